This design comes from an exercise in tuning for a short achievable clock period and few clock cycles on the open sky130 flow, not from production work.
The RTL was checked by simulation tests, not by an equivalence proof against the original design.
The runs stand in the order in which they began. Some may have run side by side, so a run need not build on the results above it, and the first need not be the original design.
Some runs may be left out. An edit can pass the tests and still lose a function that they never use.

--- flow/config.mk ---
export PLATFORM = sky130hd
export DESIGN_NAME = proc
export DESIGN_NICKNAME = proc
export VERILOG_FILES = /design/flow/design.v
export SDC_FILE = /design/flow/constraint.sdc
export NUM_CORES = 4
export LEC_CHECK = 0
export CAP_MARGIN = 20
export CORE_MARGIN = 2
export CORE_UTILIZATION = 45
export PLACE_DENSITY = 0.6
export SLEW_MARGIN = 20
--- flow/constraint.sdc ---
create_clock -name core_clock -period 8.0 [get_ports {clk}]
set_input_delay 1.6000 -clock core_clock [delete_from_list [all_inputs] [get_ports {clk}]]
set_output_delay 1.6000 -clock core_clock [all_outputs]
set_load 0.01 [all_outputs]
--- flow/design.v ---
`default_nettype none
package procPkg;
	localparam int wordWidth     = 16;
	localparam int numRegs       = 8;
	localparam int dmemDepth     = 256;
	localparam int regIdxWidth   = $clog2(numRegs);
	localparam int dmemAddrWidth = $clog2(dmemDepth);
	typedef logic [wordWidth-1:0]     word_t;
	typedef logic [regIdxWidth-1:0]   regIdx_t;
	typedef logic [dmemAddrWidth-1:0] dmemAddr_t;
	typedef enum logic [3:0] {
		opNop  = 4'd0,
		opAdd  = 4'd1,
		opSub  = 4'd2,
		opAnd  = 4'd3,
		opXor  = 4'd4,
		opAddi = 4'd5,
		opLbi  = 4'd6,
		opLd   = 4'd7,
		opSt   = 4'd8,
		opBeqz = 4'd9,
		opJ    = 4'd10,
		opHalt = 4'd15
	} opcode_t;
	typedef enum logic [2:0] {
		aluAdd,
		aluSub,
		aluAnd,
		aluXor,
		aluPassB
	} aluOp_t;
	localparam int opHi = 15;
	localparam int opLo = 12;
	localparam int rdHi = 11;
	localparam int rdLo = 9;
	localparam int rsHi = 8;
	localparam int rsLo = 6;
	localparam int rtHi = 5;
	localparam int rtLo = 3;
	localparam int immIWidth = 6;
	localparam int immLWidth = 9;
	localparam int immJWidth = 12;
	localparam word_t nopInstr = '0;
endpackage
`default_nettype wire
`timescale 1ns/100ps
`default_nettype none
module fetchStage (
	input  logic           clk,
	input  logic           rstN,
	input  logic           stall,
	input  logic           branchTaken,
	input  procPkg::word_t branchTarget,
	input  logic           haltSeen,
	input  procPkg::word_t imemData,
	output procPkg::word_t imemAddr,
	output procPkg::word_t instr,
	output procPkg::word_t pcInc
);
	procPkg::word_t pc;
	procPkg::word_t pcNext;
	logic  stopped;
	assign pcNext   = pc + procPkg::word_t'(1);
	assign imemAddr = pc;
	always_ff @(posedge clk) begin
		if (!rstN) begin
			stopped <= 1'b0;
		end else if (haltSeen && !stall) begin
			stopped <= 1'b1;
		end
	end
	always_ff @(posedge clk) begin
		if (!rstN) begin
			pc <= '0;
		end else if (!stall) begin
			if (branchTaken) begin
				pc <= branchTarget;
			end else if (!haltSeen && !stopped) begin
				pc <= pcNext;
			end
		end
	end
	always_ff @(posedge clk) begin
		if (!rstN) begin
			instr <= procPkg::nopInstr;
		end else if (!stall) begin
			instr <= (branchTaken || haltSeen || stopped) ? procPkg::nopInstr : imemData;
		end
	end
	always_ff @(posedge clk) begin
		if (!stall) begin
			pcInc <= pcNext;
		end
	end
endmodule
`default_nettype wire
`timescale 1ns/100ps
`default_nettype none
module decodeStage (
	input  logic             clk,
	input  logic             rstN,
	input  procPkg::word_t   instr,
	input  procPkg::word_t   pcInc,
	input  logic             stall,
	input  logic             commitValid,
	input  procPkg::regIdx_t commitReg,
	input  procPkg::word_t   commitData,
	output procPkg::regIdx_t srcA,
	output procPkg::regIdx_t srcB,
	output logic             useA,
	output logic             useB,
	output logic             branchTaken,
	output procPkg::word_t   branchTarget,
	output logic             haltSeen,
	output procPkg::word_t   exOpA,
	output procPkg::word_t   exOpB,
	output procPkg::word_t   exStoreData,
	output procPkg::aluOp_t  exAluOp,
	output logic             exUseImm,
	output procPkg::word_t   exImm,
	output logic             exMemRead,
	output logic             exMemWrite,
	output logic             exRegWrite,
	output procPkg::regIdx_t exDest,
	output logic             exHalt,
	output logic             err
);
	procPkg::word_t   regFile [procPkg::numRegs];
	procPkg::opcode_t opcode;
	procPkg::word_t   immI;
	procPkg::word_t   immL;
	procPkg::word_t   offJ;
	procPkg::word_t   readA;
	procPkg::word_t   readB;
	procPkg::word_t   imm;
	procPkg::aluOp_t  aluOp;
	logic    useImm;
	logic    memRead;
	logic    memWrite;
	logic    regWrite;
	logic    isBeqz;
	logic    isJump;
	logic    illegal;
	assign opcode = procPkg::opcode_t'(instr[procPkg::opHi:procPkg::opLo]);
	assign immI   = {{(procPkg::wordWidth-procPkg::immIWidth){instr[procPkg::immIWidth-1]}}, instr[procPkg::immIWidth-1:0]};
	assign immL   = {{(procPkg::wordWidth-procPkg::immLWidth){instr[procPkg::immLWidth-1]}}, instr[procPkg::immLWidth-1:0]};
	assign offJ   = {{(procPkg::wordWidth-procPkg::immJWidth){instr[procPkg::immJWidth-1]}}, instr[procPkg::immJWidth-1:0]};
	assign srcA = (opcode == procPkg::opBeqz) ? instr[procPkg::rdHi:procPkg::rdLo] : instr[procPkg::rsHi:procPkg::rsLo];
	assign srcB = (opcode == procPkg::opSt) ? instr[procPkg::rdHi:procPkg::rdLo] : instr[procPkg::rtHi:procPkg::rtLo];
	assign readA = (commitValid && commitReg == srcA) ? commitData : regFile[srcA];
	assign readB = (commitValid && commitReg == srcB) ? commitData : regFile[srcB];
	always_ff @(posedge clk) begin
		if (!rstN) begin
			for (int i = 0; i < procPkg::numRegs; i++) begin
				regFile[i] <= '0;
			end
		end else if (commitValid) begin
			regFile[commitReg] <= commitData;
		end
	end
	always_comb begin
		useA     = 1'b0;
		useB     = 1'b0;
		aluOp    = procPkg::aluAdd;
		useImm   = 1'b0;
		imm      = immI;
		memRead  = 1'b0;
		memWrite = 1'b0;
		regWrite = 1'b0;
		isBeqz   = 1'b0;
		isJump   = 1'b0;
		haltSeen = 1'b0;
		illegal  = 1'b0;
		case (opcode)
			procPkg::opNop: ;
			procPkg::opAdd, procPkg::opSub, procPkg::opAnd, procPkg::opXor: begin
				useA     = 1'b1;
				useB     = 1'b1;
				regWrite = 1'b1;
				aluOp    = (opcode == procPkg::opSub) ? procPkg::aluSub :
				           (opcode == procPkg::opAnd) ? procPkg::aluAnd :
				           (opcode == procPkg::opXor) ? procPkg::aluXor : procPkg::aluAdd;
			end
			procPkg::opAddi: begin
				useA     = 1'b1;
				useImm   = 1'b1;
				regWrite = 1'b1;
			end
			procPkg::opLbi: begin
				aluOp    = procPkg::aluPassB;
				useImm   = 1'b1;
				imm      = immL;
				regWrite = 1'b1;
			end
			procPkg::opLd: begin
				useA     = 1'b1;
				useImm   = 1'b1;
				memRead  = 1'b1;
				regWrite = 1'b1;
			end
			procPkg::opSt: begin
				useA     = 1'b1;
				useB     = 1'b1;
				useImm   = 1'b1;
				memWrite = 1'b1;
			end
			procPkg::opBeqz: begin
				useA   = 1'b1;
				isBeqz = 1'b1;
			end
			procPkg::opJ:     isJump = 1'b1;
			procPkg::opHalt:  haltSeen = 1'b1;
			default: illegal = 1'b1;
		endcase
	end
	assign branchTaken  = !stall && (isJump || (isBeqz && readA == '0));
	assign branchTarget = pcInc + (isJump ? offJ : immL);
	always_ff @(posedge clk) begin
		if (!rstN || stall) begin
			exMemRead  <= 1'b0;
			exMemWrite <= 1'b0;
			exRegWrite <= 1'b0;
			exHalt     <= 1'b0;
		end else begin
			exMemRead  <= memRead;
			exMemWrite <= memWrite;
			exRegWrite <= regWrite;
			exHalt     <= haltSeen;
		end
	end
	always_ff @(posedge clk) begin
		exOpA       <= readA;
		exOpB       <= readB;
		exStoreData <= readB;
		exAluOp     <= aluOp;
		exUseImm    <= useImm;
		exImm       <= imm;
		exDest      <= instr[procPkg::rdHi:procPkg::rdLo];
	end
	always_ff @(posedge clk) begin
		if (!rstN) begin
			err <= 1'b0;
		end else if (illegal) begin
			err <= 1'b1;
		end
	end
endmodule
`default_nettype wire
`timescale 1ns/100ps
`default_nettype none
module hazardUnit (
	input  procPkg::regIdx_t srcA,
	input  procPkg::regIdx_t srcB,
	input  logic             useA,
	input  logic             useB,
	input  logic             exRegWrite,
	input  procPkg::regIdx_t exDest,
	input  logic             memRegWrite,
	input  procPkg::regIdx_t memDest,
	output logic             stall
);
	logic exHitA;
	logic exHitB;
	logic memHitA;
	logic memHitB;
	assign exHitA = exRegWrite && exDest == srcA;
	assign exHitB = exRegWrite && exDest == srcB;
	assign memHitA = memRegWrite && memDest == srcA;
	assign memHitB = memRegWrite && memDest == srcB;
	assign stall = (useA && (exHitA || memHitA)) || (useB && (exHitB || memHitB));
endmodule
`default_nettype wire
`timescale 1ns/100ps
`default_nettype none
module executeStage (
	input  logic               clk,
	input  logic               rstN,
	input  procPkg::word_t     opA,
	input  procPkg::word_t     opB,
	input  procPkg::word_t     storeData,
	input  procPkg::aluOp_t    aluOp,
	input  logic               useImm,
	input  procPkg::word_t     imm,
	input  logic               memRead,
	input  logic               memWrite,
	input  logic               regWrite,
	input  procPkg::regIdx_t   dest,
	input  logic               halt,
	output procPkg::dmemAddr_t memAddr,
	output procPkg::word_t     memStoreData,
	output procPkg::word_t     memResult,
	output logic               memLoad,
	output logic               memStore,
	output logic               memRegWrite,
	output procPkg::regIdx_t   memDest,
	output logic               memHalt
);
	procPkg::word_t aluB;
	procPkg::word_t aluOut;
	assign aluB = useImm ? imm : opB;
	always_comb begin
		case (aluOp)
			procPkg::aluAdd:  aluOut = opA + aluB;
			procPkg::aluSub:  aluOut = opA - aluB;
			procPkg::aluAnd:  aluOut = opA & aluB;
			procPkg::aluXor:  aluOut = opA ^ aluB;
			default: aluOut = aluB;
		endcase
	end
	always_ff @(posedge clk) begin
		if (!rstN) begin
			memLoad     <= 1'b0;
			memStore    <= 1'b0;
			memRegWrite <= 1'b0;
			memHalt     <= 1'b0;
		end else begin
			memLoad     <= memRead;
			memStore    <= memWrite;
			memRegWrite <= regWrite;
			memHalt     <= halt;
		end
	end
	always_ff @(posedge clk) begin
		memAddr      <= aluOut[procPkg::dmemAddrWidth-1:0];
		memResult    <= aluOut;
		memStoreData <= storeData;
		memDest      <= dest;
	end
endmodule
`default_nettype wire
`timescale 1ns/100ps
`default_nettype none
module memoryStage (
	input  logic               clk,
	input  logic               rstN,
	input  procPkg::dmemAddr_t memAddr,
	input  procPkg::word_t     memStoreData,
	input  procPkg::word_t     memResult,
	input  logic               memLoad,
	input  logic               memStore,
	input  logic               memRegWrite,
	input  procPkg::regIdx_t   memDest,
	input  logic               memHalt,
	output logic               commitValid,
	output procPkg::regIdx_t   commitReg,
	output procPkg::word_t     commitData,
	output logic               halted
);
	procPkg::word_t dmem [procPkg::dmemDepth];
	procPkg::word_t loadData;
	assign loadData = dmem[memAddr];
	always_ff @(posedge clk) begin
		if (memStore) begin
			dmem[memAddr] <= memStoreData;
		end
	end
	always_ff @(posedge clk) begin
		if (!rstN) begin
			commitValid <= 1'b0;
		end else begin
			commitValid <= memRegWrite;
		end
	end
	always_ff @(posedge clk) begin
		commitReg  <= memDest;
		commitData <= memLoad ? loadData : memResult;
	end
	always_ff @(posedge clk) begin
		if (!rstN) begin
			halted <= 1'b0;
		end else if (memHalt) begin
			halted <= 1'b1;
		end
	end
endmodule
`default_nettype wire
`timescale 1ns/100ps
`default_nettype none
module proc (
	input  logic             clk,
	input  logic             rstN,
	input  procPkg::word_t   imemData,
	output procPkg::word_t   imemAddr,
	output logic             commitValid,
	output procPkg::regIdx_t commitReg,
	output procPkg::word_t   commitData,
	output logic             halted,
	output logic             err
);
	procPkg::word_t     instr;
	procPkg::word_t     pcInc;
	logic      branchTaken;
	procPkg::word_t     branchTarget;
	logic      haltSeen;
	logic      stall;
	procPkg::regIdx_t   srcA;
	procPkg::regIdx_t   srcB;
	logic      useA;
	logic      useB;
	procPkg::word_t     exOpA;
	procPkg::word_t     exOpB;
	procPkg::word_t     exStoreData;
	procPkg::aluOp_t    exAluOp;
	logic      exUseImm;
	procPkg::word_t     exImm;
	logic      exMemRead;
	logic      exMemWrite;
	logic      exRegWrite;
	procPkg::regIdx_t   exDest;
	logic      exHalt;
	procPkg::dmemAddr_t memAddr;
	procPkg::word_t     memStoreData;
	procPkg::word_t     memResult;
	logic      memLoad;
	logic      memStore;
	logic      memRegWrite;
	procPkg::regIdx_t   memDest;
	logic      memHalt;
	logic      decodeErr;
	fetchStage fetch (
		.clk(clk), .rstN(rstN), .stall(stall), .branchTaken(branchTaken),
		.branchTarget(branchTarget), .haltSeen(haltSeen), .imemData(imemData),
		.imemAddr(imemAddr), .instr(instr), .pcInc(pcInc)
	);
	decodeStage decode (
		.clk(clk), .rstN(rstN), .instr(instr), .pcInc(pcInc), .stall(stall),
		.commitValid(commitValid), .commitReg(commitReg), .commitData(commitData),
		.srcA(srcA), .srcB(srcB), .useA(useA), .useB(useB),
		.branchTaken(branchTaken), .branchTarget(branchTarget), .haltSeen(haltSeen),
		.exOpA(exOpA), .exOpB(exOpB), .exStoreData(exStoreData), .exAluOp(exAluOp),
		.exUseImm(exUseImm), .exImm(exImm), .exMemRead(exMemRead),
		.exMemWrite(exMemWrite), .exRegWrite(exRegWrite), .exDest(exDest),
		.exHalt(exHalt), .err(decodeErr)
	);
	hazardUnit hazard (
		.srcA(srcA), .srcB(srcB), .useA(useA), .useB(useB),
		.exRegWrite(exRegWrite), .exDest(exDest),
		.memRegWrite(memRegWrite), .memDest(memDest), .stall(stall)
	);
	executeStage execute (
		.clk(clk), .rstN(rstN), .opA(exOpA), .opB(exOpB), .storeData(exStoreData),
		.aluOp(exAluOp), .useImm(exUseImm), .imm(exImm), .memRead(exMemRead),
		.memWrite(exMemWrite), .regWrite(exRegWrite), .dest(exDest), .halt(exHalt),
		.memAddr(memAddr), .memStoreData(memStoreData), .memResult(memResult),
		.memLoad(memLoad), .memStore(memStore), .memRegWrite(memRegWrite),
		.memDest(memDest), .memHalt(memHalt)
	);
	memoryStage memory (
		.clk(clk), .rstN(rstN), .memAddr(memAddr), .memStoreData(memStoreData),
		.memResult(memResult), .memLoad(memLoad), .memStore(memStore),
		.memRegWrite(memRegWrite), .memDest(memDest), .memHalt(memHalt),
		.commitValid(commitValid), .commitReg(commitReg), .commitData(commitData),
		.halted(halted)
	);
	assign err = decodeErr;
endmodule
`default_nettype wire
--- flow/run.sh ---
#!/bin/bash
# synth_recipe.tcl (not shown) runs the flow's synth.tcl, then flattens the netlist and writes it again
# the make line also repeats each setting of config.mk as NAME=value (left out here)
make -C /OpenROAD-flow-scripts/flow DESIGN_CONFIG=/design/flow/config.mk WORK_HOME=/design/flow/orfs CLKGATE_MAP_FILE= SYNTH_SCRIPT=/design/flow/synth_recipe.tcl finish
==> results of run 1 <==
[layout make-up]
type	instances	area share (%)
Timing Repair Buffer	461	2.05
Multi-Input combinational cell	2866	20.7
Clock buffer	563	5.96
Clock inverter	234	1.05
Antenna cell	12	0.0154
Inverter	51	0.0982
Tap cell	5038	3.23
Sequential cell	4386	66.9
[cell families after synthesis]
kind of cell	after synthesis	share of synthesized area, %
xor+xnor	79	0.407
buf+inv	498	1.33
flops	4386	75.7
simple gates	951	2.59
compound gates	325	1.33
mux	1461	18.3
fa+ha+maj	50	0.372
[worst max-delay path: cells and delay by family (launching register included)]
kind / cells / cell delay, ns
buffers and inverters: 2 / 1.39
multiplexers: 2 / 1.14
AND/OR/NAND/NOR: 3 / 1.09
flip-flops: 1 / 0.81
AO/OA/AOI/OAI: 2 / 0.46
[metal layers]
metal  part of all wire [%]  global-route usage [%]  up-vias
li1                       -                       -    33600
met1                     41                    33.4    45400
met2                     48                    36.8     3691
met3                    8.6                    4.49      652
met4                    3.0                    6.37        4
met5                  0.021                       0        -
[cells in the final DEF, fill, tap and decap left out, types with 62 or more instances in the layout]
cell	instances
buf_4	374
mux4_2	1335
nand2_1	205
and2_1	139
a21oi_1	62
edfxtp_1	4240
clkinv_1	103
clkbuf_1	113
clkinv_2	68
clkbuf_16	444
dfxtp_1	122
nor2_1	123
mux2i_1	102
nor2_2	229
[flip-flops by register name, summed over array words and instances, names as in the netlist, 3 cells and up]
| register | flops |
|---|---|
| fetch.pc | 16 |
| memory.dmem | 4096 |
| decode.exOpB | 16 |
| decode.regFile | 128 |
| decode.exAluOp | 3 |
| memory.commitReg | 3 |
| decode.exDest | 3 |
| execute.memDest | 3 |
| execute.memStoreData | 16 |
| fetch.instr | 16 |
| fetch.pcInc | 16 |
| execute.memAddr | 7 |
| execute.memResult | 9 |
| decode.exOpA | 16 |
| memory.commitData | 16 |
| decode.exImm | 9 |
[worst max-delay path by stage]
stage	startpoint	end	slack, ns	depth (start not counted)
finish	execute.memAddr[0]	memory.commitData[3]	2.86	9
global route	execute.memAddr[0]	memory.commitData[3]	2.56	9
CTS	execute.memAddr[0]	memory.commitData[3]	2.78	9
detailed placement	execute.memAddr[0]	memory.commitData[3]	2.79	9
global placement	execute.memAddr[0]	memory.commitData[11]	2.53	7
floorplan	execute.memStoreData[0]	memory.dmem[0][0]	3.77	0
[cell usage after synthesis (11+ instances only)]
master    number
nand2_1      217
a21oi_1       62
o21ai_0       47
nand2b_1      23
a22oi_1       37
xor2_1        24
buf_1         44
edfxtp_1    4240
dfxtp_1      146
nor2b_1       20
nand3_1       53
a31oi_1       16
inv_1         48
nor4_1        16
xnor2_1       54
nor3_1        39
clkbuf_1     233
nand4_1       16
and2_1       139
buf_4         26
and3_1        23
ha_1          48
a211oi_1      21
o211ai_1      11
nor2_1       369
buf_2        122
buf_6         22
a32oi_1       35
mux2i_1      105
mux4_2      1335
mux2_2        14
[per-stage QoR]
| stage | util [%] | cell area (um2) | hold WS (ns) | setup WS [ns] | std cells |
|---|---|---|---|---|---|
| floorplan | - | 172000 | 0.329 | 3.77 | 7750 |
| global placement | 47.4 | 181000 | 0.341 | 2.53 | 12800 |
| detailed placement | 47.5 | 181000 | 0.340 | 2.79 | 12800 |
| CTS | 51.0 | 195000 | 0.349 | 2.78 | 13600 |
| global route | 51.1 | 195000 | 0.356 | 2.56 | 13600 |
| finish | 51.1 | 195000 | 0.348 | 2.86 | 13600 |
==> flow_summary_export.csv, run 1 <==
group,metric,value,unit
synth,yosys_register_bits,4386,
run_status,status,"complete, no violations",
setup_path,r2r_end,"memory.commitData[3]",
synth,synth_edf_count,4240,
clock_network,cts-buffers-inserted,434,
global_routing,grt_usage,23.3,%
detailed_routing,wl_per_cell,33.4,um
synth,synth_cell_types,84,
detailed_routing,viasPerCell,6.12,
cells_and_area,drive_gt1_share,31.2,%
die,coreArea,381000,um2
cells_and_area,nets,8268,
timing,clock.fmax,0.195,GHz
setup_path,worstPathArrival,6.02,ns
die,start_util,45.1,%
die,die-area,387000,um2
cells_and_area,seq_area,130000,um2
timing,relSlewSlack,18.1,%
cells_and_area,multi_input_area,40400,um2
detailed_routing,ant_nets,0,
placed_design,dp_hpwl,263000,um
timing,clock_skew,0.0577,ns
setup_path,end_kind,"register",
detailed_routing,drc,0,
detailed_routing,dr.pass1.iters,7,
synth,synthCells,7750,
detailed_routing,initialDrtViolationCount,10900,
detailed_routing,drt-total-wl,454000,um
die,die_y,622,um
clock_network,clkTransAtPathRegs,0.06,ns
global_routing,grt_max_degree,209,
cells_and_area,syn_to_final_growth,13.3,%
synth,synth.area.top_cells,"edfxtp_1 (74%), mux4_2 (17%), dfxtp_1 (1.7%)",
clock_network,cts_num_sinks,4386,
synth,synth_top_area_share,74.0,%
setup_path,ff2ff_setup_slack,2.86,ns
global_routing,antenna_found_initial,16,
setup_path,cp_slowest_cell,"buf_4",
setup_path,cp_data_required_time,8.88,ns
synth,async_flop_share,0,%
setup_path,worst-setup-path-type,"register to register",
synth,yosysSeqAreaShare,75.7,%
setup_path,reg2reg_depth,9,
timing,finalSetupViolCount,0,
synth,synth_nets,7818,
setup_path,worst_path_largest_cell_delay,0.89,ns
timing,worstMarginPinSlew,1.23,ns
min_path,hold_path.class,"register to register",
timing,tns,0,ns
timing,hold_viol_final,0,
synth,synth_top_area_cell,"edfxtp_1",
synth,yosysWarnings,4,
die,io_pins,56,
timing,slew_viol_final,0,
flow_run,max_cap_violations,0,
timing,post-route-min-period,5.14,ns
setup_path,r2r-start,"execute.memAddr[0]",
timing,finalCritPeriodShare,64.2,%
setup_path,crit_chain,"buf_4 > buf_4 > mux4_2 > mux4_2 > nand2_1 > nand3_1 > nor3_1 > o221ai_1 > o21a_1",
clock_network,cts-htree-levels,5,
setup_path,worstSetupStartpointType,"register",
clock_network,root_buffer,"clkbuf_16",
setup_path,crit_fanout,47,
synth,synth_area_per_cell,22.2,um2
clock_network,cts_setup_buffers,0,
synth,synthFlopType,"edfxtp_1",
clock_network,clk_latency,0.99,ns
clock_network,cts_hold_buf,0,
die,die_w,622,um
placed_design,routabilityCongestion,0.870,
global_routing,overflow,0,
global_routing,grt_first_pass_wirelength,642000,um
die,fp-row-count,227,
min_path,hp-start,"decode.exOpB[9]",
synth,syn-cell-area,172000,um2
clock_network,cts_resized,0,
detailed_routing,via_count,83300,
global_routing,grt_pass1_vias,84100,
clock_network,cts_tree,"built",
placed_design,io_buffers,55,
clock_network,clk_path_buf_depth,4,
cells_and_area,n_fill_cell,29400,
timing,grt_setup_unrepaired,"no",
min_path,hold_depth,0,
min_path,hold-path-endpoint,"execute.memStoreData[9]",
Testbench counts, summed over its fixed seeds: cycles 260,550.
Power of run 1 is not shown: the default activity estimate is doubtful for this run.
==> run 2: changes to the inputs <==
==> flow/design.v (replaced) <==
`default_nettype none
package procPkg;
	localparam int wordWidth     = 16;
	localparam int numRegs       = 8;
	localparam int dmemDepth     = 256;
	localparam int regIdxWidth   = $clog2(numRegs);
	localparam int dmemAddrWidth = $clog2(dmemDepth);
	typedef logic [wordWidth-1:0]     word_t;
	typedef logic [regIdxWidth-1:0]   regIdx_t;
	typedef logic [dmemAddrWidth-1:0] dmemAddr_t;
	typedef enum logic [3:0] {
		opNop  = 4'd0,
		opAdd  = 4'd1,
		opSub  = 4'd2,
		opAnd  = 4'd3,
		opXor  = 4'd4,
		opAddi = 4'd5,
		opLbi  = 4'd6,
		opLd   = 4'd7,
		opSt   = 4'd8,
		opBeqz = 4'd9,
		opJ    = 4'd10,
		opHalt = 4'd15
	} opcode_t;
	typedef enum logic [2:0] {
		aluAdd,
		aluSub,
		aluAnd,
		aluXor,
		aluPassB
	} aluOp_t;
	localparam int opHi = 15;
	localparam int opLo = 12;
	localparam int rdHi = 11;
	localparam int rdLo = 9;
	localparam int rsHi = 8;
	localparam int rsLo = 6;
	localparam int rtHi = 5;
	localparam int rtLo = 3;
	localparam int immIWidth = 6;
	localparam int immLWidth = 9;
	localparam int immJWidth = 12;
	localparam word_t nopInstr = '0;
endpackage
`default_nettype wire
`timescale 1ns/100ps
`default_nettype none
module proc (
	input  logic             clk,
	input  logic             rstN,
	input  procPkg::word_t   imemData,
	output procPkg::word_t   imemAddr,
	output logic             commitValid,
	output procPkg::regIdx_t commitReg,
	output procPkg::word_t   commitData,
	output logic             halted,
	output logic             err
);
	localparam int nBtb = 4;
	logic [15:0] pc;
	logic [15:0] pcNext;
	logic        stopped;
	logic        btbValid [nBtb];
	logic [15:0] btbTag   [nBtb];
	logic [15:0] btbTgt   [nBtb];
	logic [11:0] btbOff   [nBtb];
	logic [1:0]  btbPtr;
	logic        btbHit;
	logic [1:0]  btbIdx;
	logic [15:0] btbHitTgt;
	logic [11:0] btbHitOff;
	assign imemAddr = pc;
	assign pcNext   = pc + 16'd1;
	always_comb begin
		btbHit    = 1'b0;
		btbIdx    = '0;
		btbHitTgt = '0;
		btbHitOff = '0;
		for (int i = 0; i < nBtb; i++) begin
			if (btbValid[i] && btbTag[i] == pc) begin
				btbHit    = 1'b1;
				btbIdx    = 2'(i);
				btbHitTgt = btbTgt[i];
				btbHitOff = btbOff[i];
			end
		end
	end
	logic        idValid;
	logic [15:0] idInstr;
	logic [15:0] idPc;
	logic [15:0] idPc1;
	logic        idPred;
	logic [1:0]  idPredIdx;
	logic [11:0] idPredOff;
	logic [3:0]  op;
	logic [2:0]  rd, rs, rt;
	logic        dAlu, dAdd, dSub, dAnd, dXor, dAddi, dLbi, dLd, dSt, dBeqz, dJ, dHalt, dIll;
	logic        useA, useB, useS, regWrite;
	logic [2:0]  srcA;
	logic [15:0] immI, immL, offJ;
	logic [15:0] jTgt;
	logic        jOk;
	logic        idRedirect;
	logic [15:0] idRedirectPc;
	logic        stall;
	logic [15:0] regFile [8];
	logic [15:0] rfA, rfB, rfS;
	logic        exValid;
	logic        exRegWrite, exLoad, exStore, exBeqz, exHalt, exIll;
	logic        exSub, exAnd, exXor;
	logic [2:0]  exDest;
	logic [15:0] exA, exB, exS;
	logic        exAFwdM, exAFwdW, exAReg;
	logic        exBFwdM, exBFwdW, exBReg;
	logic        exSFwdM, exSFwdW, exSReg;
	logic [15:0] exBrTgt;
	logic [15:0] fA, fB, fS, bIn, sum, aluOut;
	logic        exRedirect;
	logic        memRegWrite, memLoad, memStore, memHalt, memIll;
	logic [2:0]  memDest;
	logic [15:0] memRes;
	logic [7:0]  memAddr;
	logic [15:0] memSD;
	logic [15:0] dmem [256];
	always_ff @(posedge clk) begin
		if (!rstN) begin
			pc <= '0;
		end else if (exRedirect) begin
			pc <= exBrTgt;
		end else if (stall) begin
			pc <= pc;
		end else if (idRedirect) begin
			pc <= idRedirectPc;
		end else if (btbHit) begin
			pc <= btbHitTgt;
		end else begin
			pc <= pcNext;
		end
	end
	always_ff @(posedge clk) begin
		if (!rstN) begin
			stopped <= 1'b0;
		end else if (idValid && dHalt && !exRedirect) begin
			stopped <= 1'b1;
		end
	end
	always_ff @(posedge clk) begin
		if (!rstN) begin
			idValid <= 1'b0;
		end else if (exRedirect) begin
			idValid <= 1'b0;
		end else if (!stall) begin
			idValid <= !idRedirect && !stopped && !(idValid && dHalt);
		end
	end
	always_ff @(posedge clk) begin
		if (!stall) begin
			idInstr   <= imemData;
			idPc      <= pc;
			idPc1     <= pcNext;
			idPred    <= btbHit;
			idPredIdx <= btbIdx;
			idPredOff <= btbHitOff;
		end
	end
	always_ff @(posedge clk) begin
		if (!rstN) begin
			for (int i = 0; i < nBtb; i++) begin
				btbValid[i] <= 1'b0;
			end
			btbPtr <= '0;
		end else if (idRedirect && !stall && !exRedirect) begin
			if (dJ) begin
				if (idPred) begin
					btbTag[idPredIdx] <= idPc;
					btbTgt[idPredIdx] <= jTgt;
					btbOff[idPredIdx] <= idInstr[11:0];
				end else begin
					btbValid[btbPtr] <= 1'b1;
					btbTag[btbPtr]   <= idPc;
					btbTgt[btbPtr]   <= jTgt;
					btbOff[btbPtr]   <= idInstr[11:0];
					btbPtr           <= btbPtr + 2'd1;
				end
			end else begin
				btbValid[idPredIdx] <= 1'b0;
			end
		end
	end
	assign op = idInstr[15:12];
	assign rd = idInstr[11:9];
	assign rs = idInstr[8:6];
	assign rt = idInstr[5:3];
	assign dAdd  = op == 4'd1;
	assign dSub  = op == 4'd2;
	assign dAnd  = op == 4'd3;
	assign dXor  = op == 4'd4;
	assign dAlu  = dAdd || dSub || dAnd || dXor;
	assign dAddi = op == 4'd5;
	assign dLbi  = op == 4'd6;
	assign dLd   = op == 4'd7;
	assign dSt   = op == 4'd8;
	assign dBeqz = op == 4'd9;
	assign dJ    = op == 4'd10;
	assign dHalt = op == 4'd15;
	assign dIll  = op >= 4'd11 && op <= 4'd14;
	assign useA     = dAlu || dAddi || dLd || dSt || dBeqz;
	assign useB     = dAlu;
	assign useS     = dSt;
	assign regWrite = dAlu || dAddi || dLbi || dLd;
	assign srcA     = dBeqz ? rd : rs;
	assign immI = {{10{idInstr[5]}}, idInstr[5:0]};
	assign immL = {{7{idInstr[8]}}, idInstr[8:0]};
	assign offJ = {{4{idInstr[11]}}, idInstr[11:0]};
	assign jTgt = idPc1 + offJ;
	assign jOk          = dJ && idInstr[11:0] == idPredOff;
	assign idRedirect   = idValid && (idPred ? !jOk : dJ);
	assign idRedirectPc = dJ ? jTgt : idPc1;
	assign stall = idValid && exValid && exLoad &&
	               ((useA && exDest == srcA) || (useB && exDest == rt) || (useS && exDest == rd));
	assign rfA = (commitValid && commitReg == srcA) ? commitData : regFile[srcA];
	assign rfB = (commitValid && commitReg == rt)   ? commitData : regFile[rt];
	assign rfS = (commitValid && commitReg == rd)   ? commitData : regFile[rd];
	always_ff @(posedge clk) begin
		if (!rstN) begin
			for (int i = 0; i < 8; i++) begin
				regFile[i] <= '0;
			end
		end else if (commitValid) begin
			regFile[commitReg] <= commitData;
		end
	end
	always_ff @(posedge clk) begin
		if (!rstN || exRedirect || stall || !idValid) begin
			exValid    <= 1'b0;
			exRegWrite <= 1'b0;
			exLoad     <= 1'b0;
			exStore    <= 1'b0;
			exBeqz     <= 1'b0;
			exHalt     <= 1'b0;
			exIll      <= 1'b0;
		end else begin
			exValid    <= 1'b1;
			exRegWrite <= regWrite;
			exLoad     <= dLd;
			exStore    <= dSt;
			exBeqz     <= dBeqz;
			exHalt     <= dHalt;
			exIll      <= dIll;
		end
	end
	logic aM, aW, bM, bW, sM, sW;
	assign aM = useA && exValid && exRegWrite && exDest == srcA;
	assign aW = useA && memRegWrite && memDest == srcA;
	assign bM = useB && exValid && exRegWrite && exDest == rt;
	assign bW = useB && memRegWrite && memDest == rt;
	assign sM = useS && exValid && exRegWrite && exDest == rd;
	assign sW = useS && memRegWrite && memDest == rd;
	always_ff @(posedge clk) begin
		exSub   <= dSub;
		exAnd   <= dAnd;
		exXor   <= dXor;
		exDest  <= rd;
		exA     <= dLbi ? 16'd0 : rfA;
		exB     <= dLbi ? immL : (dAddi || dLd || dSt) ? immI : rfB;
		exS     <= rfS;
		exAFwdM <= aM;
		exAFwdW <= aW && !aM;
		exAReg  <= !aM && !aW;
		exBFwdM <= bM;
		exBFwdW <= bW && !bM;
		exBReg  <= !bM && !bW;
		exSFwdM <= sM;
		exSFwdW <= sW && !sM;
		exSReg  <= !sM && !sW;
		exBrTgt <= idPc1 + immL;
	end
	assign fA = ({16{exAFwdM}} & memRes) | ({16{exAFwdW}} & commitData) | ({16{exAReg}} & exA);
	assign fB = ({16{exBFwdM}} & memRes) | ({16{exBFwdW}} & commitData) | ({16{exBReg}} & exB);
	assign fS = ({16{exSFwdM}} & memRes) | ({16{exSFwdW}} & commitData) | ({16{exSReg}} & exS);
	assign bIn = exSub ? ~fB : fB;
	assign sum = fA + bIn + {15'd0, exSub};
	always_comb begin
		if (exAnd) begin
			aluOut = fA & fB;
		end else if (exXor) begin
			aluOut = fA ^ fB;
		end else begin
			aluOut = sum;
		end
	end
	assign exRedirect = exBeqz && fA == 16'd0;
	always_ff @(posedge clk) begin
		if (!rstN) begin
			memRegWrite <= 1'b0;
			memLoad     <= 1'b0;
			memStore    <= 1'b0;
			memHalt     <= 1'b0;
			memIll      <= 1'b0;
		end else begin
			memRegWrite <= exRegWrite;
			memLoad     <= exLoad;
			memStore    <= exStore;
			memHalt     <= exHalt;
			memIll      <= exIll;
		end
	end
	always_ff @(posedge clk) begin
		memDest <= exDest;
		memRes  <= aluOut;
	end
	always_ff @(posedge clk) begin
		if (exLoad || exStore) begin
			memAddr <= sum[7:0];
			memSD   <= fS;
		end
	end
	always_ff @(posedge clk) begin
		if (memStore) begin
			dmem[memAddr] <= memSD;
		end
	end
	always_ff @(posedge clk) begin
		if (!rstN) begin
			commitValid <= 1'b0;
		end else begin
			commitValid <= memRegWrite;
		end
	end
	always_ff @(posedge clk) begin
		commitReg  <= memDest;
		commitData <= memLoad ? dmem[memAddr] : memRes;
	end
	always_ff @(posedge clk) begin
		if (!rstN) begin
			halted <= 1'b0;
		end else if (memHalt) begin
			halted <= 1'b1;
		end
	end
	always_ff @(posedge clk) begin
		if (!rstN) begin
			err <= 1'b0;
		end else if (memIll) begin
			err <= 1'b1;
		end
	end
endmodule
`default_nettype wire
--- a/flow/config.mk
+++ b/flow/config.mk
@@ -5,8 +5,10 @@
 export SDC_FILE = /design/flow/constraint.sdc
 export NUM_CORES = 4
 export LEC_CHECK = 0
+export ABC_CLOCK_PERIOD_IN_PS = 2500
 export CAP_MARGIN = 20
 export CORE_MARGIN = 2
 export CORE_UTILIZATION = 45
 export PLACE_DENSITY = 0.6
+export SETUP_SLACK_MARGIN = 5
 export SLEW_MARGIN = 20
==> run 2 against run 1 <==
Design area increased by 11%. Clock skew is 0.025 ns higher. Critical path depth did not move. First-iteration DRC count is 26% higher.
==> flow_summary_export.csv, run 2 <==
group,metric,value,unit
run_status,status,"complete, no violations",
setup_path,end_kind,"register",
min_path,hold_depth,0,
synth,synth_cell_types,77,
global_routing,grtUsageMet2,38.6,%
global_routing,grt_max_degree,235,
die,fp-row-count,234,
global_routing,grt_pass1_vias,93300,
placed_design,routabilityCongestion,0.850,
synth,yosysSeqAreaShare,75.4,%
placed_design,io_buffers,55,
global_routing,grt_usage,24.0,%
timing,finalSetupViolCount,0,
detailed_routing,drt-total-wl,509000,um
timing,hold_ws,0.412,ns
die,io_pins,56,
detailed_routing,ant_nets,0,
die,die-area,412000,um2
cells_and_area,syn_to_final_growth,18.1,%
global_routing,antenna_found_initial,17,
die,die_w,642,um
min_path,hold_path.class,"register to register",
cells_and_area,nets,9604,
timing,hold_viol_final,0,
cells_and_area,drive_gt1_share,34.3,%
synth,synth.area.top_cells,"edfxtp_1 (74%), mux4_2 (17%), dfxtp_1 (1.8%)",
timing,slew_viol_final,0,
global_routing,grtUsageMet3,3.84,%
clock_network,clkTransAtPathRegs,0.06,ns
detailed_routing,via_count,94600,
global_routing,overflow,0,
synth,yosysWarnings,1,
clock_network,cts-buffers-inserted,460,
synth,synth_nets,8777,
detailed_routing,dr.pass1.iters,9,
cells_and_area,reg_top3,"dmem (4096), regFile (128)",
min_path,hold-path-endpoint,"commitReg[1]",
clock_network,root_buffer,"clkbuf_16",
detailed_routing,initialDrtViolationCount,13700,
clock_network,cts-htree-levels,5,
synth,synth_top_area_cell,"edfxtp_1",
clock_network,cts_tree,"built",
synth,synthFlopType,"edfxtp_1",
synth,synth_edf_count,4488,
global_routing,busiest_layer,"met2",
setup_path,worst-setup-path-type,"register to register",
synth,synthCells,8705,
synth,synth_top_area_share,73.5,%
setup_path,reg2reg_depth,9,
setup_path,cp_data_required_time,8.85,ns
setup_path,crit_fanout,12,
clock_network,clk_latency,1.00,ns
timing,relSlewSlack,22.2,%
setup_path,worstSetupStartpointType,"register",
timing,worstMarginPinSlew,1.17,ns
setup_path,ff2ff_setup_slack,4.48,ns
die,start_util,45.2,%
cells_and_area,mostFrequentLayoutCell,"edfxtp_1",
die,coreArea,406000,um2
global_routing,met1_usage,33.8,%
timing,finalCritPeriodShare,44.0,%
setup_path,worstPathArrival,4.38,ns
min_path,hp-start,"memDest[1]",
timing,tns,0,ns
die,die_y,642,um
detailed_routing,wl_per_cell,33.1,um
clock_network,cts_num_sinks,4657,
synth,syn-cell-area,183000,um2
placed_design,dp_hpwl,276000,um
cells_and_area,mostFrequentLayoutCells,"edfxtp_1 (4488), mux4_2 (1344), buf_4 (526)",
synth,synth.most_common_cell,"edfxtp_1",
timing,clock.fmax,0.284,GHz
synth,synth_area_per_cell,21.1,um2
global_routing,grt_first_pass_wirelength,710000,um
timing,clock_skew,0.0831,ns
cells_and_area,top_register,"dmem",
timing,post-route-min-period,3.52,ns
flow_run,max_cap_violations,0,
clock_network,clk_path_buf_depth,4,
detailed_routing,drc,0,
synth,synthTopCellsByCount,"edfxtp_1 (4488), mux4_2 (1344), nand2_1 (387), nor2_1 (384), clkbuf_1 (345)",
synth,yosys_register_bits,4657,
cells_and_area,largest_reg_flops,4096,
synth,async_flop_share,0,%
timing,grt_setup_unrepaired,"yes",
setup_path,r2r_end,"commitData[0]",
detailed_routing,viasPerCell,6.16,
==> run 2: final cells by class <==
class	count	area [um2]
clock buffer	572	12100
timing repair inverter	3	38.8
inverter	59	250
clock inverter	280	2790
multi-input combinational	3463	45300
fill	30900	189000
timing repair buffer	888	10900
sequential	4657	138000
antenna	8	20.0
tap	5428	6790
==> run 2: logic make-up after synthesis <==
kind of cell / share of synthesized area, %
DFF: 75.4
muxes: 16.9
and+or+nand+nor: 2.98
AOI/OAI and AO/OA: 2.36
buffers and inverters: 1.26
xor gates and xnor gates: 0.779
adders and majority gates: 0.377
==> run 2: worst max-delay path by stage <==
stage | start | to | slack [ns] | cells after the start
floorplan | memSD[0] | dmem[0][0] | 3.95 | 0
global placement | idInstr[13] | btbValid[1] | 2.70 | 10
detailed placement | idInstr[15] | btbPtr[1] | 2.78 | 10
CTS | register | commitData[5] | 4.53 | 9
global route | register | commitData[12] | 4.49 | 11
finish | register | commitData[0] | 4.48 | 9
==> run 2: metrics by stage <==
| stage | utilization, % | cells | setup slack, ns | cell area [um2] |
|---|---|---|---|---|
| floorplan | - | 8705 | 3.95 | 183000 |
| global placement | 47.5 | 14100 | 2.70 | 193000 |
| detailed placement | 47.5 | 14100 | 2.78 | 193000 |
| CTS | 52.6 | 15200 | 4.53 | 214000 |
| global route | 53.3 | 15400 | 4.49 | 216000 |
| finish | 53.3 | 15400 | 4.48 | 216000 |
==> run 2: repair_timing <==
action | in CTS | in global routing
resized for setup | 730 | 270
hold buffers | 0 | 0
cloned | 64 | 34
setup buffers | 196 | 96
endpoints found under the setup margin | 1703 | 893
pin swaps | 98 | 138
==> run 2: metal layers <==
layer,share of wire [%],vias to the layer above
li1,-,38000
met1,39,50900
met2,48,4853
met3,9.1,904
met4,3.9,2
met5,0.0022,-
==> run 2: critical path: stages, from the launching register on <==
cell and delay, ns:
dfxtp_4 0.43, buf_12 0.17, buf_16 0.17, buf_16 0.17, mux4_2 0.59, mux4_2 0.49
a22oi_2 0.44, a21oi_2 0.14, a211oi_4 0.59, nor2_1 0.12
Testbench counts for the RTL of run 2, summed over its fixed seeds: cycles 172,317.
Power of run 2 is not shown: the default activity estimate is doubtful for this run.
==> run 3: changes to the inputs <==
--- a/flow/design.v
+++ b/flow/design.v
@@ -119,8 +119,9 @@
 	logic        memRegWrite, memLoad, memStore, memHalt, memIll;
 	logic [2:0]  memDest;
 	logic [15:0] memRes;
-	logic [7:0]  memAddr;
+	logic [255:0] memSel;
 	logic [15:0] memSD;
+	logic [15:0] loadData;
 	logic [15:0] dmem [256];
 	always_ff @(posedge clk) begin
 		if (!rstN) begin
@@ -311,13 +312,23 @@
 	end
 	always_ff @(posedge clk) begin
 		if (exLoad || exStore) begin
-			memAddr <= sum[7:0];
-			memSD   <= fS;
+			for (int i = 0; i < 256; i++) begin
+				memSel[i] <= sum[7:0] == 8'(i);
+			end
+			memSD <= fS;
 		end
 	end
 	always_ff @(posedge clk) begin
-		if (memStore) begin
-			dmem[memAddr] <= memSD;
+		for (int i = 0; i < 256; i++) begin
+			if (memStore && memSel[i]) begin
+				dmem[i] <= memSD;
+			end
+		end
+	end
+	always_comb begin
+		loadData = '0;
+		for (int i = 0; i < 256; i++) begin
+			loadData = loadData | ({16{memSel[i]}} & dmem[i]);
 		end
 	end
 	always_ff @(posedge clk) begin
@@ -329,7 +340,7 @@
 	end
 	always_ff @(posedge clk) begin
 		commitReg  <= memDest;
-		commitData <= memLoad ? dmem[memAddr] : memRes;
+		commitData <= memLoad ? loadData : memRes;
 	end
 	always_ff @(posedge clk) begin
 		if (!rstN) begin
==> run 3 against run 2 <==
Synthesized cell count is 19% higher. Area after synthesis is 0.68% lower. The run now fails in global routing.
==> flow_summary_export.csv, run 3 <==
group,metric,value,unit
run_status,status,"stopped before the end",
run_status,stop_stage,"global routing",
run_status,stop_error,"[ERROR GRT-0116] Global routing finished with congestion. Check the congestion regions in the DRC Viewer.",
clock_network,clk_path_buf_depth,4,
clock_network,cts-buffers-inserted,536,
placed_design,routabilityCongestion,1.19,
synth,async_flop_share,0,%
synth,synthXorXnorAreaFrac,0.832,%
die,io_pins,56,
synth,synth.most_common_cell,"edfxtp_1",
synth,syn-cell-area,182000,um2
global_routing,grt_max_degree,159,
synth,yosys_register_bits,4897,
placed_design,dp_hpwl,850000,um
global_routing,overflow,3,
synth,synth_mux_area_share,1.21,%
synth,synth.area.top_cells,"edfxtp_1 (78%), a22oi_1 (4.0%), a22o_1 (2.6%)",
placed_design,place_ws,3.23,ns
synth,synth_edf_count,4736,
synth,synth_compound_area_share,10.7,%
synth,synth_nets,10400,
die,start_util,45.2,%
global_routing,grt_first_pass_wirelength,1660000,um
global_routing,grt_usage,66.6,%
synth,synth_cell_types,78,
synth,synthCells,10400,
synth,synthAdderAreaFrac,0.379,%
synth,synth_top_area_share,78.1,%
placed_design,io_buffers,55,
clock_network,cts_num_sinks,4897,
synth,synth-simple-area-share,5.28,%
synth,synth_comb_area_leader,"compound AO/OA/AOI/OAI gates",
clock_network,cts-htree-levels,6,
synth,synth_area_per_cell,17.6,um2
synth,synthFlopType,"edfxtp_1",
synth,synth_top_area_cell,"edfxtp_1",
synth,yosysSeqAreaShare,79.9,%
synth,synthTopCellsByCount,"edfxtp_1 (4736), a22oi_1 (968), clkbuf_1 (668), a22o_1 (544), a221oi_1 (541)",
synth,yosysWarnings,2,
die,die_y,640,um
placed_design,post_dp_cell_area,196000,um2
die,die_w,640,um
global_routing,grt_pass1_vias,128000,
die,fp-row-count,233,
clock_network,root_buffer,"clkbuf_16",
==> run 3: logic make-up after synthesis <==
group / after synthesis
xor gates and xnor gates: 173
DFF: 4897
and+or+nand+nor: 1855
AOI/OAI and AO/OA: 2449
buffers and inverters: 807
adders and majority gates: 54
muxes: 136
==> run 3: what timing repair did <==
action                                  4_1_cts
pin swaps                                   236
cloned                                       33
resized for setup                          1456
hold buffers                                  0
setup buffers                               370
endpoints found under the setup margin     1223
==> run 3: routing by layer <==
layer / global-route usage (%) / GRT overflow
met1: 70.5 / 0
met2: 75.3 / 0
met3: 58.9 / 0
met4: 56.9 / 2
met5: 38.7 / 1
==> run 3: worst max-delay path by stage <==
stage	startpoint	end	slack (ns)	cells after the start
after floorplan	memSD[0]	dmem[0][0]	3.95	0
after global placement	commitData[1]	memSel[164]	1.71	9
after detailed placement	exAFwdM	memSel[231]	3.23	10
after CTS	memSel[178]	commitData[10]	4.44	7
==> run 3: through the flow <==
stage | std cells | utilization [%] | hold slack (ns)
after floorplan | 10400 | - | 0.395
after global placement | 16000 | 48.3 | 0.409
after CTS | 17400 | 55.3 | 0.422
after detailed placement | 16000 | 48.6 | 0.409
Testbench counts for the RTL of run 3, summed over its fixed seeds: cycles 172,317.
==> run 4: changes to the inputs <==
==> flow/design.v (replaced) <==
`default_nettype none
package procPkg;
	localparam int wordWidth     = 16;
	localparam int numRegs       = 8;
	localparam int dmemDepth     = 256;
	localparam int regIdxWidth   = $clog2(numRegs);
	localparam int dmemAddrWidth = $clog2(dmemDepth);
	typedef logic [wordWidth-1:0]     word_t;
	typedef logic [regIdxWidth-1:0]   regIdx_t;
	typedef logic [dmemAddrWidth-1:0] dmemAddr_t;
	typedef enum logic [3:0] {
		opNop  = 4'd0,
		opAdd  = 4'd1,
		opSub  = 4'd2,
		opAnd  = 4'd3,
		opXor  = 4'd4,
		opAddi = 4'd5,
		opLbi  = 4'd6,
		opLd   = 4'd7,
		opSt   = 4'd8,
		opBeqz = 4'd9,
		opJ    = 4'd10,
		opHalt = 4'd15
	} opcode_t;
	typedef enum logic [2:0] {
		aluAdd,
		aluSub,
		aluAnd,
		aluXor,
		aluPassB
	} aluOp_t;
	localparam int opHi = 15;
	localparam int opLo = 12;
	localparam int rdHi = 11;
	localparam int rdLo = 9;
	localparam int rsHi = 8;
	localparam int rsLo = 6;
	localparam int rtHi = 5;
	localparam int rtLo = 3;
	localparam int immIWidth = 6;
	localparam int immLWidth = 9;
	localparam int immJWidth = 12;
	localparam word_t nopInstr = '0;
endpackage
`default_nettype wire
`timescale 1ns/100ps
`default_nettype none
module proc (
	input  logic             clk,
	input  logic             rstN,
	input  procPkg::word_t   imemData,
	output procPkg::word_t   imemAddr,
	output logic             commitValid,
	output procPkg::regIdx_t commitReg,
	output procPkg::word_t   commitData,
	output logic             halted,
	output logic             err
);
	logic [15:0] pc;
	logic [15:0] pcNext;
	logic        stopped;
	logic        fJ;
	logic [15:0] fJTgt;
	assign imemAddr = pc;
	assign pcNext   = pc + 16'd1;
	assign fJ    = imemData[15:12] == 4'd10;
	assign fJTgt = pcNext + {{4{imemData[11]}}, imemData[11:0]};
	logic        idValid;
	logic [15:0] idInstr;
	logic [15:0] idPc1;
	logic [3:0]  op;
	logic [2:0]  rd, rs, rt;
	logic        dAlu, dAdd, dSub, dAnd, dXor, dAddi, dLbi, dLd, dSt, dBeqz, dJ, dHalt, dIll;
	logic        useA, useB, useS, regWrite;
	logic [2:0]  srcA;
	logic [15:0] immI, immL;
	logic        idRedirect;
	logic [15:0] brTgt;
	logic        zFromEx, zFromMem, zFromWb;
	logic [15:0] idA, idB, idBx;
	logic        idAKnown, idBKnown, idZ, idZKnown;
	logic        exZ, exZKnown, memZero;
	logic [7:0]  regZero;
	logic        zOperand;
	logic        beqzTaken;
	logic        stall;
	logic [15:0] regFile [8];
	logic [15:0] rfA, rfB, rfS;
	logic        exValid;
	logic        exRegWrite, exLoad, exStore, exHalt, exIll;
	logic        exSub, exAnd, exXor;
	logic [2:0]  exDest;
	logic [15:0] exA, exB, exS;
	logic        exAFwdM, exAFwdW, exAReg;
	logic        exBFwdM, exBFwdW, exBReg;
	logic        exSFwdM, exSFwdW, exSReg;
	logic [15:0] fA, fB, fS, bIn, sum, aluOut;
	logic        zEx, zAdd, zAnd, zXor;
	logic        memRegWrite, memLoad, memHalt, memIll;
	logic [2:0]  memDest;
	logic [15:0] memRes;
	logic [15:0] memSelHi;
	logic [15:0] memPart [16];
	logic [15:0] loadData;
	logic [15:0] exSelHi, exSelLo;
	logic [15:0] addrBase;
	logic [4:0]  addrLo;
	logic [3:0]  addrHi;
	logic [15:0] hiOh;
	logic        dMem;
	logic [15:0] dmem [256];
	always_ff @(posedge clk) begin
		if (!rstN) begin
			pc <= '0;
		end else if (stall) begin
			pc <= pc;
		end else if (beqzTaken) begin
			pc <= brTgt;
		end else if (fJ) begin
			pc <= fJTgt;
		end else begin
			pc <= pcNext;
		end
	end
	always_ff @(posedge clk) begin
		if (!rstN) begin
			stopped <= 1'b0;
		end else if (idValid && dHalt) begin
			stopped <= 1'b1;
		end
	end
	always_ff @(posedge clk) begin
		if (!rstN) begin
			idValid <= 1'b0;
		end else if (!stall) begin
			idValid <= !idRedirect && !stopped && !(idValid && dHalt);
		end
	end
	always_ff @(posedge clk) begin
		if (!stall) begin
			idInstr   <= imemData;
			idPc1     <= pcNext;
		end
	end
	assign op = idInstr[15:12];
	assign rd = idInstr[11:9];
	assign rs = idInstr[8:6];
	assign rt = idInstr[5:3];
	assign dAdd  = op == 4'd1;
	assign dSub  = op == 4'd2;
	assign dAnd  = op == 4'd3;
	assign dXor  = op == 4'd4;
	assign dAlu  = dAdd || dSub || dAnd || dXor;
	assign dAddi = op == 4'd5;
	assign dLbi  = op == 4'd6;
	assign dLd   = op == 4'd7;
	assign dSt   = op == 4'd8;
	assign dBeqz = op == 4'd9;
	assign dJ    = op == 4'd10;
	assign dHalt = op == 4'd15;
	assign dIll  = op >= 4'd11 && op <= 4'd14;
	assign useA     = dAlu || dAddi || dLd || dSt;
	assign useB     = dAlu;
	assign useS     = dSt;
	assign regWrite = dAlu || dAddi || dLbi || dLd;
	assign srcA     = rs;
	assign immI = {{10{idInstr[5]}}, idInstr[5:0]};
	assign immL = {{7{idInstr[8]}}, idInstr[8:0]};
	assign zFromEx   = exRegWrite && exDest == rd;
	assign zFromMem  = memRegWrite && memDest == rd;
	assign zFromWb   = commitValid && commitReg == rd;
	assign zOperand  = zFromEx ? exZ : zFromMem ? memZero : zFromWb ? commitData == 16'd0 : regZero[rd];
	assign beqzTaken = idValid && dBeqz && zOperand;
	assign idA      = (memRegWrite && memDest == srcA) ? memRes : rfA;
	assign idB      = (memRegWrite && memDest == rt) ? memRes : rfB;
	assign idAKnown = !(exRegWrite && exDest == srcA) && !(memLoad && memDest == srcA);
	assign idBKnown = !(exRegWrite && exDest == rt) && !(memLoad && memDest == rt);
	assign idBx     = (dAddi ? immI : idB) ^ {16{dSub}};
	assign idZ      = dLbi ? idInstr[8:0] == 9'd0 :
	                  dAnd ? (idA & idB) == 16'd0 :
	                  dXor ? idA == idB :
	                  (idA ^ idBx) == {idA[14:0] | idBx[14:0], dSub};
	assign idZKnown = dLbi || (dAddi && idAKnown) || (dAlu && idAKnown && idBKnown);
	assign brTgt      = idPc1 + immL;
	assign idRedirect = beqzTaken;
	assign dMem  = dLd || dSt;
	assign stall = idValid && ((exValid && exLoad &&
	               ((useA && exDest == srcA) || (useB && exDest == rt) || (useS && exDest == rd))) ||
	               (dBeqz && memLoad && memDest == rd && !(exRegWrite && exDest == rd)) ||
	               (dBeqz && zFromEx && !exZKnown) ||
	               (dMem && exRegWrite && exDest == rs) ||
	               (dMem && memLoad && memDest == rs));
	assign addrBase = idA;
	assign addrLo   = {1'b0, addrBase[3:0]} + {1'b0, immI[3:0]};
	assign addrHi   = addrBase[7:4] + immI[7:4];
	always_comb begin
		for (int i = 0; i < 16; i++) begin
			hiOh[i] = addrHi == 4'(i);
		end
	end
	always_ff @(posedge clk) begin
		for (int i = 0; i < 16; i++) begin
			exSelLo[i] <= addrLo[3:0] == 4'(i);
		end
		exSelHi <= addrLo[4] ? {hiOh[14:0], hiOh[15]} : hiOh;
	end
	assign rfA = (commitValid && commitReg == srcA) ? commitData : regFile[srcA];
	assign rfB = (commitValid && commitReg == rt)   ? commitData : regFile[rt];
	assign rfS = (commitValid && commitReg == rd)   ? commitData : regFile[rd];
	always_ff @(posedge clk) begin
		if (!rstN) begin
			for (int i = 0; i < 8; i++) begin
				regFile[i] <= '0;
				regZero[i] <= 1'b1;
			end
		end else if (commitValid) begin
			regFile[commitReg] <= commitData;
			regZero[commitReg] <= commitData == 16'd0;
		end
	end
	always_ff @(posedge clk) begin
		if (!rstN || stall || !idValid) begin
			exValid    <= 1'b0;
			exRegWrite <= 1'b0;
			exLoad     <= 1'b0;
			exStore    <= 1'b0;
			exHalt     <= 1'b0;
			exIll      <= 1'b0;
		end else begin
			exValid    <= 1'b1;
			exRegWrite <= regWrite;
			exLoad     <= dLd;
			exStore    <= dSt;
			exHalt     <= dHalt;
			exIll      <= dIll;
		end
	end
	logic aM, aW, bM, bW, sM, sW;
	assign aM = useA && exValid && exRegWrite && exDest == srcA;
	assign aW = useA && memRegWrite && memDest == srcA;
	assign bM = useB && exValid && exRegWrite && exDest == rt;
	assign bW = useB && memRegWrite && memDest == rt;
	assign sM = useS && exValid && exRegWrite && exDest == rd;
	assign sW = useS && memRegWrite && memDest == rd;
	always_ff @(posedge clk) begin
		exSub   <= dSub;
		exAnd   <= dAnd;
		exXor   <= dXor;
		exDest  <= rd;
		exZ     <= idZ;
		exZKnown <= idZKnown;
		exA     <= dLbi ? 16'd0 : rfA;
		exB     <= dLbi ? immL : (dAddi || dLd || dSt) ? immI : rfB;
		exS     <= rfS;
		exAFwdM <= aM;
		exAFwdW <= aW && !aM;
		exAReg  <= !aM && !aW;
		exBFwdM <= bM;
		exBFwdW <= bW && !bM;
		exBReg  <= !bM && !bW;
		exSFwdM <= sM;
		exSFwdW <= sW && !sM;
		exSReg  <= !sM && !sW;
	end
	assign fA = ({16{exAFwdM}} & memRes) | ({16{exAFwdW}} & commitData) | ({16{exAReg}} & exA);
	assign fB = ({16{exBFwdM}} & memRes) | ({16{exBFwdW}} & commitData) | ({16{exBReg}} & exB);
	assign fS = ({16{exSFwdM}} & memRes) | ({16{exSFwdW}} & commitData) | ({16{exSReg}} & exS);
	assign bIn = exSub ? ~fB : fB;
	assign sum = fA + bIn + {15'd0, exSub};
	always_comb begin
		if (exAnd) begin
			aluOut = fA & fB;
		end else if (exXor) begin
			aluOut = fA ^ fB;
		end else begin
			aluOut = sum;
		end
	end
	assign zAdd = (fA ^ bIn) == {fA[14:0] | bIn[14:0], exSub};
	assign zAnd = (fA & fB) == 16'd0;
	assign zXor = fA == fB;
	assign zEx  = exAnd ? zAnd : exXor ? zXor : zAdd;
	always_ff @(posedge clk) begin
		if (!rstN) begin
			memRegWrite <= 1'b0;
			memLoad     <= 1'b0;
			memHalt     <= 1'b0;
			memIll      <= 1'b0;
		end else begin
			memRegWrite <= exRegWrite;
			memLoad     <= exLoad;
			memHalt     <= exHalt;
			memIll      <= exIll;
		end
	end
	always_ff @(posedge clk) begin
		memDest <= exDest;
		memRes  <= aluOut;
		memZero <= zEx;
	end
	always_ff @(posedge clk) begin
		for (int i = 0; i < 256; i++) begin
			if (exStore && exSelHi[i / 16] && exSelLo[i % 16]) begin
				dmem[i] <= fS;
			end
		end
	end
	logic [15:0] partData [16];
	always_comb begin
		for (int h = 0; h < 16; h++) begin
			partData[h] = '0;
			for (int l = 0; l < 16; l++) begin
				partData[h] = partData[h] | ({16{exSelLo[l]}} & dmem[h * 16 + l]);
			end
		end
	end
	always_ff @(posedge clk) begin
		if (exLoad) begin
			for (int h = 0; h < 16; h++) begin
				memPart[h] <= partData[h];
			end
			memSelHi <= exSelHi;
		end
	end
	always_comb begin
		loadData = '0;
		for (int h = 0; h < 16; h++) begin
			loadData = loadData | ({16{memSelHi[h]}} & memPart[h]);
		end
	end
	always_ff @(posedge clk) begin
		if (!rstN) begin
			commitValid <= 1'b0;
		end else begin
			commitValid <= memRegWrite;
		end
	end
	always_ff @(posedge clk) begin
		commitReg  <= memDest;
		commitData <= memLoad ? loadData : memRes;
	end
	always_ff @(posedge clk) begin
		if (!rstN) begin
			halted <= 1'b0;
		end else if (memHalt) begin
			halted <= 1'b1;
		end
	end
	always_ff @(posedge clk) begin
		if (!rstN) begin
			err <= 1'b0;
		end else if (memIll) begin
			err <= 1'b1;
		end
	end
endmodule
`default_nettype wire
==> run 4 against run 3 <==
Now clean on timing, DRC and antenna. Synthesized cell count shrank 6.9%. Area after synthesis shrank 3.1%.
==> flow_summary_export.csv, run 4 <==
group,metric,value,unit
die,die_y,630,um
detailed_routing,ant_nets,0,
cells_and_area,syn_to_final_growth,15.0,%
clock_network,cts_tree,"built",
flow_run,max_cap_violations,0,
timing,post-route-min-period,3.32,ns
timing,slew_viol_final,0,
detailed_routing,initialDrtViolationCount,15900,
detailed_routing,drt-total-wl,568000,um
synth,synthTopCellsByCount,"edfxtp_1 (4528), a22o_1 (1053), a221oi_1 (1052), clkbuf_1 (618), nand4_1 (280)",
clock_network,clk_latency,1.03,ns
setup_path,ff2ff_setup_slack,4.68,ns
timing,relSlewSlack,17.9,%
placed_design,routabilityCongestion,0.863,
cells_and_area,reg_top3,"dmem (4096), memPart (256), regFile (128)",
detailed_routing,via_count,105000,
die,die-area,397000,um2
detailed_routing,drc,0,
timing,finalCritPeriodShare,41.5,%
timing,hold_viol_final,0,
clock_network,cts_hold_buf,0,
cells_and_area,finish.cell_count_without_fillers,15700,
setup_path,worst-setup-path-type,"register to register",
global_routing,overflow,0,
timing,worstMarginPinSlew,1.23,ns
setup_path,worstPathArrival,4.25,ns
clock_network,clkTransAtPathRegs,0.06,ns
detailed_routing,wl_per_cell,36.2,um
global_routing,antenna_found_initial,25,
global_routing,grt_usage,27.8,%
synth,synth_nets,9801,
setup_path,cp_data_required_time,8.94,ns
setup_path,r2r_end,"exSelHi[13]",
synth,yosysWarnings,4,
die,fp-row-count,229,
setup_path,endpoint,"exSelHi[13]",
synth,synth_cell_types,70,
cells_and_area,nets,10200,
synth,synth_area_per_cell,18.3,um2
setup_path,worstSetupStartpointType,"register",
synth,async_flop_share,0,%
run_status,status,"complete, no violations",
synth,syn-cell-area,176000,um2
synth,synth_top_area_cell,"edfxtp_1",
global_routing,grt_pass1_vias,100000,
clock_network,cts-buffers-inserted,455,
synth,synth_top_area_share,77.1,%
die,io_pins,56,
cells_and_area,top_register,"dmem",
synth,synthFlopType,"edfxtp_1",
cells_and_area,drive_gt1_share,17.6,%
clock_network,cts-htree-levels,5,
min_path,hold_path.class,"register to register",
setup_path,reg2reg_depth,16,
placed_design,place_ws,3.51,ns
placed_design,dp_hpwl,305000,um
global_routing,grt_first_pass_wirelength,785000,um
setup_path,crit_fanout,7,
die,start_util,45.3,%
die,coreArea,390000,um2
timing,clock.fmax,0.302,GHz
cells_and_area,mostFrequentLayoutCell,"edfxtp_1",
timing,tns,0,ns
synth,synth.most_common_cell,"edfxtp_1",
placed_design,io_buffers,55,
timing,finalSetupViolCount,0,
synth,synthCells,9660,
placed_design,placed_cells,14600,
synth,yosys_register_bits,4712,
clock_network,clk_path_buf_depth,4,
clock_network,root_buffer,"clkbuf_16",
timing,grt_setup_unrepaired,"yes",
clock_network,cts_num_sinks,4712,
detailed_routing,dr.pass1.iters,8,
synth,yosysSeqAreaShare,79.1,%
setup_path,end_kind,"register",
cells_and_area,mostFrequentLayoutCells,"edfxtp_1 (4528), a22o_1 (1053), a221oi_1 (1049)",
synth,synth.area.top_cells,"edfxtp_1 (77%), a22o_1 (5.2%), a221oi_1 (5.2%)",
synth,synth_edf_count,4528,
detailed_routing,viasPerCell,6.67,
die,die_w,630,um
timing,setup_slack,4.68,ns
cells_and_area,largest_reg_flops,4096,
global_routing,grt_max_degree,240,
timing,clock_skew,0.0571,ns
-- run 4: cell count changes after synthesis, sizes merged, moves of 222 or more --
cell    delta
a22oi    -894
a221oi   +511
and2     -266
a22o     +509
and3     +241
nor2     -222
-- run 4: through the flow --
stage	utilization [%]	hold WS, ns	cell area (um2)
after floorplan	-	0.343	177000
after global placement	47.2	0.407	184000
after detailed placement	47.3	0.410	184000
after CTS	51.7	0.413	202000
after global routing	52.1	0.421	203000
final	52.1	0.411	203000
-- run 4: worst min path at each step --
stage,start,endpoint,slack (ns),cells past startpoint
after floorplan,idInstr[9],exDest[0],0.34,0
after global placement,memDest[0],commitReg[0],0.41,0
after detailed placement,memDest[1],commitReg[1],0.41,0
after CTS,memDest[2],commitReg[2],0.41,0
after global routing,memDest[2],commitReg[2],0.42,0
final,memDest[1],commitReg[1],0.41,0
-- run 4: cell type report --
class | count | area [um2]
Fill cell | 30800 | 187000
Sequential cell | 4712 | 140000
Tap cell | 5197 | 6500
Clock inverter | 257 | 2410
Inverter | 99 | 432
Clock buffer | 566 | 12000
Timing Repair Buffer | 657 | 6190
Timing Repair inverter | 15 | 77.6
Multi-Input combinational cell | 4159 | 35500
Antenna cell | 16 | 40.0
-- run 4: metal layers --
layer / share of wire (%) / global-route usage, %
met1: 39 / 39.0
met5: 0.0058 / 0
met3: 11 / 4.75
met4: 4.0 / 9.99
met2: 46 / 43.8
-- run 4: worst max-delay path, cell delays in order, from the launching register on --
cell and delay, ns:
dfxtp_4 0.36, buf_12 0.12, buf_6 0.09, mux4_2 0.53, mux2i_4 0.18, nand2_1 0.09
o21ai_2 0.11, o21a_1 0.18, inv_2 0.09, ha_4 0.17, fa_2 0.35, a21o_1 0.19
a21o_4 0.22, nand2_2 0.09, nor2b_4 0.20, nand2_2 0.10, nor3_2 0.14
-- run 4: logic make-up after synthesis --
| family | synth area share, % |
|---|---|
| buf+inv | 1.70 |
| fa+ha+maj | 0.893 |
| mux | 1.72 |
| xor+xnor | 0.749 |
| flops | 79.1 |
| compound gates | 12.2 |
| simple gates | 3.58 |
-- run 4: timing repair --
| action | in CTS | in global routing |
|---|---|---|
| cloned | 20 | 1 |
| setup buffers | 193 | 64 |
| gates resized for setup | 592 | 176 |
| pin swaps | 102 | 87 |
| endpoints found under the setup margin | 3326 | 1130 |
Testbench counts for the RTL of run 4, summed over its fixed seeds: cycles 170,688.
Power of run 4 is not shown: the default activity estimate is doubtful for this run.
==> run 5: changes to the inputs <==
--- a/flow/design.v
+++ b/flow/design.v
@@ -68,6 +68,7 @@
 	logic        idValid;
 	logic [15:0] idInstr;
 	logic [15:0] idPc1;
+	logic [15:0] idRsV, idRtV, idRdV;
 	logic [3:0]  op;
 	logic [2:0]  rd, rs, rt;
 	logic        dAlu, dAdd, dSub, dAnd, dXor, dAddi, dLbi, dLd, dSt, dBeqz, dJ, dHalt, dIll;
@@ -77,8 +78,8 @@
 	logic        idRedirect;
 	logic [15:0] brTgt;
 	logic        zFromEx, zFromMem, zFromWb;
-	logic [15:0] idA, idB, idBx;
-	logic        idAKnown, idBKnown, idZ, idZKnown;
+	logic [15:0] idA, negImmI;
+	logic        idAKnown, idZ, idZKnown;
 	logic        exZ, exZKnown, memZero;
 	logic [7:0]  regZero;
 	logic        zOperand;
@@ -86,6 +87,7 @@
 	logic        stall;
 	logic [15:0] regFile [8];
 	logic [15:0] rfA, rfB, rfS;
+	logic        rstQ;
 	logic        exValid;
 	logic        exRegWrite, exLoad, exStore, exHalt, exIll;
 	logic        exSub, exAnd, exXor;
@@ -142,6 +144,29 @@
 			idPc1     <= pcNext;
 		end
 	end
+	logic [15:0] fRsV, fRtV, fRdV, hRsV, hRtV, hRdV;
+	assign fRsV = (commitValid && commitReg == imemData[8:6])  ? commitData : regFile[imemData[8:6]];
+	assign fRtV = (commitValid && commitReg == imemData[5:3])  ? commitData : regFile[imemData[5:3]];
+	assign fRdV = (commitValid && commitReg == imemData[11:9]) ? commitData : regFile[imemData[11:9]];
+	assign hRsV = (commitValid && commitReg == idInstr[8:6])   ? commitData : regFile[idInstr[8:6]];
+	assign hRtV = (commitValid && commitReg == idInstr[5:3])   ? commitData : regFile[idInstr[5:3]];
+	assign hRdV = (commitValid && commitReg == idInstr[11:9])  ? commitData : regFile[idInstr[11:9]];
+	always_ff @(posedge clk) begin
+		idRsV <= stall ? hRsV : fRsV;
+		idRtV <= stall ? hRtV : fRtV;
+		idRdV <= stall ? hRdV : fRdV;
+	end
+	logic [2:0] nRs, nRt, nRd;
+	logic       idRsW, idRtW, idRdW, idRsM;
+	assign nRs = stall ? idInstr[8:6]  : imemData[8:6];
+	assign nRt = stall ? idInstr[5:3]  : imemData[5:3];
+	assign nRd = stall ? idInstr[11:9] : imemData[11:9];
+	always_ff @(posedge clk) begin
+		idRsW <= memRegWrite && memDest == nRs;
+		idRtW <= memRegWrite && memDest == nRt;
+		idRdW <= memRegWrite && memDest == nRd;
+		idRsM <= exRegWrite && exDest == nRs;
+	end
 	assign op = idInstr[15:12];
 	assign rd = idInstr[11:9];
 	assign rs = idInstr[8:6];
@@ -171,16 +196,11 @@
 	assign zFromWb   = commitValid && commitReg == rd;
 	assign zOperand  = zFromEx ? exZ : zFromMem ? memZero : zFromWb ? commitData == 16'd0 : regZero[rd];
 	assign beqzTaken = idValid && dBeqz && zOperand;
-	assign idA      = (memRegWrite && memDest == srcA) ? memRes : rfA;
-	assign idB      = (memRegWrite && memDest == rt) ? memRes : rfB;
+	assign idA      = idRsM ? memRes : rfA;
 	assign idAKnown = !(exRegWrite && exDest == srcA) && !(memLoad && memDest == srcA);
-	assign idBKnown = !(exRegWrite && exDest == rt) && !(memLoad && memDest == rt);
-	assign idBx     = (dAddi ? immI : idB) ^ {16{dSub}};
-	assign idZ      = dLbi ? idInstr[8:0] == 9'd0 :
-	                  dAnd ? (idA & idB) == 16'd0 :
-	                  dXor ? idA == idB :
-	                  (idA ^ idBx) == {idA[14:0] | idBx[14:0], dSub};
-	assign idZKnown = dLbi || (dAddi && idAKnown) || (dAlu && idAKnown && idBKnown);
+	assign negImmI  = 16'd0 - immI;
+	assign idZ      = dLbi ? idInstr[8:0] == 9'd0 : idA == negImmI;
+	assign idZKnown = dLbi || (dAddi && idAKnown);
 	assign brTgt      = idPc1 + immL;
 	assign idRedirect = beqzTaken;
 	assign dMem  = dLd || dSt;
@@ -204,11 +224,14 @@
 		end
 		exSelHi <= addrLo[4] ? {hiOh[14:0], hiOh[15]} : hiOh;
 	end
-	assign rfA = (commitValid && commitReg == srcA) ? commitData : regFile[srcA];
-	assign rfB = (commitValid && commitReg == rt)   ? commitData : regFile[rt];
-	assign rfS = (commitValid && commitReg == rd)   ? commitData : regFile[rd];
+	assign rfA = idRsW ? commitData : idRsV;
+	assign rfB = idRtW ? commitData : idRtV;
+	assign rfS = idRdW ? commitData : idRdV;
 	always_ff @(posedge clk) begin
-		if (!rstN) begin
+		rstQ <= rstN;
+	end
+	always_ff @(posedge clk) begin
+		if (!rstQ) begin
 			for (int i = 0; i < 8; i++) begin
 				regFile[i] <= '0;
 				regZero[i] <= 1'b1;
@@ -315,12 +338,10 @@
 		end
 	end
 	always_ff @(posedge clk) begin
-		if (exLoad) begin
-			for (int h = 0; h < 16; h++) begin
-				memPart[h] <= partData[h];
-			end
-			memSelHi <= exSelHi;
+		for (int h = 0; h < 16; h++) begin
+			memPart[h] <= partData[h];
 		end
+		memSelHi <= exSelHi;
 	end
 	always_comb begin
 		loadData = '0;
==> run 5 against run 4 <==
Register-to-register slack better by 0.03 ns. Cell count increased by 2.0%. Die area rose by 0.93%. Highest routed layer unchanged.
==> flow_summary_export.csv, run 5 <==
group,metric,value,unit
die,io_pins,56,
setup_path,worstPathArrival,4.16,ns
setup_path,r2r_end,"pc[9]",
min_path,hold-path-endpoint,"err",
setup_path,crit_chain,"o21ai_2 > or3b_4 > or4_4 > a311oi_4 > o31a_4 > buf_12 > inv_16 > buf_12 > buf_8 > buf_16 > buf_12 > clkbuf_16 > a311oi_2",
min_path,hp-start,"memIll",
timing,setup_slack,4.72,ns
detailed_routing,dr.pass1.iters,13,
clock_network,cts_num_sinks,4765,
cells_and_area,seq_area,138000,um2
clock_network,cts-buffers-inserted,462,
setup_path,ff2ff_setup_slack,4.72,ns
synth,yosysWarnings,4,
global_routing,busiest_layer,"met2",
setup_path,crit_fanout,7,
synth,synth_top_area_cell,"edfxtp_1",
clock_network,cts-htree-levels,5,
placed_design,routabilityCongestion,0.874,
global_routing,grtUsageMet3,5.05,%
synth,syn-cell-area,178000,um2
timing,relSlewSlack,11.4,%
synth,synthTopCellsByCount,"edfxtp_1 (4256), a221oi_1 (1050), a22o_1 (1049), clkbuf_1 (698), dfxtp_1 (509)",
timing,slew_viol_final,0,
timing,clock_skew,0.114,ns
timing,grt_setup_unrepaired,"yes",
cells_and_area,syn_to_final_growth,15.4,%
detailed_routing,wl_per_cell,36.5,um
cells_and_area,mostFrequentLayoutCell,"edfxtp_1",
die,start_util,45.1,%
timing,post-route-min-period,3.28,ns
timing,worstMarginPinSlew,1.33,ns
cells_and_area,nets,10400,
cells_and_area,n_fill_cell,31100,
detailed_routing,initialDrtViolationCount,15300,
synth,synth.most_common_cell,"edfxtp_1",
synth,synth_nets,10100,
cells_and_area,multi_input_area,38600,um2
setup_path,cp_data_required_time,8.88,ns
synth,yosys_register_bits,4765,
timing,finalSetupViolCount,0,
detailed_routing,drt-total-wl,583000,um
setup_path,r2r-start,"idInstr[13]",
global_routing,grt_usage,28.4,%
cells_and_area,largest_reg_flops,4096,
synth,synthCells,9973,
setup_path,end_kind,"register",
cells_and_area,reg_top3,"dmem (4096), memPart (256), regFile (128)",
global_routing,met1_usage,39.2,%
die,die_y,633,um
cells_and_area,drive_gt1_share,17.8,%
synth,synth_top_area_share,71.8,%
detailed_routing,via_count,107000,
die,coreArea,395000,um2
flow_run,max_cap_violations,0,
timing,hold_viol_final,0,
die,die-area,401000,um2
clock_network,clkTransAtPathRegs,0.06,ns
timing,clock.fmax,0.305,GHz
setup_path,cp_slowest_cell,"edfxtp_1",
detailed_routing,ant_nets,0,
global_routing,grt_pass1_vias,103000,
setup_path,worst-setup-path-type,"register to register",
synth,synth_cell_types,75,
clock_network,clk_path_buf_depth,4,
setup_path,worstSetupStartpointType,"register",
min_path,hold_depth,2,
synth,synth_area_per_cell,17.9,um2
setup_path,worst_path_largest_cell_delay,0.47,ns
min_path,hold_path.class,"register to register",
placed_design,post_dp_cell_area,186000,um2
run_status,status,"complete, no violations",
timing,tns,0,ns
global_routing,grt_first_pass_wirelength,807000,um
timing,finalCritPeriodShare,41.0,%
global_routing,overflow,0,
detailed_routing,viasPerCell,6.69,
cells_and_area,mostFrequentLayoutCells,"edfxtp_1 (4256), a22o_1 (1049), a221oi_1 (1049)",
clock_network,cts_tree,"built",
setup_path,reg2reg_depth,13,
detailed_routing,drc,0,
cells_and_area,fin_area,206000,um2
cells_and_area,top_register,"dmem",
global_routing,antenna_found_initial,37,
global_routing,grt_max_degree,256,
clock_network,clk_latency,1.05,ns
global_routing,grtUsageMet2,45.4,%
die,fp-row-count,231,
placed_design,io_buffers,55,
clock_network,root_buffer,"clkbuf_16",
die,die_w,633,um
placed_design,dp_hpwl,311000,um
setup_path,cpMostUsedCell,"buf_12",
synth,async_flop_share,0,%
synth,synth_edf_count,4256,
synth,synth.area.top_cells,"edfxtp_1 (72%), dfxtp_1 (5.7%), a221oi_1 (5.2%)",
synth,yosysSeqAreaShare,77.5,%
placed_design,place_ws,3.21,ns
synth,synthFlopType,"edfxtp_1",
-- run 5: cell count changes after synthesis, moves of 33 or more --
cell	change
a2111oi_0	+33
clkbuf_1	+80
o21ai_0	-55
mux4_2	+96
dfxtp_1	+325
nand2_1	-41
edfxtp_1	-272
nor2b_1	+36
-- run 5: final cells by class --
class | instances | area share (%)
diodes | 23 | 0.0280
multi-input cells | 4354 | 18.8
clock inverters | 221 | 1.18
flip-flops and latches | 4765 | 67.2
clock buffers | 649 | 6.28
well taps | 5242 | 3.19
repair inverters | 18 | 0.0609
repair buffers | 621 | 3.04
inverters | 99 | 0.218
-- run 5: metrics by stage --
step,instances,hold WS [ns],util (%)
after floorplan,9973,0.329,-
after global placement,14900,0.420,47.0
after detailed placement,14900,0.427,47.0
after CTS,15900,0.439,51.5
after global routing,16000,0.451,52.0
final,16000,0.441,52.0
-- run 5: cells by family after synthesis --
logic type	count (synthesis)	share of synthesized area (%)
buf+inv	857	1.82
mux	329	3.24
fa+ha+maj	92	0.667
flops	4765	77.5
compound gates	2597	12.4
xor+xnor	134	0.659
simple gates	1199	3.77
-- run 5: critical path, delay by kind of cell (launching register included) --
kind	cells	cell delay (ns)
and+or+nand+nor	2	0.86
buffers and inverters	7	0.90
DFF	1	0.47
AOI/OAI and AO/OA	4	0.91
-- run 5: worst max path at each step --
| stage | from | slack (ns) | end | depth (start not counted) |
|---|---|---|---|---|
| floorplan | imemData[0] | 4.37 | pc[8] | 10 |
| global placement | idInstr[8] | 3.28 | pc[15] | 11 |
| detailed placement | idInstr[8] | 3.21 | pc[15] | 11 |
| CTS | commitData[13] | 4.67 | commitData[13] | 2 |
| global route | idInstr[13] | 4.70 | pc[9] | 13 |
| finish | idInstr[13] | 4.72 | pc[9] | 13 |
-- run 5: metal layers --
layer | vias up | routed length (um)
met5 | - | 77
met2 | 6897 | 273000
met3 | 1127 | 61800
met1 | 56100 | 225000
met4 | 12 | 23500
li1 | 42900 | -
-- run 5: repair_timing --
action | 4_1_cts | 5_1_grt
gates resized for setup | 457 | 229
hold buffers | 0 | 0
setup buffers | 140 | 53
cloned | 30 | 10
pin swaps | 55 | 70
setup endpoints to repair | 2584 | 653
Testbench counts for the RTL of run 5, summed over its fixed seeds: cycles 170,899.
Power of run 5 is not shown: the default activity estimate is doubtful for this run.
==> run 6: changes to the inputs <==
--- a/flow/config.mk
+++ b/flow/config.mk
@@ -9,6 +9,6 @@
 export CAP_MARGIN = 20
 export CORE_MARGIN = 2
 export CORE_UTILIZATION = 45
-export PLACE_DENSITY = 0.6
+export PLACE_DENSITY = 0.8
 export SETUP_SLACK_MARGIN = 5
 export SLEW_MARGIN = 20
==> run 6 against run 5 <==
Core utilization fell by 0.77 points. Cell count is 1.4% lower. Sequential cell count unchanged. Largest cell class unchanged. Critical endpoint is now memRes[13].
==> flow_summary_export.csv, run 6 <==
group,metric,value,unit
run_status,status,"complete, no violations",
detailed_routing,ant_nets,0,
min_path,hold_path.class,"register to register",
synth,synth_edf_count,4256,
cells_and_area,syn_to_final_growth,13.7,%
timing,relSlewSlack,14.3,%
global_routing,grt_pass1_vias,106000,
clock_network,clkTransAtPathRegs,0.07,ns
setup_path,crit_family,"compound AO/OA/AOI/OAI gates",
global_routing,overflow,0,
synth,async_flop_share,0,%
synth,syn-cell-area,178000,um2
detailed_routing,via_count,110000,
setup_path,worst_path_largest_cell_delay,0.45,ns
clock_network,cts_hold_buf,0,
placed_design,dp_hpwl,283000,um
detailed_routing,wl_per_cell,34.7,um
synth,synth.area.top_cells,"edfxtp_1 (72%), dfxtp_1 (5.7%), a221oi_1 (5.2%)",
clock_network,clk_path_buf_depth,4,
cells_and_area,largest_reg_flops,4096,
synth,synth_top_area_share,71.8,%
global_routing,antenna_found_initial,33,
cells_and_area,nets,10300,
die,io_pins,56,
die,die-area,401000,um2
clock_network,cts-buffers-inserted,414,
synth,yosys_register_bits,4765,
timing,clock_skew,0.0712,ns
synth,synth_cell_types,75,
global_routing,grt_max_degree,257,
clock_network,cts_num_sinks,4765,
setup_path,critPathBufInv,2,
setup_path,worstPathArrival,4.06,ns
synth,synth_top_area_cell,"edfxtp_1",
die,coreArea,395000,um2
synth,synth_nets,10100,
cells_and_area,drive_gt1_share,16.6,%
detailed_routing,drt-total-wl,548000,um
detailed_routing,viasPerCell,6.97,
global_routing,busiest_layer,"met2",
clock_network,cts-htree-levels,5,
die,fp-row-count,231,
die,die_y,633,um
timing,worstMarginPinSlew,1.29,ns
die,start_util,45.1,%
setup_path,worst-setup-path-type,"register to register",
flow_run,max_cap_violations,0,
setup_path,cp_data_required_time,8.81,ns
clock_network,cts_tree,"built",
synth,yosysSeqAreaShare,77.5,%
global_routing,grt_first_pass_wirelength,767000,um
cells_and_area,reg_top3,"dmem (4096), memPart (256), regFile (128)",
placed_design,io_buffers,55,
cells_and_area,top_register,"dmem",
timing,grt_setup_unrepaired,"yes",
cells_and_area,fin_area,203000,um2
timing,post-route-min-period,3.25,ns
timing,finalSetupViolCount,0,
synth,synth.most_common_cell,"edfxtp_1",
synth,synth_area_per_cell,17.9,um2
timing,clock.fmax,0.308,GHz
cells_and_area,finish.cell_count_without_fillers,15800,
cells_and_area,mostFrequentLayoutCells,"edfxtp_1 (4256), a22o_1 (1049), a221oi_1 (1047)",
timing,tns,0,ns
timing,slew_viol_final,0,
detailed_routing,drc,0,
setup_path,end_kind,"register",
synth,synthTopCellsByCount,"edfxtp_1 (4256), a221oi_1 (1050), a22o_1 (1049), clkbuf_1 (698), dfxtp_1 (509)",
placed_design,routabilityCongestion,0.925,
timing,setup_slack,4.75,ns
global_routing,grt_usage,26.4,%
setup_path,cp_slowest_cell,"a222oi_1",
detailed_routing,initialDrtViolationCount,20300,
global_routing,grtUsageMet2,39.6,%
setup_path,worstSetupStartpointType,"register",
synth,synthCells,9973,
clock_network,clk_latency,0.97,ns
synth,yosysWarnings,4,
placed_design,placed_cells,14700,
timing,hold_viol_final,0,
cells_and_area,mostFrequentLayoutCell,"edfxtp_1",
detailed_routing,dr.pass1.iters,13,
global_routing,grtUsageMet3,9.79,%
setup_path,crit_fanout,5,
clock_network,root_buffer,"clkbuf_16",
synth,synthFlopType,"edfxtp_1",
setup_path,crit_chain,"buf_8 > a222oi_1 > buf_4 > xnor2_1 > ha_4 > a21oi_4 > nor2b_4 > a221o_1 > o211a_1 > o211ai_1 > a2111oi_2 > nor3b_1",
placed_design,post_dp_cell_area,185000,um2
die,die_w,633,um
placed_design,place_ws,3.59,ns
timing,finalCritPeriodShare,40.6,%
global_routing,met1_usage,33.2,%
==> run 6: cell count changes in the layout (fill, tap and decap cells not counted), moves of 7 or more <==
cell | before | now
buf_6 | 64 | 45
nor2_4 | 9 | 2
clkinv_16 | 11 | 4
and3_1 | 178 | 119
a2111oi_4 | 14 | 6
clkbuf_8 | 49 | 62
buf_4 | 442 | 340
a31oi_1 | 21 | 35
and3_2 | 89 | 144
clkinvlp_4 | 34 | 25
a31oi_4 | 15 | 2
clkbuf_1 | 131 | 98
clkbuf_16 | 476 | 418
a2111oi_1 | 1 | 9
==> run 6: cell type report <==
class,count,area [um2]
fillers,29100,193000
flip-flops and latches,4765,138000
multi-input cells,4354,38200
clock buffers,577,11600
well taps,5242,6560
repair buffers,505,5360
clock inverters,192,1970
inverters,99,448
diodes,29,72.6
repair inverters,11,66.3
==> run 6: repair_timing <==
item | in CTS | in global routing
cloned | 24 | 3
setup buffers | 144 | 47
gates resized for setup | 566 | 176
endpoints found under the hold margin | 0 | 0
endpoints found under the setup margin | 3261 | 1230
pin swaps | 49 | 64
==> run 6: layer usage <==
layer	vias to the layer above	share of wire, %
met5	-	0.042
met2	11100	44
met1	54400	32
li1	42400	-
met4	26	6.7
met3	2123	17
==> run 6: per-stage QoR <==
stage               util (%)  hold slack [ns]
floorplan                  -            0.329
global placement        46.8            0.420
detailed placement      46.8            0.419
CTS                     50.9            0.435
global route            51.2            0.435
finish                  51.3            0.434
==> run 6: path summary, 6_finish.rpt <==
| kind | startpoint | end | slack, ns | cells past startpoint |
|---|---|---|---|---|
| max reg2reg | commitData[4] | memRes[13] | 4.75 | 12 |
| min reg2reg | exHalt | memHalt | 0.43 | 1 |
| max | commitData[4] | memRes[13] | 4.75 | 12 |
| min | exHalt | memHalt | 0.43 | 1 |
==> run 6: logic make-up (layout without fill, tap and decap cells) <==
| logic type | Yosys count | in the layout | share of synthesized area, % |
|---|---|---|---|
| DFF | 4765 | 4765 | 77.5 |
| AOI/OAI and AO/OA | 2597 | 2599 | 12.4 |
| and+or+nand+nor | 1199 | 1200 | 3.77 |
| buffers and inverters | 857 | 1384 | 1.82 |
| muxes | 329 | 329 | 3.24 |
| xor gates and xnor gates | 134 | 134 | 0.659 |
| adders and majority gates | 92 | 92 | 0.667 |
| other | 0 | 29 | 0 |
Power of run 6 is not shown: the default activity estimate is doubtful for this run.
==> run 7: changes to the inputs <==
--- a/flow/config.mk
+++ b/flow/config.mk
@@ -8,7 +8,7 @@
 export ABC_CLOCK_PERIOD_IN_PS = 2500
 export CAP_MARGIN = 20
 export CORE_MARGIN = 2
-export CORE_UTILIZATION = 45
-export PLACE_DENSITY = 0.8
+export CORE_UTILIZATION = 55
+export PLACE_DENSITY = 0.72
 export SETUP_SLACK_MARGIN = 5
 export SLEW_MARGIN = 20
==> run 7 against run 6 <==
Sequential cell count unchanged. Design area rose by 0.55%. Maximum frequency is 1.5% higher. First-iteration DRC count down 12%. Largest cell class unchanged. Synthesized cell count stayed put. Area after synthesis did not move. Sequential share of layout area down 0.36 points. Worst setup slack better by 0.048 ns. Die area decreased by 18%.
==> flow_summary_export.csv, run 7 <==
group,metric,value,unit
cells_and_area,reg_top3,"dmem (4096), memPart (256), regFile (128)",
setup_path,endpoint,"commitData[5]",
flow_run,max_cap_violations,0,
die,die_y,573,um
synth,synth.area.top_cells,"edfxtp_1 (72%), dfxtp_1 (5.7%), a221oi_1 (5.2%)",
min_path,hp-start,"memHalt",
synth,yosysSeqAreaShare,77.5,%
placed_design,placed_cells,13800,
die,fp-row-count,208,
synth,synthCells,9973,
detailed_routing,ant_nets,0,
setup_path,startpoint,"commitData[5]",
global_routing,grt_max_degree,256,
cells_and_area,finish.cell_count_without_fillers,14900,
timing,clock_skew,0.0550,ns
synth,yosys_register_bits,4765,
synth,synth_top_area_cell,"edfxtp_1",
die,start_util,55.4,%
clock_network,cts_tree,"built",
setup_path,worst-setup-path-type,"register to output port",
cells_and_area,syn_to_final_growth,14.3,%
detailed_routing,wl_per_cell,37.0,um
timing,post-route-min-period,3.20,ns
global_routing,grt_first_pass_wirelength,767000,um
synth,synth_top_area_share,71.8,%
die,coreArea,322000,um2
placed_design,dp_hpwl,287000,um
detailed_routing,drc,0,
cells_and_area,multi_input_area,39100,um2
clock_network,cts_num_sinks,4765,
synth,synthTopCellsByCount,"edfxtp_1 (4256), a221oi_1 (1050), a22o_1 (1049), clkbuf_1 (698), dfxtp_1 (509)",
detailed_routing,viasPerCell,7.22,
synth,synth.most_common_cell,"edfxtp_1",
global_routing,grt_usage,32.5,%
clock_network,cts-buffers-inserted,448,
synth,synth_nets,10100,
timing,worstMarginPinSlew,1.32,ns
synth,async_flop_share,0,%
setup_path,cp_slowest_cell,"dfxtp_4",
setup_path,crit_chain,"buf_6 > buf_6",
clock_network,clkTransAtPathRegs,0.06,ns
setup_path,cp_data_required_time,6.40,ns
cells_and_area,drive_gt1_share,18.0,%
synth,synth_edf_count,4256,
synth,synthFlopType,"edfxtp_1",
detailed_routing,drt-total-wl,551000,um
setup_path,worstPathArrival,1.60,ns
synth,synth_area_per_cell,17.9,um2
min_path,hold_path.class,"register to register",
die,io_pins,56,
setup_path,cpMostUsedCell,"buf_6",
synth,syn-cell-area,178000,um2
timing,slew_viol_final,0,
cells_and_area,nets,10300,
timing,hold_viol_final,0,
placed_design,io_buffers,55,
cells_and_area,largest_reg_flops,4096,
timing,grt_setup_unrepaired,"yes",
setup_path,r2r_end,"pc[8]",
setup_path,r2r-start,"pc[2]",
setup_path,ff2ff_setup_slack,4.81,ns
cells_and_area,mostFrequentLayoutCells,"edfxtp_1 (4256), a22o_1 (1049), a221oi_1 (1049)",
setup_path,end_kind,"output port",
clock_network,cts-htree-levels,5,
placed_design,routabilityCongestion,0.910,
die,die_w,573,um
detailed_routing,dr.pass1.iters,12,
global_routing,grt_pass1_vias,102000,
cells_and_area,seq_area,138000,um2
clock_network,clk_path_buf_depth,4,
clock_network,clk_latency,1.02,ns
synth,synth_cell_types,75,
global_routing,antenna_found_initial,30,
setup_path,worst_path_largest_cell_delay,0.35,ns
setup_path,crit_fanout,2,
global_routing,overflow,0,
setup_path,reg2reg_depth,12,
run_status,status,"complete, no violations",
timing,relSlewSlack,11.9,%
timing,finalCritPeriodShare,40.0,%
cells_and_area,n_fill_cell,21500,
detailed_routing,via_count,108000,
synth,yosysWarnings,4,
cells_and_area,mostFrequentLayoutCell,"edfxtp_1",
setup_path,worstSetupStartpointType,"register",
timing,finalSetupViolCount,0,
timing,tns,0,ns
die,die-area,328000,um2
timing,clock.fmax,0.313,GHz
clock_network,root_buffer,"clkbuf_16",
detailed_routing,initialDrtViolationCount,17800,
cells_and_area,top_register,"dmem",
## run 7: cell counts after synthesis
Identical to the previous run, type by type.
## run 7: logic make-up (layout without fill, tap and decap cells)
kind of cell             count (synthesis)  after routing  synth area share [%]
AO/OA/AOI/OAI                         2597           2599                  12.4
XOR/XNOR                               134            134                 0.659
adder cells (fa/ha/maj)                 92             92                 0.667
buffers and inverters                  857           1459                  1.82
flip-flops                            4765           4765                  77.5
multiplexers                           329            329                  3.24
other                                    0             23                     0
AND/OR/NAND/NOR                       1199           1200                  3.77
## run 7: layer usage
| metal | GRT usage [%] | part of all wire, % |
|---|---|---|
| met3 | 7.59 | 13 |
| met1 | 44.2 | 35 |
| met4 | 15.2 | 5.7 |
| met5 | 0 | 0.032 |
| met2 | 49.9 | 46 |
## run 7: what timing repair did
item	CTS	global route
cloned	26	11
hold buffers	0	0
pin swaps	66	100
resized for setup	526	350
setup endpoints to repair	5393	1012
setup buffers	159	58
## run 7: worst min-delay path by stage
stage                     depth (start not counted)            to
final                                             2        halted
after global routing                              1       memHalt
after CTS                                         2        halted
after detailed placement                          2        halted
after global placement                            2           err
after floorplan                                   0  commitReg[0]
## run 7: through the flow
stage	hold slack (ns)	util (%)	cell area [um2]	worst slack, ns
after floorplan	0.329	-	178000	4.37
after global placement	0.422	57.0	183000	3.22
after detailed placement	0.428	57.1	184000	3.52
after CTS	0.444	62.5	201000	4.71
after global routing	0.464	63.3	204000	4.70
final	0.448	63.3	204000	4.80
## run 7: layout make-up
cell class / instances / area share, %
diodes: 23 / 0.0283
clock buffers: 603 / 6.10
clock inverters: 242 / 1.31
inverters: 99 / 0.221
multi-input cells: 4354 / 19.2
flip-flops and latches: 4765 / 67.9
well taps: 4305 / 2.65
repair buffers: 486 / 2.46
repair inverters: 29 / 0.147
## run 7: worst max-delay path: cells and delay by family, from the launching register on
family	cells	cell delay (ns)
buffers and inverters	2	0.25
flip-flops	1	0.35
Power of run 7 is not shown: the default activity estimate is doubtful for this run.
==> run 8: changes to the inputs <==
==> flow/flow/run.sh (new file) <==
#!/bin/bash
# The standard layout (standard.sh, standard synthesis unchanged), with two
# placement/sizing options changed:
# - ports are buffered with buf_4 instead of the cell buffer_ports picks by itself;
# - timing repair may resize a cell to one with another footprint.
# Each run's full output goes to a log in this folder; ORFS keeps its step logs
# under orfs/logs.
set -euo pipefail
bash standard.sh \
  "MATCH_CELL_FOOTPRINT=0" \
  "BUFFER_PORTS_ARGS=-buffer_cell sky130_fd_sc_hd__buf_4" \
  finish > orfs_make.log 2>&1
==> flow/standard.sh (new file) <==
#!/bin/bash
# synth_recipe.tcl (not shown) runs the flow's synth.tcl, then flattens the netlist and writes it again
# the make line also repeats each setting of config.mk as NAME=value (left out here)
make -C /OpenROAD-flow-scripts/flow DESIGN_CONFIG=/design/flow/config.mk WORK_HOME=/design/flow/orfs CLKGATE_MAP_FILE= SYNTH_SCRIPT=/design/flow/synth_recipe.tcl "${@:-finish}"
--- a/flow/config.mk
+++ b/flow/config.mk
@@ -8,7 +8,7 @@
 export ABC_CLOCK_PERIOD_IN_PS = 2500
 export CAP_MARGIN = 20
 export CORE_MARGIN = 2
-export CORE_UTILIZATION = 55
-export PLACE_DENSITY = 0.72
+export CORE_UTILIZATION = 45
+export PLACE_DENSITY = 0.6
 export SETUP_SLACK_MARGIN = 5
 export SLEW_MARGIN = 20
removed: flow/run.sh
==> run 8 against run 7 <==
Still clean. Core utilization is 11 points lower. Count of clock-buffer cells in the layout is 18 higher. Die area is 22% higher. Clock skew is 0.0015 ns higher. Non-clock buffer count is 154 higher. Register-to-register slack better by 0.03 ns. Worst setup slack worse by 0.015 ns. First-iteration DRC count is 15% lower. Wire length is 6.1% higher. Sequential share of layout area is 0.78 points lower. Hold slack worse by 0.0056 ns. Largest cell class unchanged.
==> flow_summary_export.csv, run 8 <==
group,metric,value,unit
run_status,status,"complete, no violations",
detailed_routing,drc,0,
detailed_routing,dr.pass1.iters,10,
synth,yosysSeqAreaShare,77.5,%
clock_network,cts_tree,"built",
clock_network,root_buffer,"clkbuf_16",
placed_design,post_dp_cell_area,186000,um2
min_path,hold_path.class,"register to register",
cells_and_area,n_fill_cell,30900,
placed_design,placed_cells,14900,
timing,tns,0,ns
synth,yosysWarnings,4,
timing,finalSetupViolCount,0,
timing,clock_skew,0.0564,ns
detailed_routing,drt-total-wl,585000,um
detailed_routing,initialDrtViolationCount,15200,
detailed_routing,wl_per_cell,36.5,um
setup_path,crit_fanout,2,
setup_path,cp_slowest_cell,"dfxtp_4",
synth,synthTopCellsByCount,"edfxtp_1 (4256), a221oi_1 (1050), a22o_1 (1049), clkbuf_1 (698), dfxtp_1 (509)",
setup_path,end_kind,"output port",
placed_design,dp_hpwl,316000,um
die,fp-row-count,231,
synth,synthFlopType,"edfxtp_1",
synth,synth.area.top_cells,"edfxtp_1 (72%), dfxtp_1 (5.7%), a221oi_1 (5.2%)",
die,coreArea,395000,um2
clock_network,clk_latency,1.02,ns
global_routing,grt_first_pass_wirelength,808000,um
detailed_routing,viasPerCell,6.71,
cells_and_area,finish.cell_count_without_fillers,16000,
detailed_routing,met1_length,228000,um
cells_and_area,nets,10400,
synth,syn-cell-area,178000,um2
timing,slew_viol_final,0,
timing,hold_viol_final,0,
synth,synth_area_per_cell,17.9,um2
global_routing,grt_pass1_vias,103000,
synth,synth_top_area_cell,"edfxtp_1",
die,io_pins,56,
cells_and_area,largest_reg_flops,4096,
placed_design,io_buffers,55,
cells_and_area,fin_area,206000,um2
synth,synth_edf_count,4256,
die,die_y,633,um
cells_and_area,reg_top3,"dmem (4096), memPart (256), regFile (128)",
clock_network,cts_num_sinks,4765,
clock_network,clkTransAtPathRegs,0.06,ns
detailed_routing,via_count,108000,
timing,grt_setup_unrepaired,"yes",
detailed_routing,top_layer,"met5",
cells_and_area,mostFrequentLayoutCells,"edfxtp_1 (4256), a22o_1 (1049), a221oi_1 (1047)",
placed_design,routabilityCongestion,0.880,
timing,post-route-min-period,3.21,ns
cells_and_area,mostFrequentLayoutCell,"edfxtp_1",
die,die-area,401000,um2
setup_path,worstSetupStartpointType,"register",
detailed_routing,ant_nets,0,
synth,synth_top_area_share,71.8,%
clock_network,cts-htree-levels,5,
detailed_routing,wl_met3,63500,um
flow_run,max_cap_violations,0,
timing,worstMarginPinSlew,1.19,ns
die,die_w,633,um
detailed_routing,met2_length,269000,um
synth,synthCells,9973,
synth,yosys_register_bits,4765,
synth,synth.most_common_cell,"edfxtp_1",
global_routing,grt_max_degree,209,
synth,synth_nets,10100,
clock_network,cts-buffers-inserted,464,
die,start_util,45.1,%
global_routing,overflow,0,
setup_path,worst-setup-path-type,"register to output port",
timing,relSlewSlack,20.6,%
synth,synth_cell_types,75,
setup_path,crit_chain,"buf_8 > buf_6",
timing,clock.fmax,0.311,GHz
timing,hold_ws,0.443,ns
global_routing,grt_usage,28.4,%
timing,finalCritPeriodShare,40.2,%
cells_and_area,top_register,"dmem",
cells_and_area,drive_gt1_share,18.3,%
clock_network,clk_path_buf_depth,4,
global_routing,antenna_found_initial,41,
synth,async_flop_share,0,%
setup_path,worstPathArrival,1.61,ns
setup_path,cp_data_required_time,6.40,ns
setup_path,worst_path_largest_cell_delay,0.36,ns
cells_and_area,syn_to_final_growth,15.6,%
-- run 8: path summary, 6_finish.rpt --
kind	start	slack, ns	endpoint	cells after the start
worst max-delay path	commitReg[0]	4.79	commitReg[0]	2
worst min-delay path	memHalt	0.44	halted	2
worst max register to register	commitData[8]	4.84	memRes[13]	14
worst min register to register	memHalt	0.44	halted	2
-- run 8: routing by layer --
metal | vias to the layer above | track usage, %
li1 | 42900 | -
met1 | 56500 | 39.5
met2 | 6955 | 44.4
met3 | 1155 | 5.37
met4 | 16 | 10.8
met5 | - | 0
-- run 8: stage by stage --
stage	utilization (%)	setup WS, ns
2_1_floorplan	-	4.37
3_3_place_gp	47.0	3.20
3_5_place_dp	47.0	3.39
4_1_cts	51.7	4.74
5_1_grt	52.1	4.72
6_report	52.1	4.79
-- run 8: cells by family after synthesis --
group / count (synthesis) / synth area share, %
mux: 329 / 3.24
flops: 4765 / 77.5
buf+inv: 857 / 1.82
compound gates: 2597 / 12.4
simple gates: 1199 / 3.77
fa+ha+maj: 92 / 0.667
xor+xnor: 134 / 0.659
-- run 8: worst max-delay path, delay by kind of cell (launching register included) --
| kind | cells | cell delay (ns) |
|---|---|---|
| DFF | 1 | 0.36 |
| buffers and inverters | 2 | 0.24 |
-- run 8: final cells by class --
cell class | count | area (um2) | share of cell area (%)
sequential | 4765 | 138000 | 67.1
multi-input combinational | 4352 | 38800 | 18.8
clock buffer | 621 | 13000 | 6.30
tap | 5242 | 6560 | 3.18
timing repair buffer | 640 | 6120 | 2.97
clock inverter | 257 | 2710 | 1.31
inverter | 99 | 458 | 0.222
timing repair inverter | 15 | 100 | 0.0486
antenna | 26 | 65.1 | 0.0316
-- run 8: repair_timing --
item,4_1_cts,5_1_grt
endpoints found under the setup margin,3906,1102
gates resized for setup,350,164
setup buffers,138,75
pin swaps,75,85
hold buffers,0,0
gates cloned,26,8
Power of run 8 is not shown: the default activity estimate is doubtful for this run.

what the ideal ports hide:
The flow's constraints put no driver on any port. The routed layouts listed below were extracted and timed again, unchanged, in two steps.
Step 1: set_driving_cell puts a clkbuf_16 on clk and a buf_2 on each other input, an assumption about the parent block.
Step 2 times the ports against the registers' clock, not the clock port: input delays grow and output delays shrink by t, the midpoint of the rising clock arrivals with the driver on.
a / b / c = ideal ports / drivers / drivers and shift; a / b = the first two.
| run | t (ns) | setup WS [ns] | worst hold slack (ns) | cell pins on the clock port's net |
|---|---|---|---|---|
| run 1 | 1.074 | 2.861 / 2.861 / 2.861 | 0.348 / 0.348 / 0.348 | 1 |
| run 2 | 1.089 | 4.480 / 4.480 / 4.159 | 0.412 / 0.412 / 0.412 | 1 |
| run 4 | 1.113 | 4.683 / 4.653 / 3.725 | 0.411 / 0.411 / 0.411 | 1 |
| run 5 | 1.103 | 4.716 / 4.683 / 3.936 | 0.441 / 0.441 / 0.441 | 1 |
| run 6 | 1.030 | 4.753 / 4.735 / 4.005 | 0.434 / 0.434 / 0.434 | 1 |
| run 7 | 1.099 | 4.801 / 4.691 / 3.772 | 0.448 / 0.448 / 0.448 | 1 |
| run 8 | 1.101 | 4.787 / 4.677 / 3.962 | 0.443 / 0.443 / 0.443 | 1 |
After both steps setup and hold are still met in every run listed. The setup slack of run 7, which loses most, moves by -0.110 ns with the drivers and by -1.029 ns with both steps.
